This is an optimization exercise on Yosys and OpenROAD, whose aim is a short achievable clock period and few clock cycles, not a production implementation.
Where RTL was checked, it was by simulation tests only, not by an equivalence proof against the original.
Order is by start time. A run may have started before the one above it ended, and the first run may already hold edits.
Some runs may be left out. An edit can pass the tests and still lose a function that they never use.
For run 5, only the layout was checked, not whether the RTL still works.
Power figures rest on the tool's default switching activity, not on a simulated workload.

==> flow/design.v <==
module mips_multi #(
  parameter int          ADDR_W   = 12,
  parameter logic [31:0] RESET_PC = 32'h0000_3000
) (
  input  logic                clock,
  input  logic                reset,
  output logic                mem_req,
  output logic                mem_we,
  output logic [ADDR_W-1:0]   mem_addr,
  output logic [31:0]         mem_wdata,
  input  logic [31:0]         mem_rdata,
  input  logic                mem_ack,
  output logic                halt,
  output logic [31:0]         pc_o
);
  typedef enum logic [2:0] {
    BOOT   = 3'd0,
    FETCH  = 3'd1,
    DECODE = 3'd2,
    EXEC   = 3'd3,
    MEM    = 3'd4,
    WB     = 3'd5,
    HALT   = 3'd6
  } state_t;
  localparam logic [5:0] OP_R    = 6'h00;
  localparam logic [5:0] OP_J    = 6'h02;
  localparam logic [5:0] OP_JAL  = 6'h03;
  localparam logic [5:0] OP_BEQ  = 6'h04;
  localparam logic [5:0] OP_ADDI = 6'h08;
  localparam logic [5:0] OP_ORI  = 6'h0d;
  localparam logic [5:0] OP_LUI  = 6'h0f;
  localparam logic [5:0] OP_LW   = 6'h23;
  localparam logic [5:0] OP_SW   = 6'h2b;
  localparam logic [5:0] FN_JR   = 6'h08;
  localparam logic [5:0] FN_ADDU = 6'h21;
  localparam logic [5:0] FN_SUBU = 6'h23;
  state_t       state, state_nx;
  logic [31:0]  pc, ir, a, b, aluout, mdr;
  logic [31:0]  gpr [32];
  logic [5:0]   op, funct;
  logic [4:0]   rs, rt, rd, wb_dst;
  logic [15:0]  imm;
  logic [25:0]  target;
  logic signed [31:0] simm;
  logic [31:0]  ea, wb_data;
  logic         is_r, is_addu, is_subu, is_jr, is_addi, is_ori, is_lui;
  logic         is_lw, is_sw, is_beq, is_j, is_jal, legal, wb_en, addi_ovf;
  assign op     = ir[31:26];
  assign rs     = ir[25:21];
  assign rt     = ir[20:16];
  assign rd     = ir[15:11];
  assign funct  = ir[5:0];
  assign imm    = ir[15:0];
  assign target = ir[25:0];
  assign simm   = {{16{imm[15]}}, imm};
  assign is_r    = (op == OP_R);
  assign is_addu = is_r && (funct == FN_ADDU);
  assign is_subu = is_r && (funct == FN_SUBU);
  assign is_jr   = is_r && (funct == FN_JR);
  assign is_addi = (op == OP_ADDI);
  assign is_ori  = (op == OP_ORI);
  assign is_lui  = (op == OP_LUI);
  assign is_lw   = (op == OP_LW);
  assign is_sw   = (op == OP_SW);
  assign is_beq  = (op == OP_BEQ);
  assign is_j    = (op == OP_J);
  assign is_jal  = (op == OP_JAL);
  assign legal   = is_addu | is_subu | is_jr | is_addi | is_ori | is_lui |
                   is_lw | is_sw | is_beq | is_j | is_jal;
  assign ea      = a + simm;
  assign wb_dst  = is_r ? rd : rt;
  assign wb_data = is_lw ? mdr : aluout;
  assign addi_ovf = (a[31] == simm[31]) && (aluout[31] != a[31]);
  assign wb_en    = (wb_dst != 5'd0) && !(is_addi && addi_ovf);
  assign mem_req   = (state == FETCH) || (state == MEM);
  assign mem_we    = (state == MEM) && is_sw;
  assign mem_addr  = (state == FETCH) ? pc[ADDR_W-1:0] :
                         (state == MEM)   ? aluout[ADDR_W-1:0] : '0;
  assign mem_wdata = ((state == MEM) && is_sw) ? b : 32'h0;
  assign halt    = (state == HALT);
  assign pc_o    = pc;
  always_ff @(posedge clock or negedge reset) begin
    if (!reset) state <= BOOT;
    else        state <= state_nx;
  end
  always_comb begin
    state_nx = state;
    case (state)
      BOOT:    state_nx = FETCH;
      FETCH:   if (mem_ack) state_nx = DECODE;
      DECODE:  state_nx = legal ? EXEC : HALT;
      EXEC: begin
        if (is_lw || is_sw)                      state_nx = (ea[1:0] != 2'b00) ? HALT : MEM;
        else if (is_beq || is_j || is_jal || is_jr) state_nx = FETCH;
        else                                     state_nx = WB;
      end
      MEM:     if (mem_ack) state_nx = is_lw ? WB : FETCH;
      WB:      state_nx = FETCH;
      HALT:    state_nx = HALT;
      default: state_nx = BOOT;
    endcase
  end
  always_ff @(posedge clock or negedge reset) begin
    if (!reset) begin
      pc     <= RESET_PC;
      ir     <= '0;
      a      <= '0;
      b      <= '0;
      aluout <= '0;
      mdr    <= '0;
      for (int i = 0; i < 32; i++) gpr[i] <= '0;
    end else begin
      case (state)
        FETCH: if (mem_ack) begin
          ir <= mem_rdata;
          pc <= pc + 32'd4;
        end
        DECODE: begin
          a      <= gpr[rs];
          b      <= gpr[rt];
          aluout <= pc + {simm[29:0], 2'b00};
        end
        EXEC: begin
          if (is_addu)                       aluout <= a + b;
          else if (is_subu)                  aluout <= a - b;
          else if (is_addi || is_lw || is_sw) aluout <= ea;
          else if (is_ori)                   aluout <= a | {16'h0, imm};
          else if (is_lui)                   aluout <= {imm, 16'h0};
          else if (is_beq) begin
            if (a == b) pc <= aluout;
          end else if (is_j || is_jal) begin
            pc <= {pc[31:28], target, 2'b00};
            if (is_jal) gpr[31] <= pc;
          end else if (is_jr)                pc <= a;
        end
        MEM: if (mem_ack && is_lw) mdr <= mem_rdata;
        WB:  if (wb_en) gpr[wb_dst] <= wb_data;
        default: ;
      endcase
    end
  end
endmodule
==> flow/run.sh <==
#!/bin/bash
# synth_recipe.tcl (not shown) runs the flow's synth.tcl, then flattens the netlist and writes it again
# the make line also repeats each setting of config.mk as NAME=value (left out here)
make -C /OpenROAD-flow-scripts/flow DESIGN_CONFIG=/design/flow/config.mk WORK_HOME=/design/flow/orfs CLKGATE_MAP_FILE= SYNTH_SCRIPT=/design/flow/synth_recipe.tcl finish
==> flow/config.mk <==
export PLATFORM = sky130hd
export DESIGN_NAME = mips_multi
export DESIGN_NICKNAME = mips_multi
export VERILOG_FILES = /design/flow/design.v
export SDC_FILE = /design/flow/constraint.sdc
export NUM_CORES = 4
export LEC_CHECK = 0
export CAP_MARGIN = 20
export CELL_PAD_IN_SITES_DETAIL_PLACEMENT = 1
export CELL_PAD_IN_SITES_GLOBAL_PLACEMENT = 2
export CORE_MARGIN = 2
export CORE_UTILIZATION = 30
export SLEW_MARGIN = 20
==> flow/constraint.sdc <==
create_clock -name core_clock -period 6.0 [get_ports {clock}]
set_input_delay 1.2000 -clock core_clock [delete_from_list [all_inputs] [get_ports {clock}]]
set_output_delay 1.2000 -clock core_clock [all_outputs]
set_load 0.01 [all_outputs]
==> out/results.md, run 1 <==
| Parameter | This run |
|:---|:---|
| Status | no timing/DRC/antenna violations |
| Fmax achieved | 203 MHz |
| Chip Width | 468 um |
| # hold bufs at CTS | 0 |
| Port Buffers | 113 |
| Post-CTS sizing | 0 |
| Worst endpoint required time | 4.80 ns |
| Count of buffers added by post-CTS timing repair for setup | 0 |
| Placer Congestion | 0.944 |
| Number of detailed-route iterations in the first pass | 7 |
| Final count of negative-setup-slack endpoints | 0 |
| Count of synthesis-stage warnings from yosys | 2 |
| Share of the synthesized area in the top cell type | 47.1% |
| Critical R2R Capture | pc[31] |
| Antenna violations before repair | 28 |
| Placed Cells | 9752 |
| # H-tree levels | 4 |
| Via count of the first global-routing pass | 63359 |
| Die height | 468 um |
| Rel. slew slack | 10.5% |
| Wirelength per Cell | 40.3 um |
| Final-layout setup total negative slack | 0 ns |
| Top register by number of flip-flops | gpr |
| Clock-pin transition on the worst setup and hold timing paths | 0.06 ns |
| Post-synthesis sequential area ratio | 47.2% |
| First-pass GRT wire length | 551 mm |
| Cells after Synth | 7195 |
| Main flop type after synthesis | sky130_fd_sc_hd__dfrtp_1 |
| Reg-to-Reg Start | a[23] |
| 1st-iter DRT viols | 8068 |
| Clock latency of the later-clocked register in the worst-skew pair | 0.85 ns |
| DRC viols | 0 |
| Number of rows created at floorplan | 170 |
| Cell area power density | 545 mW/mm^2 |
| Count of pins over their slew limit | 0 |
| Pin count of the biggest net entering global routing | 157 |
| Dominant cells by area after synthesis | sky130_fd_sc_hd__dfrtp_1 (47%), sky130_fd_sc_hd__nand2_1 (6.7%), sky130_fd_sc_hd__o21ai_0 (6.6%), sky130_fd_sc_hd__a221oi_1 (4.5%), sky130_fd_sc_hd__a22o_1 (4.4%) |
| Net count after synthesis | 7373 |
| Number of clock sinks | 1219 |
| Number of enable flip-flop cells after synthesis | 0 |
| DR vias/cell | 6.43 |
| Flip-flop count of the largest register, all copies and words added | 1024 |
| Share of post-route cells with drive strength above 1 | 11.0% |
| Detailed-route wire length | 405 mm |
| Setup crit end kind | output pin |
| Total number of vias | 64608 |
| Unrepaired setup endpoints after global routing | false |
| #FFs+latches synth | 1219 |
| Critical path peak fanout | 18 |
| Leakage Power | 31.7 nW |
| Setup skew after layout | 0.0407 ns |
| Type of the worst setup path | reg -> out |
| Starting Density | 30.2% |
| Relative area change from synthesis to final layout | 16.7% |
| Worst Setup Start Kind | register |
| Total Nets Final | 7248 |
| Area of the mapped netlist | 0.0647 sq mm |
| Die area | 0.219 sq mm |
| Final antenna-violating net count | 0 |
| Shortest clock period the worst path allows after layout | 4.92 ns |
| Hold Fails Final Rpt | 0 |
| Cts bufs inserted | 151 |
| Arrival time at the worst endpoint | 3.72 ns |
| Number of cells in the finished layout apart from fillers | 10041 |
| Count of different cell masters after synthesis | 88 |
| Min-Delay Path Class | in -> async |
| Cell type with the highest aggregate area in the netlist | sky130_fd_sc_hd__dfrtp_1 |
| Fin crit share | 82.0% |
| Proportion of synthesized flip-flops having asynchronous set or reset | 100% |
| Maximum buffer depth of the clock tree | 3 |
| Congestion Overflow GR | 0 |
| Root buffer cell | sky130_fd_sc_hd__clkbuf_16 |
| Utilization of the core after routing | 35.2% |
| Slew at the pin closest to its max-slew limit | 1.33 ns |
| GRT Overall Usage | 36.3% |
| Slack of the worst reg-to-reg path | 1.27 ns |
| Number of top-level design ports | 114 |
| Reg2reg path depth | 11 |
| Average cell area after synthesis | 8.99 sq um |
| Maximum ir drop on the vdd rail | 308 uV |
| Dpl hpwl | 256 mm |
| Core Region | 0.214 sq mm |
| TritonCTS clock tree | built |
| Number of maximum-capacitance constraint violations | 0 |
==> through the flow <==
step	hold WS [ns]	power [mW]	setup WS, ns	cell area (sq um)
floorplan	0.451	21.6	2.49	64700
global placement	0.387	30.6	1.32	70100
detailed placement	0.394	30.9	1.33	70400
CTS	0.370	40.5	0.996	75300
global route	0.397	42.6	0.957	75400
finish	0.364	41.1	1.08	75400
==> per-layer routing <==
metal | track usage [%] | wire length [um]
met4 | 17.0 | 21900
met5 | 0.725 | 256
met1 | 48.6 | 169000
met2 | 54.3 | 174000
met3 | 9.44 | 39600
==> kinds of logic after synthesis <==
kind of cell / after synthesis / share of synthesized area, %
AO/OA/AOI/OAI: 2827 / 28.8
AND/OR/NAND/NOR: 2035 / 13.5
flip-flops: 1219 / 47.2
buffers and inverters: 794 / 5.01
adder cells (fa/ha/maj): 143 / 2.81
multiplexers: 94 / 1.55
XOR/XNOR: 83 / 1.12
==> placed cells by master, fill, tap and decap left out, types with 18 or more instances in the layout <==
cell                              synthesis  layout
sky130_fd_sc_hd__xor2_1                  34      34
sky130_fd_sc_hd__a21o_1                  39      39
sky130_fd_sc_hd__o32ai_1                 67      57
sky130_fd_sc_hd__a221oi_1               329     329
sky130_fd_sc_hd__a22o_1                 323     323
sky130_fd_sc_hd__ha_1                   139     139
sky130_fd_sc_hd__o21a_1                  21      21
sky130_fd_sc_hd__nand2_1               1148    1132
sky130_fd_sc_hd__buf_12                   0      36
sky130_fd_sc_hd__nor3_1                  70      70
sky130_fd_sc_hd__o21ai_1                186     186
sky130_fd_sc_hd__nor2b_1                 20      19
sky130_fd_sc_hd__clkinv_2                 0      31
sky130_fd_sc_hd__mux2_2                  50      50
sky130_fd_sc_hd__xnor2_1                 49      49
sky130_fd_sc_hd__o31ai_1                 18      18
sky130_fd_sc_hd__nor2_4                   0      66
sky130_fd_sc_hd__clkbuf_16                0     156
sky130_fd_sc_hd__a31oi_1                 42      42
sky130_fd_sc_hd__clkbuf_1               560      31
sky130_fd_sc_hd__a22oi_1                342     342
sky130_fd_sc_hd__mux2i_4                  0      20
sky130_fd_sc_hd__nand3_1                107     104
sky130_fd_sc_hd__buf_4                    3     241
sky130_fd_sc_hd__dfrtp_1               1217    1216
sky130_fd_sc_hd__clkbuf_8                 0      24
sky130_fd_sc_hd__nand2b_1                21      21
sky130_fd_sc_hd__nand4_1                146     146
sky130_fd_sc_hd__a21oi_1                414     413
sky130_fd_sc_hd__o21ai_2                 21      21
sky130_fd_sc_hd__a211oi_1                28      28
sky130_fd_sc_hd__nor2_1                 403     335
sky130_fd_sc_hd__o21ai_0                858     858
sky130_fd_sc_hd__clkdlybuf4s50_1          0     112
sky130_fd_sc_hd__o22ai_1                 33      33
sky130_fd_sc_hd__inv_1                  111     111
==> report_power, final <==
group	internal [mW]	leakage (nW)	switching [mW]
registers	10.8	16.6	3.42
clock network	5.45	2.45	4.04
logic	5.20	12.6	12.2
==> final cells by class <==
cell class	instances	area, sq um
antenna	16	40.0
clock buffer	211	4350
clock inverter	59	594
fill	24170	139000
inverter	112	420
multi-input combinational	5182	32000
sequential	1219	30500
tap	2838	3550
timing repair buffer	404	3980
==> Yosys cell counts (9+ instances only) <==
master,n
sky130_fd_sc_hd__dfrtp_1,1217
sky130_fd_sc_hd__nand2_1,1148
sky130_fd_sc_hd__o21ai_0,858
sky130_fd_sc_hd__clkbuf_1,560
sky130_fd_sc_hd__a21oi_1,414
sky130_fd_sc_hd__nor2_1,403
sky130_fd_sc_hd__a22oi_1,342
sky130_fd_sc_hd__a221oi_1,329
sky130_fd_sc_hd__a22o_1,323
sky130_fd_sc_hd__o21ai_1,186
sky130_fd_sc_hd__nand4_1,146
sky130_fd_sc_hd__ha_1,139
sky130_fd_sc_hd__inv_1,111
sky130_fd_sc_hd__nand3_1,107
sky130_fd_sc_hd__buf_2,73
sky130_fd_sc_hd__nor3_1,70
sky130_fd_sc_hd__o32ai_1,67
sky130_fd_sc_hd__mux2_2,50
sky130_fd_sc_hd__xnor2_1,49
sky130_fd_sc_hd__mux2i_1,44
sky130_fd_sc_hd__a31oi_1,42
sky130_fd_sc_hd__a21o_1,39
sky130_fd_sc_hd__xor2_1,34
sky130_fd_sc_hd__o22ai_1,33
sky130_fd_sc_hd__a211oi_1,28
sky130_fd_sc_hd__or3_1,26
sky130_fd_sc_hd__buf_1,25
sky130_fd_sc_hd__buf_6,21
sky130_fd_sc_hd__nand2b_1,21
sky130_fd_sc_hd__o21a_1,21
sky130_fd_sc_hd__o21ai_2,21
sky130_fd_sc_hd__nor2b_1,20
sky130_fd_sc_hd__o31ai_1,18
sky130_fd_sc_hd__and3_1,17
sky130_fd_sc_hd__o211ai_1,16
sky130_fd_sc_hd__or2_2,13
sky130_fd_sc_hd__and2_1,12
sky130_fd_sc_hd__nand3b_1,10
sky130_fd_sc_hd__nor4_1,10
sky130_fd_sc_hd__o21bai_1,10
sky130_fd_sc_hd__o221ai_1,10
sky130_fd_sc_hd__nor3b_1,9
==> worst max path at each step <==
stage | start | slack [ns] | endpoint | cells past startpoint
final | ir[28] | 1.08 | mem_wdata[18] | 5
after global routing | ir[28] | 0.96 | mem_wdata[0] | 6
after CTS | ir[28] | 1.0 | mem_wdata[6] | 5
after detailed placement | a[23] | 1.33 | pc[31] | 11
after global placement | a[27] | 1.32 | pc[31] | 11
after floorplan | ir[15] | 2.49 | aluout[28] | 13
==> critical path, stage by stage (launching register included) <==
cell                              delay (ns)
sky130_fd_sc_hd__dfrtp_1                0.49
sky130_fd_sc_hd__and3b_1                0.27
sky130_fd_sc_hd__nand3b_1               0.57
sky130_fd_sc_hd__buf_4                  0.50
sky130_fd_sc_hd__nor3_1                 0.42
sky130_fd_sc_hd__clkdlybuf4s50_1        0.64
Testbench counts, summed over its fixed seeds: cycles 160,528.
==> run 2: changes to the inputs <==
==> flow/design.v (replaced) <==
module mips_multi #(
  parameter int          ADDR_W   = 12,
  parameter logic [31:0] RESET_PC = 32'h0000_3000
) (
  input  logic                clock,
  input  logic                reset,
  output logic                mem_req,
  output logic                mem_we,
  output logic [ADDR_W-1:0]   mem_addr,
  output logic [31:0]         mem_wdata,
  input  logic [31:0]         mem_rdata,
  input  logic                mem_ack,
  output logic                halt,
  output logic [31:0]         pc_o
);
  localparam logic [5:0] OP_R    = 6'h00;
  localparam logic [5:0] OP_J    = 6'h02;
  localparam logic [5:0] OP_JAL  = 6'h03;
  localparam logic [5:0] OP_BEQ  = 6'h04;
  localparam logic [5:0] OP_ADDI = 6'h08;
  localparam logic [5:0] OP_ORI  = 6'h0d;
  localparam logic [5:0] OP_LUI  = 6'h0f;
  localparam logic [5:0] OP_LW   = 6'h23;
  localparam logic [5:0] OP_SW   = 6'h2b;
  localparam logic [5:0] FN_JR   = 6'h08;
  localparam logic [5:0] FN_ADDU = 6'h21;
  localparam logic [5:0] FN_SUBU = 6'h23;
  logic [31:0]  gpr [32];
  logic         ev;           
  logic         halted;
  logic [31:0]  ir;
  logic [31:0]  pc4;          
  logic [31:0]  a, b, opb;    
  logic         cin;
  logic [4:0]   wdst;         
  logic         k_add, k_addi, k_ori, k_lui, k_jal, k_j, k_jr, k_beq, k_lw, k_sw, k_ill;
  logic [31:0]  f;
  logic [5:0]   f_op, f_fn;
  logic [4:0]   f_rs, f_rt, f_rd;
  logic [31:0]  f_simm;
  logic         f_r, f_addu, f_subu, f_jr, f_addi, f_ori, f_lui, f_lw, f_sw, f_beq, f_j, f_jal;
  logic [31:0]  f_a, f_b;
  logic [31:0]  sum, res, npc, bt;
  logic         ovf, taken, misal, stop, acc, commit, wen;
  logic [4:0]   wreg;
  logic [31:0]  wval;
  assign f      = mem_rdata;
  assign f_op   = f[31:26];
  assign f_fn   = f[5:0];
  assign f_rs   = f[25:21];
  assign f_rt   = f[20:16];
  assign f_rd   = f[15:11];
  assign f_simm = {{16{f[15]}}, f[15:0]};
  assign f_r    = (f_op == OP_R);
  assign f_addu = f_r && (f_fn == FN_ADDU);
  assign f_subu = f_r && (f_fn == FN_SUBU);
  assign f_jr   = f_r && (f_fn == FN_JR);
  assign f_addi = (f_op == OP_ADDI);
  assign f_ori  = (f_op == OP_ORI);
  assign f_lui  = (f_op == OP_LUI);
  assign f_lw   = (f_op == OP_LW);
  assign f_sw   = (f_op == OP_SW);
  assign f_beq  = (f_op == OP_BEQ);
  assign f_j    = (f_op == OP_J);
  assign f_jal  = (f_op == OP_JAL);
  assign sum   = a + opb + {31'd0, cin};
  assign ovf   = (a[31] == opb[31]) && (sum[31] != a[31]);
  assign misal = (k_lw || k_sw) && (sum[1:0] != 2'b00);
  assign stop  = ev && (k_ill || misal);
  assign taken = (a == b);
  assign bt    = pc4 + {{14{ir[15]}}, ir[15:0], 2'b00};
  always_comb begin
    npc = pc4;
    if (ev) begin
      if (k_j)                npc = {pc4[31:28], ir[25:0], 2'b00};
      else if (k_jr)          npc = a;
      else if (k_beq && taken) npc = bt;
    end
  end
  always_comb begin
    res = sum;
    if (k_ori)                 res = a | {16'h0, ir[15:0]};
    else if (k_lui)            res = {ir[15:0], 16'h0};
    else if (k_jal)            res = pc4;
    else if (k_addi && ovf)    res = b;
  end
  assign acc       = ev && (k_lw || k_sw);
  assign mem_req   = reset && !halted && !stop;
  assign mem_we    = acc && k_sw;
  assign mem_addr  = acc ? sum[ADDR_W-1:0] : npc[ADDR_W-1:0];
  assign mem_wdata = b;
  assign halt = halted || stop;
  assign pc_o = pc4;
  assign commit = mem_req && mem_ack;
  assign wreg = acc ? ir[20:16] : wdst;
  assign wval = acc ? mem_rdata : res;
  assign wen  = commit && (acc ? k_lw : ev);
  assign f_a = (ev && wdst != 5'd0 && wdst == f_rs) ? res : gpr[f_rs];
  assign f_b = (ev && wdst != 5'd0 && wdst == f_rt) ? res : gpr[f_rt];
  always_ff @(posedge clock or negedge reset) begin
    if (!reset) begin
      for (int i = 0; i < 32; i++) gpr[i] <= '0;
    end else if (wen && wreg != 5'd0) begin
      gpr[wreg] <= wval;
    end
  end
  always_ff @(posedge clock or negedge reset) begin
    if (!reset) begin
      halted <= 1'b0;
      ev     <= 1'b0;
      pc4    <= RESET_PC;
      ir     <= '0;
      a      <= '0;
      b      <= '0;
      opb    <= '0;
      cin    <= 1'b0;
      wdst   <= '0;
      {k_add, k_addi, k_ori, k_lui, k_jal, k_j, k_jr, k_beq, k_lw, k_sw, k_ill} <= '0;
    end else begin
      if (stop) halted <= 1'b1;
      if (commit) begin
        if (acc) begin
          ev  <= 1'b0;
        end else begin
          ev     <= 1'b1;
          ir     <= f;
          pc4    <= npc + 32'd4;
          a      <= f_a;
          b      <= f_b;
          opb    <= f_subu ? ~f_b : (f_addi || f_lw || f_sw) ? f_simm : f_b;
          cin    <= f_subu;
          wdst   <= (f_addu || f_subu) ? f_rd :
                    (f_addi || f_ori || f_lui) ? f_rt :
                    f_jal ? 5'd31 : 5'd0;
          k_add  <= f_addu || f_subu;
          k_addi <= f_addi;
          k_ori  <= f_ori;
          k_lui  <= f_lui;
          k_jal  <= f_jal;
          k_j    <= f_j || f_jal;
          k_jr   <= f_jr;
          k_beq  <= f_beq;
          k_lw   <= f_lw;
          k_sw   <= f_sw;
          k_ill  <= !(f_addu || f_subu || f_jr || f_addi || f_ori || f_lui ||
                      f_lw || f_sw || f_beq || f_j || f_jal);
        end
      end
    end
  end
endmodule
==> run 2 against run 1 <==
Compared with the run above:
- clock skew increased by 0.023 ns
- maximum frequency decreased by 17%
- non-clock buffer count up 101
- combinational power decreased by 54%
- cell count rose by 0.96%
- total power down 35%
- synthesized cell count rose by 0.35%
- critical path type unchanged
- sequential share of layout area down 0.51 points
- still clean on timing, DRC and antenna
==> out/results.md, run 2 <==
| Parameter | This run | Change |
|:---|:---|:---|
| Number of buffers and inverters on the critical path | 2 | unchanged |
| Dominant cells by area after synthesis | sky130_fd_sc_hd__dfrtp_1 (47%), sky130_fd_sc_hd__o21ai_0 (9.1%), sky130_fd_sc_hd__nand2_1 (8.8%), sky130_fd_sc_hd__a22oi_1 (6.9%), sky130_fd_sc_hd__clkbuf_1 (3.7%) |  |
| Slew at the pin closest to its max-slew limit | 1.31 ns | -0.0107 ns |
| Shortest clock period the worst path allows after layout | 5.96 ns | +1.03 ns |
| Relative area change from synthesis to final layout | 18.7% |  |
| Post-synthesis sequential area ratio | 47.4% | +0.18 points |
| Reg2reg path depth | 13 | +2 |
| Main flop type after synthesis | sky130_fd_sc_hd__dfrtp_1 |  |
| Top cell family by delay on the critical path | simple AND/OR/NAND/NOR gates |  |
| Crit path max-delay cell type | sky130_fd_sc_hd__xnor2_1 |  |
| Average cell area after synthesis | 8.75 sq um | -2.6% |
| Critical path peak fanout | 18 | unchanged |
| Total Nets Final | 7299 | +0.70% |
| GRT Overall Usage | 36.7% | +0.38 points |
| Rel. slew slack | 12.1% | +1.6 points |
| Total power consumption of the routed design | 26.7 mW | -35% |
| Number of cells in the finished layout apart from fillers | 10137 | +0.96% |
| Cell area after placement | 0.0698 sq mm | -0.78% |
| Maximum ir drop on the vdd rail | 311 uV | +1.1% |
| Number of clock sinks | 1196 | -1.9% |
| Slack of the worst reg-to-reg path | 0.48 ns | -0.79 ns |
| Share of post-route cells with drive strength above 1 | 12.3% | +1.4 points |
| Cells after Synth | 7220 | +0.35% |
| Pin count of the biggest net entering global routing | 151 | -3.8% |
| Final-layout setup total negative slack | 0 ns | unchanged |
| Starting Density | 30.2% | about the same |
| Type of the worst setup path | reg -> out |  |
| Slowest stage delay, CP | 0.80 ns | +0.16 ns |
| Final instance area | 0.0750 sq mm | -0.62% |
| Final hold slack | 0.219 ns | -0.145 ns |
| Most common cell after layout, fill and taps aside | sky130_fd_sc_hd__nand2_1 |  |
| Hold Fails Final Rpt | 0 | unchanged |
| Clock-pin transition on the worst setup and hold timing paths | 0.06 ns | about the same |
| Maximum buffer depth of the clock tree | 3 | unchanged |
| TritonCTS clock tree | built |  |
| Wirelength per Cell | 39.7 um | -1.3% |
| Number of rows created at floorplan | 168 | -1.2% |
| Setup crit end kind | output pin |  |
| Clock latency of the later-clocked register in the worst-skew pair | 0.86 ns | about the same |
| Unrepaired setup endpoints after global routing | false |  |
| Leading post-synthesis cells by instance count | sky130_fd_sc_hd__nand2_1 (1483), sky130_fd_sc_hd__dfrtp_1 (1194), sky130_fd_sc_hd__o21ai_0 (1151) |  |
| Fill cell count | 23856 | -1.3% |
| Cell area power density | 356 mW/mm^2 | -35% |
| Count of pins over their slew limit | 0 | unchanged |
| Final worst setup slack | 0.0431 ns | -1.03 ns |
| Worst Setup Start Kind | register |  |
| Number of enable flip-flop cells after synthesis | 0 | unchanged |
| Net count after synthesis | 7318 | -0.75% |
| Worst endpoint required time | 4.80 ns | about the same |
| 1st-iter DRT viols | 8020 | -0.59% |
| Chip Width | 463 um | -1.1% |
| Antenna violations before repair | 19 | -32% |
| Utilization of the core after routing | 35.8% | +0.59 points |
| Proportion of synthesized flip-flops having asynchronous set or reset | 100% | unchanged |
| Reg-to-Reg Start | a[15] |  |
| Cell with the most instances after synthesis | sky130_fd_sc_hd__nand2_1 |  |
| Commonest cells after routing, fill and taps aside | sky130_fd_sc_hd__nand2_1 (1456), sky130_fd_sc_hd__dfrtp_1 (1191), sky130_fd_sc_hd__o21ai_0 (1142) |  |
| # hold bufs at CTS | 0 | unchanged |
| Fin crit share | 99.3% | +17 points |
| Die height | 463 um | -1.1% |
| First-pass GRT wire length | 550 mm | -0.27% |
| #FFs+latches synth | 1196 | -1.9% |
| Number of top-level design ports | 114 | unchanged |
| Fmax achieved | 168 MHz | -17% |
| Number of maximum-capacitance constraint violations | 0 | unchanged |
| Total number of vias | 64498 | -0.17% |
| Cell-by-cell listing of the critical path | xnor2_1 > nand4_1 > or4_4 > nor3_4 > buf_4 > a21oi_1 > or2_2 > mux2_2 > clkdlybuf4s50_1 |  |
| Share of the synthesized area in the top cell type | 47.3% | +0.18 points |
| Min-Delay Path Class | in -> async |  |
| Arrival time at the worst endpoint | 4.76 ns | +1.04 ns |
| Dpl hpwl | 270 mm | +5.4% |
| DRC viols | 0 | unchanged |
| Leakage Power | 32.2 nW | +1.9% |
| Area of the mapped netlist | 0.0632 sq mm | -2.3% |
| Count of different cell masters after synthesis | 97 | +10% |
| Critical R2R Capture | gpr[20][24] |  |
| Cts bufs inserted | 150 | -0.66% |
| Cell type with the highest aggregate area in the netlist | sky130_fd_sc_hd__dfrtp_1 |  |
| Status | no timing/DRC/antenna violations |  |
| Core Region | 0.210 sq mm | -2.3% |
| Root buffer cell | sky130_fd_sc_hd__clkbuf_16 |  |
| Die area | 0.214 sq mm | -2.2% |
| Top register by number of flip-flops | gpr |  |
| Placer Congestion | 0.959 | +1.6% |
| Count of synthesis-stage warnings from yosys | 2 | unchanged |
| Flip-flop count of the largest register, all copies and words added | 1024 | unchanged |
| Via count of the first global-routing pass | 63486 | +0.20% |
| Congestion Overflow GR | 0 | unchanged |
| # H-tree levels | 4 | unchanged |
| Final antenna-violating net count | 0 | unchanged |
| Detailed-route wire length | 403 mm | -0.39% |
| Placed Cells | 9852 | +1.0% |
| Setup skew after layout | 0.0634 ns | +0.0227 ns |
| Number of detailed-route iterations in the first pass | 6 | -1 |
| Final count of negative-setup-slack endpoints | 0 | unchanged |
| Port Buffers | 113 | unchanged |
| DR vias/cell | 6.36 | -1.1% |
| Post-Place Setup Slack | 0.612 ns | -0.721 ns |
[run 2: changes by cell type after synthesis, sizes merged, moves of 62 or more]
cell	delta
o21ai	+96
a221oi	-126
clkbuf	+62
nand2	+335
buf	-68
inv	-68
a22oi	+238
ha	-79
a22o	-131
a21oi	-183
nor2	-122
[run 2: kinds of logic after synthesis]
family	count (synthesis)	synth area share, %
AO/OA/AOI/OAI	2720	27.9
AND/OR/NAND/NOR	2305	15.7
flip-flops	1196	47.4
buffers and inverters	720	4.32
multiplexers	119	2.04
XOR/XNOR	97	1.34
adder cells (fa/ha/maj)	63	1.28
[run 2: metal layers]
metal / global-route usage [%] / up-vias / wire, um
met5: 0 / - / 216
met3: 8.62 / 1178 / 35000
met4: 19.4 / 14 / 26200
li1: - / 26395 / -
met2: 56.5 / 3649 / 176000
met1: 47.7 / 33262 / 165000
[run 2: layout make-up]
class | instances | area [sq um] | share of cell area, %
clock buffer | 218 | 4330 | 5.78
multi-input combinational | 5304 | 31500 | 42.0
inverter | 44 | 165 | 0.220
antenna | 7 | 17.5 | 0.0234
timing repair buffer | 505 | 4780 | 6.37
clock inverter | 58 | 748 | 0.998
sequential | 1196 | 29900 | 39.9
tap | 2805 | 3510 | 4.68
[run 2: power by group]
part / internal [mW] / switching [mW] / total, mW
Combinational: 2.35 / 5.62 / 7.97
Sequential: 8.39 / 0.721 / 9.11
Clock: 5.53 / 4.06 / 9.59
Total: 16.3 / 10.4 / 26.7
[run 2: worst max path at each step]
stage | slack, ns | depth (start not counted) | to | from
final | 0.04 | 9 | mem_addr[7] | b[25]
after global placement | 0.66 | 12 | opb[21] | mem_rdata[19]
after CTS | 0.05 | 9 | mem_addr[7] | b[25]
after floorplan | 1.58 | 15 | pc4[22] | b[5]
after detailed placement | 0.61 | 12 | opb[21] | mem_rdata[19]
after global routing | 0.007 | 9 | mem_addr[7] | b[25]
[run 2: what timing repair did]
item	CTS	global route
setup buffers	0	1
endpoints found under the setup margin	1	10
gates resized for setup	1	4
cloned	0	0
pin swaps	0	1
Testbench counts for the RTL of run 2, summed over its fixed seeds: cycles 54,078.
==> run 3: changes to the inputs <==
==> flow/design.v (replaced) <==
module mips_multi #(
  parameter int          ADDR_W   = 12,
  parameter logic [31:0] RESET_PC = 32'h0000_3000
) (
  input  logic                clock,
  input  logic                reset,
  output logic                mem_req,
  output logic                mem_we,
  output logic [ADDR_W-1:0]   mem_addr,
  output logic [31:0]         mem_wdata,
  input  logic [31:0]         mem_rdata,
  input  logic                mem_ack,
  output logic                halt,
  output logic [31:0]         pc_o
);
  localparam logic [5:0] OP_R    = 6'h00;
  localparam logic [5:0] OP_J    = 6'h02;
  localparam logic [5:0] OP_JAL  = 6'h03;
  localparam logic [5:0] OP_BEQ  = 6'h04;
  localparam logic [5:0] OP_ADDI = 6'h08;
  localparam logic [5:0] OP_ORI  = 6'h0d;
  localparam logic [5:0] OP_LUI  = 6'h0f;
  localparam logic [5:0] OP_LW   = 6'h23;
  localparam logic [5:0] OP_SW   = 6'h2b;
  localparam logic [5:0] FN_JR   = 6'h08;
  localparam logic [5:0] FN_ADDU = 6'h21;
  localparam logic [5:0] FN_SUBU = 6'h23;
  logic [31:0]  gpr [32];
  localparam int CW = 16;
  logic [CW-1:0] cv;
  logic [5:0]    ctag [CW];
  logic [31:0]   cdat [CW];
  logic          chit, pm;
  logic [31:0]   cword;
  logic [31:0]  fpc;          
  logic         ev;           
  logic         halted;
  logic [15:0]  imm;
  logic [31:0]  pc4;          
  logic [31:0]  bt;           
  logic         pred;         
  logic         jr_bad;       
  logic [31:0]  a, b, opb;    
  logic         cin;
  logic [4:0]   wdst;         
  logic [4:0]   ldst;         
  logic [ADDR_W-1:0] ea;      
  logic         ea_ok;        
  logic         k_addi, k_ori, k_lui, k_jal, k_jr, k_beq, k_lw, k_sw, k_mem, k_ill;
  logic         w_v;
  logic [4:0]   w_reg;
  logic [31:0]  w_val;
  logic [31:0]  f;
  logic [5:0]   f_op, f_fn;
  logic [4:0]   f_rs, f_rt, f_rd;
  logic [31:0]  f_simm, f_pc4, f_bt, f_jt;
  logic         f_r, f_addu, f_subu, f_jr, f_addi, f_ori, f_lui, f_lw, f_sw, f_beq, f_j, f_jal;
  logic         f_pred, f_fa, f_fb;
  logic [31:0]  r_a, r_b, f_a, f_b;
  logic [31:0]  sum, res, wval, rtgt;
  logic         ovf, taken, misal, stop, dcyc, ack, fv, redirect, enter, wen, fwd;
  logic [4:0]   wreg;
  assign dcyc  = ev && k_mem;
  assign sum   = a + opb + {31'd0, cin};
  assign ovf   = (a[31] == opb[31]) && (sum[31] != a[31]);
  assign misal = (ea[1:0] != 2'b00);
  assign stop  = ev && (k_ill || (k_mem && ea_ok && misal));
  assign taken = (a == b);
  always_comb begin
    res = sum;
    if (k_ori)                 res = a | {16'h0, imm};
    else if (k_lui)            res = {imm, 16'h0};
    else if (k_jal)            res = pc4;
    else if (k_addi && ovf)    res = b;
  end
  assign redirect = ev && ((k_beq && (taken != pred)) || (k_jr && jr_bad));
  assign rtgt     = k_jr ? a : (taken ? bt : pc4);
  assign mem_req   = reset && !halted && !stop && !(dcyc && !ea_ok);
  assign mem_we    = dcyc && k_sw;
  assign mem_addr  = dcyc ? ea : fpc[ADDR_W-1:0];
  assign mem_wdata = b;
  assign halt = halted || stop;
  assign pc_o = pc4;
  assign ack   = mem_req && mem_ack;
  assign cword = cdat[fpc[5:2]];
  assign chit  = cv[fpc[5:2]] && (ctag[fpc[5:2]] == fpc[11:6]);
  assign fv    = ack && (!dcyc || chit);      
  assign enter = fv && !redirect;
  assign f      = dcyc ? cword : mem_rdata;
  assign f_op   = f[31:26];
  assign f_fn   = f[5:0];
  assign f_rs   = f[25:21];
  assign f_rt   = f[20:16];
  assign f_rd   = f[15:11];
  assign f_simm = {{16{f[15]}}, f[15:0]};
  assign f_r    = (f_op == OP_R);
  assign f_addu = f_r && (f_fn == FN_ADDU);
  assign f_subu = f_r && (f_fn == FN_SUBU);
  assign f_jr   = f_r && (f_fn == FN_JR);
  assign f_addi = (f_op == OP_ADDI);
  assign f_ori  = (f_op == OP_ORI);
  assign f_lui  = (f_op == OP_LUI);
  assign f_lw   = (f_op == OP_LW);
  assign f_sw   = (f_op == OP_SW);
  assign f_beq  = (f_op == OP_BEQ);
  assign f_j    = (f_op == OP_J);
  assign f_jal  = (f_op == OP_JAL);
  assign f_pred = (f_rs == f_rt);
  assign f_pc4  = fpc + 32'd4;
  assign f_bt   = f_pc4 + {f_simm[29:0], 2'b00};
  assign f_jt   = {f_pc4[31:28], f[25:0], 2'b00};
  assign wreg = dcyc ? ldst : wdst;
  assign wval = dcyc ? mem_rdata : res;
  assign fwd  = ev && (wreg != 5'd0);
  assign wen  = fwd && ack && (!dcyc || ea_ok);
  assign f_fa = fwd && (wreg == f_rs);
  assign f_fb = fwd && (wreg == f_rt);
  assign r_a  = (w_v && w_reg == f_rs) ? w_val : gpr[f_rs];
  assign r_b  = (w_v && w_reg == f_rt) ? w_val : gpr[f_rt];
  assign f_a  = f_fa ? wval : r_a;
  assign f_b  = f_fb ? wval : r_b;
  always_ff @(posedge clock or negedge reset) begin
    if (!reset) begin
      cv <= '0;
      pm <= 1'b0;
    end else begin
      if (ack && dcyc && k_sw && ctag[ea[5:2]] == ea[11:6]) cv[ea[5:2]] <= 1'b0;
      if (ack && !dcyc && pm) cv[fpc[5:2]] <= 1'b1;
      if (ack) pm <= dcyc && !chit;
    end
  end
  always_ff @(posedge clock) begin
    if (ack && !dcyc && pm) begin
      ctag[fpc[5:2]] <= fpc[11:6];
      cdat[fpc[5:2]] <= mem_rdata;
    end
  end
  always_ff @(posedge clock or negedge reset) begin
    if (!reset) begin
      for (int i = 0; i < 32; i++) gpr[i] <= '0;
      w_v   <= 1'b0;
      w_reg <= '0;
      w_val <= '0;
    end else begin
      if (w_v) gpr[w_reg] <= w_val;
      w_v <= wen;
      if (wen) begin
        w_reg <= wreg;
        w_val <= wval;
      end
    end
  end
  always_ff @(posedge clock or negedge reset) begin
    if (!reset) begin
      halted <= 1'b0;
      ev     <= 1'b0;
      fpc    <= RESET_PC;
      pc4    <= RESET_PC;
      bt     <= '0;
      pred   <= 1'b0;
      jr_bad <= 1'b0;
      imm    <= '0;
      a      <= '0;
      b      <= '0;
      opb    <= '0;
      cin    <= 1'b0;
      wdst   <= '0;
      ldst   <= '0;
      ea     <= '0;
      ea_ok  <= 1'b0;
      {k_addi, k_ori, k_lui, k_jal, k_jr, k_beq, k_lw, k_sw, k_mem, k_ill} <= '0;
    end else begin
      if (stop) halted <= 1'b1;
      if (dcyc && !ea_ok) begin
        ea    <= sum[ADDR_W-1:0];
        ea_ok <= 1'b1;
      end
      if (ack) begin
        ev <= enter;
        if (redirect)  fpc <= rtgt;
        else if (fv) begin
          if (f_j || f_jal)         fpc <= f_jt;
          else if (f_jr)            fpc <= r_a;
          else if (f_beq && f_pred) fpc <= f_bt;
          else                      fpc <= f_pc4;
        end
        if (enter) begin
          imm    <= f[15:0];
          pc4    <= f_pc4;
          bt     <= f_bt;
          pred   <= f_pred;
          jr_bad <= f_fa;
          a      <= f_a;
          b      <= f_b;
          opb    <= f_subu ? ~f_b : (f_addi || f_lw || f_sw) ? f_simm : f_b;
          cin    <= f_subu;
          wdst   <= (f_addu || f_subu) ? f_rd :
                    (f_addi || f_ori || f_lui) ? f_rt :
                    f_jal ? 5'd31 : 5'd0;
          ldst   <= f_lw ? f_rt : 5'd0;
          ea     <= r_a[ADDR_W-1:0] + f_simm[ADDR_W-1:0];
          ea_ok  <= !f_fa;
          k_addi <= f_addi;
          k_ori  <= f_ori;
          k_lui  <= f_lui;
          k_jal  <= f_jal;
          k_jr   <= f_jr;
          k_beq  <= f_beq;
          k_lw   <= f_lw;
          k_sw   <= f_sw;
          k_mem  <= f_lw || f_sw;
          k_ill  <= !(f_addu || f_subu || f_jr || f_addi || f_ori || f_lui ||
                      f_lw || f_sw || f_beq || f_j || f_jal);
        end
      end
    end
  end
endmodule
--- a/flow/config.mk
+++ b/flow/config.mk
@@ -5,9 +5,11 @@
 export SDC_FILE = /design/flow/constraint.sdc
 export NUM_CORES = 4
 export LEC_CHECK = 0
+export ABC_CLOCK_PERIOD_IN_PS = 3000
 export CAP_MARGIN = 20
 export CELL_PAD_IN_SITES_DETAIL_PLACEMENT = 1
 export CELL_PAD_IN_SITES_GLOBAL_PLACEMENT = 2
 export CORE_MARGIN = 2
 export CORE_UTILIZATION = 30
+export SETUP_SLACK_MARGIN = 3.0
 export SLEW_MARGIN = 20
==> run 3 against run 2 <==
Compared with the run above:
- maximum frequency rose by 1.1%
- clock power rose by about 60%
- area after synthesis is 57% higher
- flip-flop and latch count grew 734
- non-clock buffer count rose by 1018
- critical endpoint is now ea[10]
- largest power group is now sequential cells
- highest routed layer unchanged
==> out/results.md, run 3 <==
| Parameter | This run | Change |
|:---|:---|:---|
| Root buffer cell | sky130_fd_sc_hd__clkbuf_16 |  |
| Proportion of synthesized flip-flops having asynchronous set or reset | 68.5% | -32 points |
| Most common cell after layout, fill and taps aside | sky130_fd_sc_hd__dfrtp_1 |  |
| Arrival time at the worst endpoint | 6.82 ns | +2.06 ns |
| Relative area change from synthesis to final layout | 29.4% |  |
| DRC viols | 0 | unchanged |
| Launching element of the worst setup path | fpc[3] |  |
| Shortest clock period the worst path allows after layout | 5.89 ns | -0.0663 ns |
| Reg power frac | 33.8% | -0.4 points |
| Status | no timing/DRC/antenna violations |  |
| Dominant cells by area after synthesis | sky130_fd_sc_hd__dfrtp_1 (33%), sky130_fd_sc_hd__edfxtp_1 (18%), sky130_fd_sc_hd__mux2_2 (12%), sky130_fd_sc_hd__mux4_2 (4.3%), sky130_fd_sc_hd__a22oi_1 (3.6%) |  |
| Chip Width | 579 um | +25% |
| Placed Cells | 13167 | +34% |
| Worst endpoint required time | 6.93 ns | +2.13 ns |
| Slew at the pin closest to its max-slew limit | 1.23 ns | -0.0854 ns |
| # hold bufs at CTS | 0 | unchanged |
| Clock-pin transition on the worst setup and hold timing paths | 0.06 ns | about the same |
| Met1 capacity usage during global routing | 48.9% | +1.2 points |
| Detailed-route wire length | 665 mm | +65% |
| Area of the mapped netlist | 0.0990 sq mm | +57% |
| 1st-iter DRT viols | 12333 | +54% |
| Core Region | 0.328 sq mm | +56% |
| Flip-flop count of the largest register, all copies and words added | 1024 | unchanged |
| Cell area power density | 357 mW/mm^2 | +0.30% |
| First-pass GRT wire length | 867 mm | +58% |
| Number of enable flip-flop cells after synthesis | 608 | +608 |
| Average cell area after synthesis | 11.9 sq um | +36% |
| Critical Path Most Common Cell | sky130_fd_sc_hd__a21oi_2 |  |
| Via count of the first global-routing pass | 88121 | +39% |
| Final antenna-violating net count | 0 | unchanged |
| TritonCTS clock tree | built |  |
| Number of top-level design ports | 114 | unchanged |
| Clock share of power | 33.5% | -2.5 points |
| Starting Density | 30.2% | +0.054 points |
| Fin crit share | 98.2% | -1.1 points |
| Cts bufs inserted | 230 | +53% |
| Type of the worst setup path | reg -> reg |  |
| Switching power total | 16.5 mW | +58% |
| Combinational fraction of design power | 32.6% | +2.7 points |
| Count of pins over their slew limit | 0 | unchanged |
| Maximum buffer depth of the clock tree | 4 | +1 |
| Met2 track demand over resource | 57.0% | +0.53 points |
| Number of detailed-route iterations in the first pass | 8 | +2 |
| Setup skew after layout | 0.123 ns | +0.0600 ns |
| Total power consumption of the routed design | 45.7 mW | +71% |
| Rel. slew slack | 17.8% | +5.6 points |
| Die area | 0.335 sq mm | +56% |
| Net count after synthesis | 8421 | +15% |
| Global routing usage on met3 | 12.3% | +3.7 points |
| Dpl hpwl | 464 mm | +72% |
| Cell with the most instances after synthesis | sky130_fd_sc_hd__dfrtp_1 |  |
| Min-Delay Path Class | in -> async |  |
| Maximum ir drop on the vdd rail | 317 uV | +2.0% |
| Fmax achieved | 170 MHz | +1.1% |
| Commonest cells after routing, fill and taps aside | sky130_fd_sc_hd__dfrtp_1 (1306), sky130_fd_sc_hd__mux2_2 (1083), sky130_fd_sc_hd__buf_4 (1057) |  |
| Internal Power | 29.3 mW | +80% |
| Number of maximum-capacitance constraint violations | 0 | unchanged |
| Unrepaired setup endpoints after global routing | true |  |
| Clock latency of the later-clocked register in the worst-skew pair | 1.02 ns | +0.16 ns |
| Main flop type after synthesis | sky130_fd_sc_hd__dfrtp_1 |  |
| DR vias/cell | 6.50 | +2.2% |
| Final count of negative-setup-slack endpoints | 0 | unchanged |
| Crit path max-delay cell type | sky130_fd_sc_hd__dfrtp_4 |  |
| Wirelength per Cell | 47.6 um | +20% |
| Count of synthesis-stage warnings from yosys | 2 | unchanged |
| Number of clock sinks | 1930 | +61% |
| Pin count of the biggest net entering global routing | 171 | +13% |
| Count of different cell masters after synthesis | 121 | +25% |
| Post-synthesis sequential area ratio | 51.8% | +4.5 points |
| Number of rows created at floorplan | 210 | +25% |
| Peak-usage layer in the global routing report | met2 |  |
| Slowest stage delay, CP | 0.56 ns | -0.24 ns |
| Worst Setup Start Kind | register |  |
| Reg-to-Reg Start | fpc[3] |  |
| GRT Overall Usage | 38.7% | +2.1 points |
| Share of post-route cells with drive strength above 1 | 37.5% | +25 points |
| Number of cells in the finished layout apart from fillers | 13976 | +38% |
| Hold Fails Final Rpt | 0 | unchanged |
| Switch share | 36.0% | -3.0 points |
| Total Nets Final | 9482 | +30% |
| Die height | 579 um | +25% |
| Leading post-synthesis cells by instance count | sky130_fd_sc_hd__dfrtp_1 (1318), sky130_fd_sc_hd__mux2_2 (1087), sky130_fd_sc_hd__nand2_1 (873) |  |
| Placer Congestion | 1.03 | +7.4% |
| Cell type with the highest aggregate area in the netlist | sky130_fd_sc_hd__dfrtp_1 |  |
| Critical path peak fanout | 7 | -11 |
| Share of the synthesized area in the top cell type | 33.3% | -14 points |
| Cells after Synth | 8302 | +15% |
| Leakage Power | 53.8 nW | +67% |
| Setup crit end kind | register |  |
| Congestion Overflow GR | 0 | unchanged |
| Top register by number of flip-flops | gpr |  |
| Total number of vias | 90845 | +41% |
| Port Buffers | 113 | unchanged |
| #FFs+latches synth | 1930 | +61% |
| Antenna violations before repair | 92 | +73 |
| # H-tree levels | 4 | unchanged |
## run 3: changes by cell type in the layout (fill, tap and decap cells not counted), sizes merged, moves of 76 or more
cell | before | now
buf | 393 | 1398
nand2 | 1483 | 877
mux2i | 40 | 143
mux2 | 79 | 1088
mux4 | 0 | 203
clkbuf | 218 | 309
o21ai | 1161 | 312
edfxtp | 0 | 608
nor3 | 90 | 166
nand3 | 91 | 180
a22oi | 580 | 477
dfrtp | 1194 | 1318
## run 3: worst paths after layout
check	endpoint	slack, ns	depth (start not counted)
worst min-delay path	cv[10]	0.10	1
worst max register to register	ea[10]	0.11	26
max in group asynchronous	gpr[0][6]	2.77	4
worst min register to register	halted	0.46	1
min in group core_clock	halted	0.46	1
worst max-delay path	ea[10]	0.11	26
## run 3: power by group through the flow
stage	clock, mW	sequential, mW	combinational [mW]
floorplan	0	15.1	6.79
global placement	0	15.7	12.6
detailed placement	0	15.7	12.7
CTS	15.5	15.4	13.9
global route	15.9	15.5	15.4
finish	15.3	15.5	14.9
## run 3: layout make-up
| cell class | count | area, sq um |
|---|---|---|
| inverters | 65 | 248 |
| well taps | 4346 | 5440 |
| multi-input cells | 5613 | 47500 |
| flip-flops and latches | 1930 | 51400 |
| fillers | 34449 | 200000 |
| diodes | 68 | 170 |
| repair buffers | 1523 | 15300 |
| clock buffers | 300 | 6410 |
| clock inverters | 131 | 1710 |
## run 3: logic make-up (layout without fill, tap and decap cells)
| logic type | Yosys count | after routing | share of synthesized area (%) |
|---|---|---|---|
| AO/OA/AOI/OAI | 1979 | 1979 | 14.6 |
| XOR/XNOR | 164 | 164 | 1.45 |
| adder cells (fa/ha/maj) | 84 | 84 | 1.09 |
| buffers and inverters | 759 | 2019 | 3.31 |
| flip-flops | 1930 | 1930 | 51.8 |
| multiplexers | 1434 | 1434 | 18.5 |
| other | 0 | 68 | 0 |
| AND/OR/NAND/NOR | 1952 | 1952 | 9.22 |
## run 3: through the flow
stage               setup WS [ns]  cell area [sq um]  utilization [%]  hold WS [ns]  TNS [ns]
floorplan                   0.771              99300                -         0.425         0
global placement            -1.38             114000             34.7         0.442    -21.87
detailed placement         -0.933             114000             34.7         0.449     -6.83
CTS                         0.253             125000             38.1        0.0604         0
global route              0.00813             128000             39.0        0.0950         0
finish                      0.109             128000             39.1         0.100         0
## run 3: routing by layer
| metal | part of all wire, % | vias up |
|---|---|---|
| li1 | - | 34175 |
| met1 | 39 | 48158 |
| met2 | 42 | 6359 |
| met3 | 10 | 2097 |
| met4 | 8.0 | 56 |
| met5 | 0.090 | - |
## run 3: worst max-delay path, delay by kind of cell (launching register included)
| kind | cells | cell delay, ns |
|---|---|---|
| xor+xnor | 1 | 0.14 |
| mux | 2 | 0.66 |
| simple gates | 5 | 0.88 |
| fa+ha+maj | 2 | 0.55 |
| compound gates | 12 | 2.22 |
| flops | 1 | 0.56 |
| buf+inv | 4 | 0.83 |
## run 3: repair_timing
item	CTS	global route
setup buffers	143	147
endpoints found under the setup margin	1902	2071
resized for setup	305	365
pin swaps	80	166
cloned	12	6
Testbench counts for the RTL of run 3, summed over its fixed seeds: cycles 48,489.
==> run 4: changes to the inputs <==
==> flow/config.mk (replaced) <==
export PLATFORM = sky130hd
export DESIGN_NAME = mips_multi
export DESIGN_NICKNAME = mips_multi
export VERILOG_FILES = /design/flow/design.v
export SDC_FILE = /design/flow/constraint.sdc
export NUM_CORES = 4
export LEC_CHECK = 0
export CAP_MARGIN = 20
export CELL_PAD_IN_SITES_DETAIL_PLACEMENT = 1
export CELL_PAD_IN_SITES_GLOBAL_PLACEMENT = 2
export CORE_MARGIN = 2
export CORE_UTILIZATION = 30
export SETUP_SLACK_MARGIN = 2.0
export SLEW_MARGIN = 20
==> run 4 against run 3 <==
Compared with the run above:
- combinational power about the same
- largest power group unchanged
- global-route usage grew 0.57 points
- maximum frequency rose by 0.90%
- critical endpoint unchanged
- flip-flop and latch count is the same
- highest routed layer unchanged
- die area unchanged
- first-iteration DRC count is 5.4% lower
- synthesized cell count unchanged
- routed wire length rose by 0.87%
- non-clock buffer count shrank 124
- utilization down 0.54 points
- critical path depth increased by 4
- critical path type unchanged
- clock skew decreased by 0.0044 ns
==> out/results.md, run 4 <==
| Parameter | This run | Change |
|:---|:---|:---|
| Placer Congestion | 1.03 | -0.13% |
| Utilization of the core after routing | 38.6% | -0.54 points |
| Number of buffers and inverters on the critical path | 7 | +3 |
| Chip Width | 579 um | unchanged |
| Reg power frac | 34.1% | +0.3 points |
| Die height | 579 um | unchanged |
| Share of post-route cells with drive strength above 1 | 36.2% | -1.3 points |
| Number of rows created at floorplan | 210 | unchanged |
| Number of cells in the finished layout apart from fillers | 13834 | -1.0% |
| Top cell family by delay on the critical path | compound AO/OA/AOI/OAI gates |  |
| Flip-flop count of the largest register, all copies and words added | 1024 | unchanged |
| First-pass GRT wire length | 876 mm | +0.96% |
| Reg-to-Reg Start | fpc[2] |  |
| Clock share of power | 33.4% | about the same |
| Cts bufs inserted | 234 | +1.7% |
| Net count after synthesis | 8421 | unchanged |
| Dominant cells by area after synthesis | sky130_fd_sc_hd__dfrtp_1 (33%), sky130_fd_sc_hd__edfxtp_1 (18%), sky130_fd_sc_hd__mux2_2 (12%), sky130_fd_sc_hd__mux4_2 (4.3%), sky130_fd_sc_hd__a22oi_1 (3.6%) |  |
| TritonCTS clock tree | built |  |
| Hold Fails Final Rpt | 0 | unchanged |
| Cell area power density | 359 mW/mm^2 | +0.53% |
| Final instance area | 0.126 sq mm | -1.4% |
| Core Region | 0.328 sq mm | unchanged |
| Fmax achieved | 171 MHz | +0.90% |
| Post-synthesis sequential area ratio | 51.8% | unchanged |
| Switch share | 36.2% | +0.17 points |
| Number of detailed-route iterations in the first pass | 6 | -2 |
| Total number of vias | 89103 | -1.9% |
| Root buffer cell | sky130_fd_sc_hd__clkbuf_16 |  |
| Commonest cells after routing, fill and taps aside | sky130_fd_sc_hd__dfrtp_1 (1305), sky130_fd_sc_hd__mux2_2 (1084), sky130_fd_sc_hd__buf_4 (1000) |  |
| Arrival time at the worst endpoint | 6.75 ns | -0.07 ns |
| Count of synthesis-stage warnings from yosys | 2 | unchanged |
| Most common cell after layout, fill and taps aside | sky130_fd_sc_hd__dfrtp_1 |  |
| Cell area after placement | 0.114 sq mm | -0.17% |
| # H-tree levels | 4 | unchanged |
| Relative area change from synthesis to final layout | 27.6% |  |
| Worst Setup Start Kind | register |  |
| Wirelength per Cell | 48.5 um | +1.9% |
| DRC viols | 0 | unchanged |
| Area of the mapped netlist | 0.0990 sq mm | unchanged |
| Port Buffers | 113 | unchanged |
| Clock-pin transition on the worst setup and hold timing paths | 0.06 ns | about the same |
| Setup crit end kind | register |  |
| Top register by number of flip-flops | gpr |  |
| Cell with the most instances after synthesis | sky130_fd_sc_hd__dfrtp_1 |  |
| Proportion of synthesized flip-flops having asynchronous set or reset | 68.5% | unchanged |
| Congestion Overflow GR | 0 | unchanged |
| Average cell area after synthesis | 11.9 sq um | unchanged |
| Main flop type after synthesis | sky130_fd_sc_hd__dfrtp_1 |  |
| Worst endpoint required time | 6.91 ns | -0.02 ns |
| Via count of the first global-routing pass | 87742 | -0.43% |
| 1st-iter DRT viols | 11668 | -5.4% |
| Clock latency of the later-clocked register in the worst-skew pair | 1.02 ns | about the same |
| Min-Delay Path Class | in -> async |  |
| Number of top-level design ports | 114 | unchanged |
| # hold bufs at CTS | 0 | unchanged |
| Crit path max-delay cell type | sky130_fd_sc_hd__mux4_1 |  |
| Status | no timing/DRC/antenna violations |  |
| Number of enable flip-flop cells after synthesis | 608 | unchanged |
| Switching power total | 16.4 mW | -0.40% |
| Detailed-route wire length | 671 mm | +0.87% |
| Cells after Synth | 8302 | unchanged |
| Share of the synthesized area in the top cell type | 33.3% | unchanged |
| Combinational fraction of design power | 32.5% | about the same |
| GRT Overall Usage | 39.3% | +0.57 points |
| Placed Cells | 13119 | -0.36% |
| Pin count of the biggest net entering global routing | 138 | -19% |
| Slowest stage delay, CP | 0.55 ns | about the same |
| Cell type with the highest aggregate area in the netlist | sky130_fd_sc_hd__dfrtp_1 |  |
| Starting Density | 30.2% | unchanged |
| Slack of the worst reg-to-reg path | 0.16 ns | +0.05 ns |
| Final-layout setup total negative slack | 0 ns | unchanged |
| Setup skew after layout | 0.119 ns | -0.00440 ns |
| Number of clock sinks | 1930 | unchanged |
| Dpl hpwl | 472 mm | +1.8% |
| Type of the worst setup path | reg -> reg |  |
| Final antenna-violating net count | 0 | unchanged |
| Reg2reg path depth | 30 | +15% |
| Maximum ir drop on the vdd rail | 307 uV | -3.1% |
| Rel. slew slack | 8.68% | -9.1 points |
| Maximum buffer depth of the clock tree | 4 | unchanged |
| Leakage Power | 53.0 nW | -1.6% |
| Shortest clock period the worst path allows after layout | 5.84 ns | -0.0526 ns |
| Count of pins over their slew limit | 0 | unchanged |
| DR vias/cell | 6.44 | -0.91% |
| Fin crit share | 97.3% | -0.88 points |
| Unrepaired setup endpoints after global routing | true |  |
| Internal Power | 28.9 mW | -1.1% |
| Final count of negative-setup-slack endpoints | 0 | unchanged |
| Antenna violations before repair | 83 | -9.8% |
| Number of maximum-capacitance constraint violations | 0 | unchanged |
| Count of different cell masters after synthesis | 121 | unchanged |
| Leading post-synthesis cells by instance count | sky130_fd_sc_hd__dfrtp_1 (1318), sky130_fd_sc_hd__mux2_2 (1087), sky130_fd_sc_hd__nand2_1 (873) |  |
| Critical R2R Capture | ea[10] |  |
| Slew at the pin closest to its max-slew limit | 1.37 ns | +0.141 ns |
| #FFs+latches synth | 1930 | unchanged |
| Critical path peak fanout | 8 | +1 |
| Total Nets Final | 9364 | -1.2% |
| Die area | 0.335 sq mm | unchanged |
| Critical Path Most Common Cell | sky130_fd_sc_hd__buf_4 |  |
==> run 4: cell types whose count changed in the layout (fill, tap and decap cells not counted), moves of 7 or more <==
cell                        delta
sky130_fd_sc_hd__bufinv_16     -7
sky130_fd_sc_hd__nand2_1      +11
sky130_fd_sc_hd__clkbuf_1     +11
sky130_fd_sc_hd__buf_4        -57
sky130_fd_sc_hd__clkinv_1      +7
sky130_fd_sc_hd__buf_8        -13
sky130_fd_sc_hd__buf_6        -48
sky130_fd_sc_hd__diode_2      -22
sky130_fd_sc_hd__nor3_4        -9
sky130_fd_sc_hd__nand2_4       -8
==> run 4: through the flow <==
| step | power (mW) | hold slack (ns) | worst slack, ns |
|---|---|---|---|
| 2_1_floorplan | 22.1 | 0.425 | 0.817 |
| 3_3_place_gp | 28.5 | 0.442 | -0.909 |
| 3_5_place_dp | 28.6 | 0.458 | -0.796 |
| 4_1_cts | 44.8 | 0.0260 | 0.214 |
| 5_1_grt | 46.5 | 0.0509 | -0.0104 |
| 6_report | 45.3 | 0.0388 | 0.162 |
==> run 4: worst max-delay path by stage <==
| stage | end | slack [ns] | depth (start not counted) | startpoint |
|---|---|---|---|---|
| final | ea[10] | 0.16 | 30 | fpc[2] |
| after global routing | ea[10] | -0.01 | 30 | fpc[2] |
| after CTS | ea[10] | 0.21 | 30 | fpc[2] |
| after detailed placement | ea[10] | -0.80 | 27 | mem_rdata[23] |
| after global placement | ea[10] | -0.91 | 27 | mem_rdata[23] |
| after floorplan | ea[10] | 0.82 | 32 | fpc[3] |
==> run 4: power by group through the flow <==
stage	Combinational, mW	Clock, mW	Sequential [mW]
CTS	14.0	15.3	15.4
global placement	12.8	0	15.7
detailed placement	12.9	0	15.7
finish	14.7	15.2	15.5
floorplan	7.02	0	15.1
global route	15.2	15.8	15.5
==> run 4: area by class of cell <==
class,count,area [sq um]
Clock buffer,310,6480
Sequential cell,1930,51400
Inverter,65,250
Timing Repair Buffer,1399,14000
Tap cell,4346,5440
Antenna cell,46,115
Clock inverter,123,1500
Fill cell,34577,201000
Multi-Input combinational cell,5615,47300
==> run 4: timing repair <==
item,in CTS,in global routing
resized for setup,292,184
pin swaps,102,109
setup endpoints to repair,888,911
endpoints found under the hold margin,0,0
gates cloned,13,3
setup buffers,122,98
==> run 4: cells by family after synthesis <==
logic type,Yosys count,share of synthesized area (%)
AO/OA/AOI/OAI,1979,14.6
buffers and inverters,759,3.31
AND/OR/NAND/NOR,1952,9.22
multiplexers,1434,18.5
flip-flops,1930,51.8
XOR/XNOR,164,1.45
adder cells (fa/ha/maj),84,1.09
==> run 4: per-layer routing <==
metal  global-route usage, %  vias to the layer above  wire length, um  part of all wire [%]
met4                    25.7                       24            54200                   8.1
met3                    9.84                     1863            62900                   9.4
met1                    50.8                    47597           267000                    40
li1                        -                    33913                -                     -
met2                    58.2                     5706           287000                    43
met5                       0                        -              140                 0.021
==> run 5: changes to the inputs <==
--- a/flow/design.v
+++ b/flow/design.v
@@ -25,13 +25,29 @@
   localparam logic [5:0] FN_JR   = 6'h08;
   localparam logic [5:0] FN_ADDU = 6'h21;
   localparam logic [5:0] FN_SUBU = 6'h23;
+  function automatic logic [31:0] kadd(input logic [31:0] x, input logic [31:0] y,
+                                       input logic c0);
+    logic [31:0] g, p, gg, pp;
+    int d, i;
+    g  = x & y;
+    p  = x ^ y;
+    gg = g;
+    pp = p;
+    gg[0] = g[0] | (p[0] & c0);
+    for (d = 1; d < 32; d = d * 2)
+      for (i = 31; i >= d; i = i - 1) begin
+        gg[i] = gg[i] | (pp[i] & gg[i-d]);
+        pp[i] = pp[i] & pp[i-d];
+      end
+    kadd = p ^ {gg[30:0], c0};
+  endfunction
   logic [31:0]  gpr [32];
   localparam int CW = 16;
   logic [CW-1:0] cv;
   logic [5:0]    ctag [CW];
   logic [31:0]   cdat [CW];
-  logic          chit, pm;
-  logic [31:0]   cword;
+  logic          chit, pm, ch_n;
+  logic [31:0]   cword, cw_n;
   logic [31:0]  fpc;          
   logic         ev;           
   logic         halted;
@@ -56,12 +72,12 @@
   logic [31:0]  f_simm, f_pc4, f_bt, f_jt;
   logic         f_r, f_addu, f_subu, f_jr, f_addi, f_ori, f_lui, f_lw, f_sw, f_beq, f_j, f_jal;
   logic         f_pred, f_fa, f_fb;
-  logic [31:0]  r_a, r_b, f_a, f_b;
+  logic [31:0]  r_a, r_b, f_a, f_b, ea_f;
   logic [31:0]  sum, res, wval, rtgt;
   logic         ovf, taken, misal, stop, dcyc, ack, fv, redirect, enter, wen, fwd;
   logic [4:0]   wreg;
   assign dcyc  = ev && k_mem;
-  assign sum   = a + opb + {31'd0, cin};
+  assign sum   = kadd(a, opb, cin);
   assign ovf   = (a[31] == opb[31]) && (sum[31] != a[31]);
   assign misal = (ea[1:0] != 2'b00);
   assign stop  = ev && (k_ill || (k_mem && ea_ok && misal));
@@ -82,8 +98,9 @@
   assign halt = halted || stop;
   assign pc_o = pc4;
   assign ack   = mem_req && mem_ack;
-  assign cword = cdat[fpc[5:2]];
-  assign chit  = cv[fpc[5:2]] && (ctag[fpc[5:2]] == fpc[11:6]);
+  assign cw_n  = cdat[f_pc4[5:2]];
+  assign ch_n  = cv[f_pc4[5:2]] && (ctag[f_pc4[5:2]] == f_pc4[11:6]) &&
+                 !(dcyc && k_sw && ea[11:2] == f_pc4[11:2]);
   assign fv    = ack && (!dcyc || chit);      
   assign enter = fv && !redirect;
   assign f      = dcyc ? cword : mem_rdata;
@@ -106,8 +123,8 @@
   assign f_j    = (f_op == OP_J);
   assign f_jal  = (f_op == OP_JAL);
   assign f_pred = (f_rs == f_rt);
-  assign f_pc4  = fpc + 32'd4;
-  assign f_bt   = f_pc4 + {f_simm[29:0], 2'b00};
+  assign f_pc4  = kadd(fpc, 32'd4, 1'b0);
+  assign f_bt   = kadd(f_pc4, {f_simm[29:0], 2'b00}, 1'b0);
   assign f_jt   = {f_pc4[31:28], f[25:0], 2'b00};
   assign wreg = dcyc ? ldst : wdst;
   assign wval = dcyc ? mem_rdata : res;
@@ -118,15 +135,22 @@
   assign r_a  = (w_v && w_reg == f_rs) ? w_val : gpr[f_rs];
   assign r_b  = (w_v && w_reg == f_rt) ? w_val : gpr[f_rt];
   assign f_a  = f_fa ? wval : r_a;
+  assign ea_f = kadd(r_a, f_simm, 1'b0);
   assign f_b  = f_fb ? wval : r_b;
   always_ff @(posedge clock or negedge reset) begin
     if (!reset) begin
-      cv <= '0;
-      pm <= 1'b0;
+      cv    <= '0;
+      pm    <= 1'b0;
+      chit  <= 1'b0;
+      cword <= '0;
     end else begin
       if (ack && dcyc && k_sw && ctag[ea[5:2]] == ea[11:6]) cv[ea[5:2]] <= 1'b0;
       if (ack && !dcyc && pm) cv[fpc[5:2]] <= 1'b1;
       if (ack) pm <= dcyc && !chit;
+      if (enter) begin
+        chit  <= ch_n;
+        cword <= cw_n;
+      end
     end
   end
   always_ff @(posedge clock) begin
@@ -198,7 +222,7 @@
                     (f_addi || f_ori || f_lui) ? f_rt :
                     f_jal ? 5'd31 : 5'd0;
           ldst   <= f_lw ? f_rt : 5'd0;
-          ea     <= r_a[ADDR_W-1:0] + f_simm[ADDR_W-1:0];
+          ea     <= ea_f;
           ea_ok  <= !f_fa;
           k_addi <= f_addi;
           k_ori  <= f_ori;
==> flow/config.mk (replaced) <==
export PLATFORM = sky130hd
export DESIGN_NAME = mips_multi
export DESIGN_NICKNAME = mips_multi
export VERILOG_FILES = /design/flow/design.v
export SDC_FILE = /design/flow/constraint.sdc
export NUM_CORES = 4
export LEC_CHECK = 0
export ABC_CLOCK_PERIOD_IN_PS = 2000
export CAP_MARGIN = 20
export CELL_PAD_IN_SITES_DETAIL_PLACEMENT = 0
export CELL_PAD_IN_SITES_GLOBAL_PLACEMENT = 1
export CORE_MARGIN = 2
export CORE_UTILIZATION = 55
export SETUP_SLACK_MARGIN = 3.0
export SLEW_MARGIN = 20
==> run 5 against run 4 <==
Compared with the run above:
- the run now fails in 5_1_grt
- synthesized cell count is 1.4% lower
- area after synthesis grew 0.87%
==> out/results.md, run 5 <==
| Parameter | This run | Change |
|:---|:---|:---|
| Pin count of the biggest net entering global routing | 163 |  |
| Leading post-synthesis cells by instance count | sky130_fd_sc_hd__dfrtp_1 (1351), sky130_fd_sc_hd__mux2_2 (1064), sky130_fd_sc_hd__nand2_1 (820) |  |
| Via count of the first global-routing pass | 113984 |  |
| Cell type with the highest aggregate area in the netlist | sky130_fd_sc_hd__dfrtp_1 |  |
| Main flop type after synthesis | sky130_fd_sc_hd__dfrtp_1 |  |
| Number of top-level design ports | 114 | unchanged |
| Number of clock sinks | 1963 | +1.7% |
| Stopped at | 5_1_grt |  |
| Average cell area after synthesis | 12.2 sq um | +2.3% |
| Number of rows created at floorplan | 156 | -26% |
| Dominant cells by area after synthesis | sky130_fd_sc_hd__dfrtp_1 (34%), sky130_fd_sc_hd__edfxtp_1 (18%), sky130_fd_sc_hd__mux2_2 (12%), sky130_fd_sc_hd__mux4_2 (4.7%), sky130_fd_sc_hd__a22oi_1 (3.4%) |  |
| Post-synthesis sequential area ratio | 52.2% | +0.38 points |
| Net count after synthesis | 8301 | -1.4% |
| Number of enable flip-flop cells after synthesis | 608 | unchanged |
| Tool Error | [ERROR GRT-0116] Global routing finished with congestion. Check the congestion regions in the DRC Viewer. |  |
| Placer Congestion | 1.14 | +11% |
| Port Buffers | 113 | unchanged |
| Cts bufs inserted | 201 | -14% |
| Count of different cell masters after synthesis | 125 | +3.3% |
| Congestion Overflow GR | 2835 |  |
| Area of the mapped netlist | 0.0999 sq mm | +0.87% |
| Dpl hpwl | 345 mm | -27% |
| Share of the synthesized area in the top cell type | 33.8% | +0.54 points |
| Cells after Synth | 8182 | -1.4% |
| GRT Overall Usage | 84.6% |  |
| Status | did not finish |  |
| Post-Place Setup Slack | -0.198 ns | +0.599 ns |
| Starting Density | 55.3% | +25 points |
| #FFs+latches synth | 1963 | +1.7% |
| Root buffer cell | sky130_fd_sc_hd__clkbuf_16 |  |
| First-pass GRT wire length | 1080 mm |  |
| Proportion of synthesized flip-flops having asynchronous set or reset | 69.0% | +0.53 points |
| Maximum buffer depth of the clock tree | 3 | -1 |
| Cell with the most instances after synthesis | sky130_fd_sc_hd__dfrtp_1 |  |
| # H-tree levels | 4 | unchanged |
| Chip Width | 430 um | -26% |
| Count of synthesis-stage warnings from yosys | 2 | unchanged |
| Die height | 430 um | -26% |
==> run 5: per-layer routing <==
layer / track usage, % / GRT overflow
met3: 73.5 / 278
met2: 96.7 / 1553
met5: 51.7 / 30
met1: 86.6 / 242
met4: 78.8 / 732
==> run 5: power groups by stage <==
stage | registers, mW | logic, mW | clock network (mW)
2_1_floorplan | 15.1 | 6.92 | 0
3_3_place_gp | 15.6 | 9.54 | 0
3_5_place_dp | 15.6 | 9.73 | 0
4_1_cts | 15.4 | 11.6 | 13.1
==> run 5: what timing repair did <==
action | 4_1_cts
endpoints found under the setup margin | 1205
setup buffers | 656
pin swaps | 356
resized for setup | 1541
hold buffers | 0
cloned | 166
==> run 5: stage by stage <==
step	utilization, %	hold WS [ns]	area (sq um)	cells
detailed placement	60.2	0.462	109000	10693
global placement	60.2	0.453	109000	10691
CTS	73.0	0.114	132000	11893
floorplan	-	0.437	102000	8182
==> run 5: how the worst max path moves through the flow <==
stage,start,cells past startpoint,end,slack (ns)
floorplan,mem_rdata[24],25,ea[10],1.29
global placement,mem_rdata[21],25,ea[9],-0.26
detailed placement,mem_rdata[23],26,ea[9],-0.20
CTS,k_mem,24,ea[11],1.12
==> run 5: cells by family after synthesis <==
group,Yosys count,share of synthesized area (%)
DFF,1963,52.2
and+or+nand+nor,1773,8.76
buffers and inverters,740,3.47
adders and majority gates,84,1.08
AOI/OAI and AO/OA,2065,15.1
muxes,1380,17.8
xor gates and xnor gates,177,1.56
==> run 6: changes to the inputs <==
--- a/flow/design.v
+++ b/flow/design.v
@@ -41,14 +41,29 @@
       end
     kadd = p ^ {gg[30:0], c0};
   endfunction
+  function automatic logic [31:0] btgt(input logic [31:0] p, input logic [13:0] hp,
+                                       input logic [13:0] hm, input logic [15:0] im);
+    logic [10:0] lo;
+    logic [6:0]  m0, m1, m;
+    lo = {1'b0, p[11:2]} + {1'b0, im[9:0]} + 11'd1;
+    m0 = {1'b0, p[17:12]} + {1'b0, im[15:10]};
+    m1 = {1'b0, p[17:12]} + {1'b0, im[15:10]} + 7'd1;
+    m  = lo[10] ? m1 : m0;
+    btgt = {(m[6] == im[15]) ? p[31:18] : m[6] ? hp : hm, m[5:0], lo[9:0], p[1:0]};
+  endfunction
   logic [31:0]  gpr [32];
   localparam int CW = 16;
   logic [CW-1:0] cv;
   logic [5:0]    ctag [CW];
   logic [31:0]   cdat [CW];
   logic          chit, pm, ch_n;
+  logic          fsel;       
   logic [31:0]   cword, cw_n;
   logic [31:0]  fpc;          
+  logic [63:0]  bv;
+  logic [1:0]   bc [64];
+  logic [5:0]   bidx;         
+  logic [1:0]   bst;          
   logic         ev;           
   logic         halted;
   logic [15:0]  imm;
@@ -61,6 +76,8 @@
   logic [4:0]   wdst;         
   logic [4:0]   ldst;         
   logic [ADDR_W-1:0] ea;      
+  logic [5:0]   ea_l, ea_h0, ea_h1;   
+  logic         ea_c;         
   logic         ea_ok;        
   logic         k_addi, k_ori, k_lui, k_jal, k_jr, k_beq, k_lw, k_sw, k_mem, k_ill;
   logic         w_v;
@@ -72,11 +89,13 @@
   logic [31:0]  f_simm, f_pc4, f_bt, f_jt;
   logic         f_r, f_addu, f_subu, f_jr, f_addi, f_ori, f_lui, f_lw, f_sw, f_beq, f_j, f_jal;
   logic         f_pred, f_fa, f_fb;
-  logic [31:0]  r_a, r_b, f_a, f_b, ea_f;
+  logic [31:0]  r_a, r_b, f_a, f_b;
+  logic [6:0]   ea_lo;
   logic [31:0]  sum, res, wval, rtgt;
   logic         ovf, taken, misal, stop, dcyc, ack, fv, redirect, enter, wen, fwd;
   logic [4:0]   wreg;
   assign dcyc  = ev && k_mem;
+  assign ea    = {ea_c ? ea_h1 : ea_h0, ea_l};
   assign sum   = kadd(a, opb, cin);
   assign ovf   = (a[31] == opb[31]) && (sum[31] != a[31]);
   assign misal = (ea[1:0] != 2'b00);
@@ -103,7 +122,7 @@
                  !(dcyc && k_sw && ea[11:2] == f_pc4[11:2]);
   assign fv    = ack && (!dcyc || chit);      
   assign enter = fv && !redirect;
-  assign f      = dcyc ? cword : mem_rdata;
+  assign f      = fsel ? cword : mem_rdata;
   assign f_op   = f[31:26];
   assign f_fn   = f[5:0];
   assign f_rs   = f[25:21];
@@ -122,9 +141,16 @@
   assign f_beq  = (f_op == OP_BEQ);
   assign f_j    = (f_op == OP_J);
   assign f_jal  = (f_op == OP_JAL);
-  assign f_pred = (f_rs == f_rt);
+  assign f_pred = bv[fpc[7:2]] ? bc[fpc[7:2]][1] : (f_rs == f_rt);
   assign f_pc4  = kadd(fpc, 32'd4, 1'b0);
-  assign f_bt   = kadd(f_pc4, {f_simm[29:0], 2'b00}, 1'b0);
+  logic [13:0] pc_hi, pc_hi_p, pc_hi_m;
+  logic [31:0] bt_mw, bt_cw;
+  assign pc_hi   = fpc[31:18];
+  assign pc_hi_p = pc_hi + 14'd1;
+  assign pc_hi_m = pc_hi - 14'd1;
+  assign bt_mw   = btgt(fpc, pc_hi_p, pc_hi_m, mem_rdata[15:0]);
+  assign bt_cw   = btgt(fpc, pc_hi_p, pc_hi_m, cword[15:0]);
+  assign f_bt    = fsel ? bt_cw : bt_mw;
   assign f_jt   = {f_pc4[31:28], f[25:0], 2'b00};
   assign wreg = dcyc ? ldst : wdst;
   assign wval = dcyc ? mem_rdata : res;
@@ -132,10 +158,20 @@
   assign wen  = fwd && ack && (!dcyc || ea_ok);
   assign f_fa = fwd && (wreg == f_rs);
   assign f_fb = fwd && (wreg == f_rt);
-  assign r_a  = (w_v && w_reg == f_rs) ? w_val : gpr[f_rs];
-  assign r_b  = (w_v && w_reg == f_rt) ? w_val : gpr[f_rt];
+  logic [4:0]  m_rs, m_rt, c_rs, c_rt;
+  logic [31:0] r_am, r_bm, r_ac, r_bc;
+  assign m_rs = mem_rdata[25:21];
+  assign m_rt = mem_rdata[20:16];
+  assign c_rs = cword[25:21];
+  assign c_rt = cword[20:16];
+  assign r_am = (w_v && w_reg == m_rs) ? w_val : gpr[m_rs];
+  assign r_bm = (w_v && w_reg == m_rt) ? w_val : gpr[m_rt];
+  assign r_ac = (w_v && w_reg == c_rs) ? w_val : gpr[c_rs];
+  assign r_bc = (w_v && w_reg == c_rt) ? w_val : gpr[c_rt];
+  assign r_a  = fsel ? r_ac : r_am;
+  assign r_b  = fsel ? r_bc : r_bm;
   assign f_a  = f_fa ? wval : r_a;
-  assign ea_f = kadd(r_a, f_simm, 1'b0);
+  assign ea_lo = {1'b0, r_a[5:0]} + {1'b0, f[5:0]};
   assign f_b  = f_fb ? wval : r_b;
   always_ff @(posedge clock or negedge reset) begin
     if (!reset) begin
@@ -145,7 +181,7 @@
       cword <= '0;
     end else begin
       if (ack && dcyc && k_sw && ctag[ea[5:2]] == ea[11:6]) cv[ea[5:2]] <= 1'b0;
-      if (ack && !dcyc && pm) cv[fpc[5:2]] <= 1'b1;
+      if (!dcyc && pm) cv[fpc[5:2]] <= 1'b1;
       if (ack) pm <= dcyc && !chit;
       if (enter) begin
         chit  <= ch_n;
@@ -153,8 +189,27 @@
       end
     end
   end
+  always_ff @(posedge clock or negedge reset) begin
+    if (!reset) begin
+      bv <= '0;
+    end else if (ack && ev && k_beq) begin
+      bv[bidx] <= 1'b1;
+    end
+  end
   always_ff @(posedge clock) begin
-    if (ack && !dcyc && pm) begin
+    if (ack && ev && k_beq) begin
+      if (taken) bc[bidx] <= (bst == 2'b11) ? 2'b11 : bst + 2'd1;
+      else       bc[bidx] <= (bst == 2'b00) ? 2'b00 : bst - 2'd1;
+    end
+  end
+  always_ff @(posedge clock) begin
+    if (enter) begin
+      bidx <= fpc[7:2];
+      bst  <= bv[fpc[7:2]] ? bc[fpc[7:2]] : {1'b0, (f_rs == f_rt)} + 2'd1;
+    end
+  end
+  always_ff @(posedge clock) begin
+    if (!dcyc && pm) begin
       ctag[fpc[5:2]] <= fpc[11:6];
       cdat[fpc[5:2]] <= mem_rdata;
     end
@@ -178,6 +233,7 @@
     if (!reset) begin
       halted <= 1'b0;
       ev     <= 1'b0;
+      fsel   <= 1'b0;
       fpc    <= RESET_PC;
       pc4    <= RESET_PC;
       bt     <= '0;
@@ -190,17 +246,23 @@
       cin    <= 1'b0;
       wdst   <= '0;
       ldst   <= '0;
-      ea     <= '0;
+      ea_l   <= '0;
+      ea_h0  <= '0;
+      ea_h1  <= '0;
+      ea_c   <= 1'b0;
       ea_ok  <= 1'b0;
       {k_addi, k_ori, k_lui, k_jal, k_jr, k_beq, k_lw, k_sw, k_mem, k_ill} <= '0;
     end else begin
       if (stop) halted <= 1'b1;
       if (dcyc && !ea_ok) begin
-        ea    <= sum[ADDR_W-1:0];
+        ea_l  <= sum[5:0];
+        ea_h0 <= sum[11:6];
+        ea_c  <= 1'b0;
         ea_ok <= 1'b1;
       end
       if (ack) begin
-        ev <= enter;
+        ev   <= enter;
+        fsel <= enter && (f_lw || f_sw);
         if (redirect)  fpc <= rtgt;
         else if (fv) begin
           if (f_j || f_jal)         fpc <= f_jt;
@@ -222,7 +284,10 @@
                     (f_addi || f_ori || f_lui) ? f_rt :
                     f_jal ? 5'd31 : 5'd0;
           ldst   <= f_lw ? f_rt : 5'd0;
-          ea     <= ea_f;
+          ea_l   <= ea_lo[5:0];
+          ea_c   <= ea_lo[6];
+          ea_h0  <= r_a[11:6] + f[11:6];
+          ea_h1  <= r_a[11:6] + f[11:6] + 6'd1;
           ea_ok  <= !f_fa;
           k_addi <= f_addi;
           k_ori  <= f_ori;
==> flow/config.mk (replaced) <==
export PLATFORM = sky130hd
export DESIGN_NAME = mips_multi
export DESIGN_NICKNAME = mips_multi
export VERILOG_FILES = /design/flow/design.v
export SDC_FILE = /design/flow/constraint.sdc
export NUM_CORES = 4
export LEC_CHECK = 0
export CAP_MARGIN = 20
export CELL_PAD_IN_SITES_DETAIL_PLACEMENT = 1
export CELL_PAD_IN_SITES_GLOBAL_PLACEMENT = 2
export CORE_MARGIN = 2
export CORE_UTILIZATION = 40
export SETUP_SLACK_MARGIN = 3.0
export SLEW_MARGIN = 20
==> run 6 against run 5 <==
Compared with the run above:
- the run again fails in 5_1_grt
- synthesized cell count rose by 35%
- area after synthesis rose by 22%
==> out/results.md, run 6 <==
| Parameter | This run | Change |
|:---|:---|:---|
| Share of the synthesized area in the top cell type | 29.2% | -4.6 points |
| Net count after synthesis | 11218 | +35% |
| Port Buffers | 113 | unchanged |
| Proportion of synthesized flip-flops having asynchronous set or reset | 65.7% | -3.3 points |
| Via count of the first global-routing pass | 147816 |  |
| Dpl hpwl | 592 mm | +71% |
| Cell type with the highest aggregate area in the netlist | sky130_fd_sc_hd__dfrtp_1 |  |
| Cts bufs inserted | 263 | +31% |
| Main flop type after synthesis | sky130_fd_sc_hd__dfrtp_1 |  |
| GRT Overall Usage | 72.4% |  |
| Number of enable flip-flop cells after synthesis | 744 | +22% |
| Cell with the most instances after synthesis | sky130_fd_sc_hd__a22oi_1 |  |
| Number of rows created at floorplan | 202 | +29% |
| Placer Congestion | 1.09 | -4.8% |
| Dominant cells by area after synthesis | sky130_fd_sc_hd__dfrtp_1 (29%), sky130_fd_sc_hd__edfxtp_1 (18%), sky130_fd_sc_hd__mux2_2 (10%), sky130_fd_sc_hd__a22oi_1 (9.1%), sky130_fd_sc_hd__mux4_2 (5.0%) |  |
| Tool Error | [ERROR GRT-0116] Global routing finished with congestion. Check the congestion regions in the DRC Viewer. |  |
| Average cell area after synthesis | 11.0 sq um | -9.9% |
| #FFs+latches synth | 2171 | +11% |
| # H-tree levels | 5 | +1 |
| Congestion Overflow GR | 24 |  |
| Count of synthesis-stage warnings from yosys | 2 | unchanged |
| Area of the mapped netlist | 0.122 sq mm | +22% |
| Leading post-synthesis cells by instance count | sky130_fd_sc_hd__a22oi_1 (1478), sky130_fd_sc_hd__dfrtp_1 (1423), sky130_fd_sc_hd__mux2_2 (1088) |  |
| Chip Width | 556 um | +29% |
| Root buffer cell | sky130_fd_sc_hd__clkbuf_16 |  |
| Maximum buffer depth of the clock tree | 4 | +1 |
| Number of top-level design ports | 114 | unchanged |
| Count of different cell masters after synthesis | 93 | -26% |
| Stopped at | 5_1_grt |  |
| Die height | 556 um | +29% |
| Number of clock sinks | 2171 | +11% |
| First-pass GRT wire length | 1500 mm |  |
| Starting Density | 40.2% | -15 points |
| Post-synthesis sequential area ratio | 47.6% | -4.6 points |
| Status | did not finish |  |
| Cells after Synth | 11083 | +35% |
| # hold bufs at CTS | 0 | unchanged |
| Pin count of the biggest net entering global routing | 164 |  |
==> run 6: timing repair <==
| item | in CTS |
|---|---|
| setup buffers | 1054 |
| pin swaps | 618 |
| setup endpoints to repair | 1965 |
| cloned | 116 |
| gates resized for setup | 2368 |
==> run 6: worst max-delay path by stage <==
stage	slack, ns	endpoint	start
detailed placement	-0.04	opb[11]	mem_rdata[18]
floorplan	1.58	ea_h1[5]	mem_rdata[21]
CTS	1.73	ea_h1[5]	cword[23]
global placement	-0.03	ea_l[5]	mem_rdata[24]
==> run 6: power groups by stage <==
stage                     clock network [mW]  logic [mW]  registers (mW)
after floorplan                            0        13.4            17.4
after global placement                     0        23.1            19.1
after detailed placement                   0        23.6            19.1
after CTS                               17.8        33.8            18.6
==> run 6: cells by family after synthesis <==
kind of cell,after synthesis,synth area share (%)
adders and majority gates,102,1.09
and+or+nand+nor,2812,11.0
muxes,1558,16.7
DFF,2171,47.6
AOI/OAI and AO/OA,3090,18.5
xor gates and xnor gates,212,1.55
buffers and inverters,1138,3.57
==> run 6: metrics by stage <==
step	std cells	hold slack, ns	utilization [%]	area [sq um]	setup slack [ns]
CTS	16588	0.179	54.5	165000	1.73
detailed placement	14947	0.445	44.2	134000	-0.0379
floorplan	11083	0.423	-	125000	1.58
global placement	14945	0.432	44.2	134000	-0.0295
==> run 6: layer usage <==
metal  overflow  global-route usage, %
met1          0                   76.1
met2         10                   87.8
met5          0                   30.8
met4         12                   67.2
met3          2                   54.9
Testbench counts for the RTL of run 6, summed over its fixed seeds: cycles 48,173.
==> run 7: changes to the inputs <==
--- a/flow/design.v
+++ b/flow/design.v
@@ -51,6 +51,15 @@
     m  = lo[10] ? m1 : m0;
     btgt = {(m[6] == im[15]) ? p[31:18] : m[6] ? hp : hm, m[5:0], lo[9:0], p[1:0]};
   endfunction
+  function automatic logic [31:0] inc4(input logic [31:0] x);
+    logic [31:0] r;
+    int i;
+    r[1:0] = x[1:0];
+    r[2]   = !x[2];
+    for (i = 3; i < 32; i = i + 1)
+      r[i] = x[i] ^ (&(x[31:2] | ~((30'd1 << (i - 2)) - 30'd1)));
+    inc4 = r;
+  endfunction
   logic [31:0]  gpr [32];
   localparam int CW = 16;
   logic [CW-1:0] cv;
@@ -58,6 +67,7 @@
   logic [31:0]   cdat [CW];
   logic          chit, pm, ch_n;
   logic          fsel;       
+  logic [31:0]   c_rs_oh, c_rt_oh;   
   logic [31:0]   cword, cw_n;
   logic [31:0]  fpc;          
   logic [63:0]  bv;
@@ -72,6 +82,8 @@
   logic         pred;         
   logic         jr_bad;       
   logic [31:0]  a, b, opb;    
+  logic         a_w, b_w, o_w;   
+  logic [31:0]  ae, be, ob;   
   logic         cin;
   logic [4:0]   wdst;         
   logic [4:0]   ldst;         
@@ -89,31 +101,34 @@
   logic [31:0]  f_simm, f_pc4, f_bt, f_jt;
   logic         f_r, f_addu, f_subu, f_jr, f_addi, f_ori, f_lui, f_lw, f_sw, f_beq, f_j, f_jal;
   logic         f_pred, f_fa, f_fb;
-  logic [31:0]  r_a, r_b, f_a, f_b;
+  logic [31:0]  r_a, r_b;
   logic [6:0]   ea_lo;
   logic [31:0]  sum, res, wval, rtgt;
   logic         ovf, taken, misal, stop, dcyc, ack, fv, redirect, enter, wen, fwd;
   logic [4:0]   wreg;
   assign dcyc  = ev && k_mem;
   assign ea    = {ea_c ? ea_h1 : ea_h0, ea_l};
-  assign sum   = kadd(a, opb, cin);
-  assign ovf   = (a[31] == opb[31]) && (sum[31] != a[31]);
+  assign ae    = a_w ? w_val : a;
+  assign be    = b_w ? w_val : b;
+  assign ob    = o_w ? (w_val ^ {32{cin}}) : opb;
+  assign sum   = kadd(ae, ob, cin);
+  assign ovf   = (ae[31] == ob[31]) && (sum[31] != ae[31]);
   assign misal = (ea[1:0] != 2'b00);
   assign stop  = ev && (k_ill || (k_mem && ea_ok && misal));
-  assign taken = (a == b);
+  assign taken = (ae == be);
   always_comb begin
     res = sum;
-    if (k_ori)                 res = a | {16'h0, imm};
+    if (k_ori)                 res = ae | {16'h0, imm};
     else if (k_lui)            res = {imm, 16'h0};
     else if (k_jal)            res = pc4;
-    else if (k_addi && ovf)    res = b;
+    else if (k_addi && ovf)    res = be;
   end
   assign redirect = ev && ((k_beq && (taken != pred)) || (k_jr && jr_bad));
-  assign rtgt     = k_jr ? a : (taken ? bt : pc4);
+  assign rtgt     = k_jr ? ae : (taken ? bt : pc4);
   assign mem_req   = reset && !halted && !stop && !(dcyc && !ea_ok);
   assign mem_we    = dcyc && k_sw;
   assign mem_addr  = dcyc ? ea : fpc[ADDR_W-1:0];
-  assign mem_wdata = b;
+  assign mem_wdata = be;
   assign halt = halted || stop;
   assign pc_o = pc4;
   assign ack   = mem_req && mem_ack;
@@ -121,7 +136,7 @@
   assign ch_n  = cv[f_pc4[5:2]] && (ctag[f_pc4[5:2]] == f_pc4[11:6]) &&
                  !(dcyc && k_sw && ea[11:2] == f_pc4[11:2]);
   assign fv    = ack && (!dcyc || chit);      
-  assign enter = fv && !redirect;
+  assign enter = fv && !redirect;    
   assign f      = fsel ? cword : mem_rdata;
   assign f_op   = f[31:26];
   assign f_fn   = f[5:0];
@@ -142,7 +157,7 @@
   assign f_j    = (f_op == OP_J);
   assign f_jal  = (f_op == OP_JAL);
   assign f_pred = bv[fpc[7:2]] ? bc[fpc[7:2]][1] : (f_rs == f_rt);
-  assign f_pc4  = kadd(fpc, 32'd4, 1'b0);
+  assign f_pc4  = inc4(fpc);
   logic [13:0] pc_hi, pc_hi_p, pc_hi_m;
   logic [31:0] bt_mw, bt_cw;
   assign pc_hi   = fpc[31:18];
@@ -166,26 +181,37 @@
   assign c_rt = cword[20:16];
   assign r_am = (w_v && w_reg == m_rs) ? w_val : gpr[m_rs];
   assign r_bm = (w_v && w_reg == m_rt) ? w_val : gpr[m_rt];
-  assign r_ac = (w_v && w_reg == c_rs) ? w_val : gpr[c_rs];
-  assign r_bc = (w_v && w_reg == c_rt) ? w_val : gpr[c_rt];
+  logic [31:0] g_ac, g_bc;
+  always_comb begin
+    g_ac = '0;
+    g_bc = '0;
+    for (int k = 0; k < 32; k++) begin
+      g_ac = g_ac | (gpr[k] & {32{c_rs_oh[k]}});
+      g_bc = g_bc | (gpr[k] & {32{c_rt_oh[k]}});
+    end
+  end
+  assign r_ac = (w_v && w_reg == c_rs) ? w_val : g_ac;
+  assign r_bc = (w_v && w_reg == c_rt) ? w_val : g_bc;
   assign r_a  = fsel ? r_ac : r_am;
   assign r_b  = fsel ? r_bc : r_bm;
-  assign f_a  = f_fa ? wval : r_a;
   assign ea_lo = {1'b0, r_a[5:0]} + {1'b0, f[5:0]};
-  assign f_b  = f_fb ? wval : r_b;
   always_ff @(posedge clock or negedge reset) begin
     if (!reset) begin
       cv    <= '0;
       pm    <= 1'b0;
-      chit  <= 1'b0;
-      cword <= '0;
+      chit    <= 1'b0;
+      cword   <= '0;
+      c_rs_oh <= 32'd1;
+      c_rt_oh <= 32'd1;
     end else begin
       if (ack && dcyc && k_sw && ctag[ea[5:2]] == ea[11:6]) cv[ea[5:2]] <= 1'b0;
       if (!dcyc && pm) cv[fpc[5:2]] <= 1'b1;
       if (ack) pm <= dcyc && !chit;
-      if (enter) begin
-        chit  <= ch_n;
-        cword <= cw_n;
+      if (fv) begin
+        chit    <= ch_n;
+        cword   <= cw_n;
+        c_rs_oh <= 32'd1 << cw_n[25:21];
+        c_rt_oh <= 32'd1 << cw_n[20:16];
       end
     end
   end
@@ -203,7 +229,7 @@
     end
   end
   always_ff @(posedge clock) begin
-    if (enter) begin
+    if (fv) begin
       bidx <= fpc[7:2];
       bst  <= bv[fpc[7:2]] ? bc[fpc[7:2]] : {1'b0, (f_rs == f_rt)} + 2'd1;
     end
@@ -243,6 +269,9 @@
       a      <= '0;
       b      <= '0;
       opb    <= '0;
+      a_w    <= 1'b0;
+      b_w    <= 1'b0;
+      o_w    <= 1'b0;
       cin    <= 1'b0;
       wdst   <= '0;
       ldst   <= '0;
@@ -270,15 +299,18 @@
           else if (f_beq && f_pred) fpc <= f_bt;
           else                      fpc <= f_pc4;
         end
-        if (enter) begin
+        if (fv) begin
           imm    <= f[15:0];
           pc4    <= f_pc4;
           bt     <= f_bt;
           pred   <= f_pred;
           jr_bad <= f_fa;
-          a      <= f_a;
-          b      <= f_b;
-          opb    <= f_subu ? ~f_b : (f_addi || f_lw || f_sw) ? f_simm : f_b;
+          a      <= r_a;
+          b      <= r_b;
+          opb    <= (f_addi || f_lw || f_sw) ? f_simm : f_subu ? ~r_b : r_b;
+          a_w    <= f_fa;
+          b_w    <= f_fb;
+          o_w    <= f_fb && !(f_addi || f_lw || f_sw);
           cin    <= f_subu;
           wdst   <= (f_addu || f_subu) ? f_rd :
                     (f_addi || f_ori || f_lui) ? f_rt :
--- a/flow/config.mk
+++ b/flow/config.mk
@@ -9,6 +9,6 @@
 export CELL_PAD_IN_SITES_DETAIL_PLACEMENT = 1
 export CELL_PAD_IN_SITES_GLOBAL_PLACEMENT = 2
 export CORE_MARGIN = 2
-export CORE_UTILIZATION = 40
-export SETUP_SLACK_MARGIN = 3.0
+export CORE_UTILIZATION = 25
+export SETUP_SLACK_MARGIN = 2.5
 export SLEW_MARGIN = 20
==> run 7 against run 6 <==
Compared with the run above:
- now clean on timing, DRC and antenna
- synthesized cell count is 3.3% higher
- area after synthesis rose by 2.4%
==> out/results.md, run 7 <==
| Parameter | This run | Change |
|:---|:---|:---|
| Die area | 0.505 sq mm |  |
| Number of cells in the finished layout apart from fillers | 19327 |  |
| Count of synthesis-stage warnings from yosys | 2 | unchanged |
| Share of post-route cells with drive strength above 1 | 34.2% |  |
| Shortest clock period the worst path allows after layout | 4.26 ns |  |
| Placed Cells | 17979 | +20% |
| Placer Congestion | 1.05 | -3.8% |
| Maximum buffer depth of the clock tree | 4 | unchanged |
| Cells after Synth | 11445 | +3.3% |
| Setup skew after layout | 0.103 ns |  |
| Worst Setup Start Kind | primary input |  |
| Detailed-route wire length | 991 mm |  |
| Cell area power density | 402 mW/mm^2 |  |
| Antenna violations before repair | 136 |  |
| Count of different cell masters after synthesis | 107 | +15% |
| Main flop type after synthesis | sky130_fd_sc_hd__dfrtp_1 |  |
| Fmax achieved | 235 MHz |  |
| Slew at the pin closest to its max-slew limit | 1.25 ns |  |
| # H-tree levels | 5 | unchanged |
| Number of detailed-route iterations in the first pass | 10 |  |
| Dominant cells by area after synthesis | sky130_fd_sc_hd__dfrtp_1 (30%), sky130_fd_sc_hd__edfxtp_1 (18%), sky130_fd_sc_hd__mux2_2 (8.6%), sky130_fd_sc_hd__a22oi_1 (7.8%), sky130_fd_sc_hd__mux4_2 (4.6%) |  |
| Port Buffers | 113 | unchanged |
| Hold Fails Final Rpt | 0 |  |
| # hold bufs at CTS | 0 | unchanged |
| Total number of vias | 129644 |  |
| Min-Delay Path Class | in -> async |  |
| Total Nets Final | 12451 |  |
| Via count of the first global-routing pass | 125125 |  |
| GRT Overall Usage | 37.8% |  |
| Critical path peak fanout | 5 |  |
| Top register by number of flip-flops | gpr |  |
| Clock-pin transition on the worst setup and hold timing paths | 0.06 ns |  |
| First-pass GRT wire length | 1280 mm |  |
| Die height | 711 um | +28% |
| Number of top-level design ports | 114 | unchanged |
| Root buffer cell | sky130_fd_sc_hd__clkbuf_16 |  |
| Number of clock sinks | 2237 | +3.0% |
| Commonest cells after routing, fill and taps aside | sky130_fd_sc_hd__dfrtp_1 (1397), sky130_fd_sc_hd__a22oi_1 (1271), sky130_fd_sc_hd__buf_4 (962) |  |
| Clock latency of the later-clocked register in the worst-skew pair | 1.05 ns |  |
| Cell with the most instances after synthesis | sky130_fd_sc_hd__dfrtp_1 |  |
| Number of enable flip-flop cells after synthesis | 744 | unchanged |
| Leading post-synthesis cells by instance count | sky130_fd_sc_hd__dfrtp_1 (1487), sky130_fd_sc_hd__a22oi_1 (1304), sky130_fd_sc_hd__nand2_1 (983) |  |
| Cell type with the highest aggregate area in the netlist | sky130_fd_sc_hd__dfrtp_1 |  |
| Fin crit share | 71.1% |  |
| Pin count of the biggest net entering global routing | 149 |  |
| 1st-iter DRT viols | 20423 |  |
| Congestion Overflow GR | 0 |  |
| Starting Density | 25.1% | -15 points |
| Proportion of synthesized flip-flops having asynchronous set or reset | 66.7% | +1.0 points |
| Most common cell after layout, fill and taps aside | sky130_fd_sc_hd__dfrtp_1 |  |
| Worst endpoint required time | 6.83 ns |  |
| Net count after synthesis | 11587 | +3.3% |
| Setup crit end kind | register |  |
| Flip-flop count of the largest register, all copies and words added | 1024 |  |
| Chip Width | 711 um | +28% |
| Dpl hpwl | 651 mm | +9.9% |
| Number of maximum-capacitance constraint violations | 0 |  |
| Type of the worst setup path | in -> reg |  |
| Post-Place Setup Slack | -0.0354 ns | +0.00251 ns |
| Cts bufs inserted | 287 | +9.1% |
| Unrepaired setup endpoints after global routing | true |  |
| Final antenna-violating net count | 0 |  |
| Area of the mapped netlist | 0.125 sq mm | +2.4% |
| Core Region | 0.497 sq mm |  |
| Share of the synthesized area in the top cell type | 29.8% | +0.60 points |
| #FFs+latches synth | 2237 | +3.0% |
| Maximum ir drop on the vdd rail | 623 uV |  |
| Final worst setup slack | 1.74 ns |  |
| Post-synthesis sequential area ratio | 47.8% | +0.22 points |
| Number of rows created at floorplan | 259 | +28% |
| DRC viols | 0 |  |
| Wirelength per Cell | 51.3 um |  |
| TritonCTS clock tree | built |  |
| Final count of negative-setup-slack endpoints | 0 |  |
| Relative area change from synthesis to final layout | 31.7% |  |
| Leakage Power | 67.8 nW |  |
| Status | no timing/DRC/antenna violations |  |
| Count of pins over their slew limit | 0 |  |
| Average cell area after synthesis | 10.9 sq um | -0.85% |
| DR vias/cell | 6.71 |  |
| Arrival time at the worst endpoint | 5.09 ns |  |
| Rel. slew slack | 16.9% |  |
-- run 7: metrics by stage --
step	hold slack (ns)	setup TNS (ns)	utilization, %	cell area (sq um)	power (mW)
after CTS	0.128	0	32.1	159000	63.5
final	0.120	0	33.0	164000	66.0
after global placement	0.433	-0.487	28.0	139000	41.9
after detailed placement	0.443	-0.0391	28.0	139000	42.2
after floorplan	0.423	0	-	126000	30.2
after global routing	0.137	0	33.0	164000	67.0
-- run 7: final cells by class --
class                           instances  area [sq um]
Inverter                              101           478
Sequential cell                      2237         59900
Timing Repair Buffer                 1661         18400
Multi-Input combinational cell       8019         67300
Tap cell                             6655          8330
Fill cell                           53636        333000
Clock buffer                          399          8120
Timing Repair inverter                  2          17.5
Clock inverter                        114          1480
Antenna cell                          139           348
-- run 7: cell families (layout without fill, tap and decap cells) --
family	after synthesis	after routing	share of synthesized area (%)
DFF	2237	2237	47.8
xor gates and xnor gates	290	290	2.03
adders and majority gates	109	109	1.14
other	0	139	0
and+or+nand+nor	2985	2993	11.8
muxes	1367	1369	14.5
buffers and inverters	1199	2277	3.76
AOI/OAI and AO/OA	3258	3258	18.9
-- run 7: path summary, 6_finish.rpt --
check                               from           to  slack, ns  depth (start not counted)
setup / recovery           mem_rdata[25]     ea_h1[4]       1.74                         20
hold / removal                     reset      pc4[23]       0.12                          1
setup reg to reg             c_rs_oh[12]     ea_h1[4]       1.90                         17
max in group asynchronous          reset  gpr[28][28]       2.92                          4
hold reg to reg                   bv[22]       bv[22]       0.45                          1
min in group core_clock           bv[22]       bv[22]       0.45                          1
-- run 7: critical path, stage by stage --
cell and delay [ns]:
sky130_fd_sc_hd__buf_16 0.13, sky130_fd_sc_hd__buf_12 0.17, sky130_fd_sc_hd__and3b_2 0.22, sky130_fd_sc_hd__buf_4 0.16
sky130_fd_sc_hd__and2_4 0.18, sky130_fd_sc_hd__a2111oi_4 0.31, sky130_fd_sc_hd__nand3_2 0.13, sky130_fd_sc_hd__nor4_4 0.38
sky130_fd_sc_hd__o311a_1 0.30, sky130_fd_sc_hd__a21oi_4 0.09, sky130_fd_sc_hd__buf_12 0.18, sky130_fd_sc_hd__ha_4 0.15
sky130_fd_sc_hd__buf_6 0.11, sky130_fd_sc_hd__fa_2 0.42, sky130_fd_sc_hd__buf_6 0.15, sky130_fd_sc_hd__xor2_4 0.19
sky130_fd_sc_hd__buf_4 0.16, sky130_fd_sc_hd__nand3_1 0.15, sky130_fd_sc_hd__xor2_2 0.18, sky130_fd_sc_hd__o21ai_1 0.07
-- run 7: repair_timing --
item | in CTS | in global routing
setup endpoints to repair | 879 | 446
setup buffers | 475 | 158
gates resized for setup | 1464 | 617
gates cloned | 44 | 19
pin swaps | 313 | 262
endpoints found under the hold margin | 0 | 0
-- run 7: routing by layer --
metal  share of wire [%]  vias to the layer above  track usage [%]
met5               0.044                        -             1.12
met4                 9.0                       41             27.5
met3                  12                     4032             14.1
met2                  42                    11020             55.4
met1                  37                    68141             45.3
li1                    -                    46410                -
-- run 7: power breakdown --
group	internal, mW	switching [mW]
combinational	10.3	17.6
sequential	17.2	2.74
clock	10.4	7.81
total	37.9	28.1
Testbench counts for the RTL of run 7, summed over its fixed seeds: cycles 48,173.
==> run 8: changes to the inputs <==
--- a/flow/design.v
+++ b/flow/design.v
@@ -74,6 +74,9 @@
   logic [1:0]   bc [64];
   logic [5:0]   bidx;         
   logic [1:0]   bst;          
+  logic         bq_v;         
+  logic [1:0]   bq_c;         
+  logic         seq_ok;       
   logic         ev;           
   logic         halted;
   logic [15:0]  imm;
@@ -156,7 +159,7 @@
   assign f_beq  = (f_op == OP_BEQ);
   assign f_j    = (f_op == OP_J);
   assign f_jal  = (f_op == OP_JAL);
-  assign f_pred = bv[fpc[7:2]] ? bc[fpc[7:2]][1] : (f_rs == f_rt);
+  assign f_pred = (seq_ok && bq_v) ? bq_c[1] : (f_rs == f_rt);
   assign f_pc4  = inc4(fpc);
   logic [13:0] pc_hi, pc_hi_p, pc_hi_m;
   logic [31:0] bt_mw, bt_cw;
@@ -231,7 +234,17 @@
   always_ff @(posedge clock) begin
     if (fv) begin
       bidx <= fpc[7:2];
-      bst  <= bv[fpc[7:2]] ? bc[fpc[7:2]] : {1'b0, (f_rs == f_rt)} + 2'd1;
+      bst  <= (seq_ok && bq_v) ? bq_c : {1'b0, (f_rs == f_rt)} + 2'd1;
+      bq_v <= bv[f_pc4[7:2]];
+      bq_c <= bc[f_pc4[7:2]];
+    end
+  end
+  always_ff @(posedge clock or negedge reset) begin
+    if (!reset) begin
+      seq_ok <= 1'b0;
+    end else if (ack) begin
+      if (redirect) seq_ok <= 1'b0;
+      else if (fv)  seq_ok <= !(f_j || f_jal || f_jr || (f_beq && f_pred));
     end
   end
   always_ff @(posedge clock) begin
==> run 8 against run 7 <==
Compared with the run above:
- die area down 0.48%
- global-route usage fell by 0.40 points
- sequential power is 5% lower
- routed wire length is 1.9% lower
- critical endpoint is now w_val[23]
- largest power group unchanged
==> out/results.md, run 8 <==
| Parameter | This run | Change |
|:---|:---|:---|
| Number of top-level design ports | 114 | unchanged |
| Number of buffers and inverters on the critical path | 4 | -3 |
| Crit path max-delay cell type | sky130_fd_sc_hd__dfrtp_4 |  |
| DRC viols | 0 | unchanged |
| Critical path peak fanout | 8 | +3 |
| Relative area change from synthesis to final layout | 28.4% |  |
| Root buffer cell | sky130_fd_sc_hd__clkbuf_16 |  |
| Area of the mapped netlist | 0.124 sq mm | -0.49% |
| Status | no timing/DRC/antenna violations |  |
| Count of different cell masters after synthesis | 114 | +6.5% |
| Slack of the worst reg-to-reg path | 1.66 ns | -0.24 ns |
| Detailed-route wire length | 972 mm | -1.9% |
| Final antenna-violating net count | 0 | unchanged |
| Cell with the most instances after synthesis | sky130_fd_sc_hd__dfrtp_1 |  |
| Port Buffers | 113 | unchanged |
| Total number of vias | 125823 | -2.9% |
| Fmax achieved | 231 MHz | -1.7% |
| Via count of the first global-routing pass | 122459 | -2.1% |
| Setup skew after layout | 0.0671 ns | -0.0358 ns |
| Arrival time at the worst endpoint | 5.22 ns | +0.13 ns |
| Die height | 709 um | -0.24% |
| First-pass GRT wire length | 1260 mm | -1.5% |
| Top cell family by delay on the critical path | compound AO/OA/AOI/OAI gates |  |
| # hold bufs at CTS | 0 | unchanged |
| Pin count of the biggest net entering global routing | 138 | -7.4% |
| Final worst setup slack | 1.66 ns | -0.0740 ns |
| Rel. slew slack | 11.9% | -4.9 points |
| Average cell area after synthesis | 11.2 sq um | +2.4% |
| Dominant cells by area after synthesis | sky130_fd_sc_hd__dfrtp_1 (30%), sky130_fd_sc_hd__edfxtp_1 (18%), sky130_fd_sc_hd__mux2_2 (9.3%), sky130_fd_sc_hd__a22oi_1 (8.0%), sky130_fd_sc_hd__mux4_2 (5.2%) |  |
| Setup crit end kind | register |  |
| Hold Fails Final Rpt | 0 | unchanged |
| Critical Path Most Common Cell | sky130_fd_sc_hd__buf_4 |  |
| Post-Place Setup Slack | 0.0586 ns | +0.0939 ns |
| Main flop type after synthesis | sky130_fd_sc_hd__dfrtp_1 |  |
| Number of clock sinks | 2241 | +0.18% |
| Share of the synthesized area in the top cell type | 30.0% | +0.17 points |
| Flip-flop count of the largest register, all copies and words added | 1024 | unchanged |
| Cell area power density | 380 mW/mm^2 | -5.5% |
| DR vias/cell | 6.68 | -0.48% |
| Post-synthesis sequential area ratio | 48.2% | +0.33 points |
| Leakage Power | 64.4 nW | -5.0% |
| Number of maximum-capacitance constraint violations | 0 | unchanged |
| Fill cell count | 53429 | -0.39% |
| Slew at the pin closest to its max-slew limit | 1.32 ns | +0.0737 ns |
| Cts bufs inserted | 283 | -1.4% |
| Cell type with the highest aggregate area in the netlist | sky130_fd_sc_hd__dfrtp_1 |  |
| Starting Density | 25.1% | +0.041 points |
| Type of the worst setup path | reg -> reg |  |
| Net count after synthesis | 11269 | -2.7% |
| Cell-by-cell listing of the critical path | buf_8 > mux2_4 > ha_4 > a21o_1 > or3_4 > o21ba_4 > o211ai_1 > a31oi_4 > buf_6 > mux2i_4 > a221oi_2 > a211oi_2 > buf_4 > a21oi_1 > buf_4 > a21oi_2 |  |
| Total power consumption of the routed design | 60.6 mW | -8.3% |
| Total Nets Final | 12003 | -3.6% |
| Count of synthesis-stage warnings from yosys | 2 | unchanged |
| Final count of negative-setup-slack endpoints | 0 | unchanged |
| Worst Setup Start Kind | register |  |
| Clock-pin transition on the worst setup and hold timing paths | 0.07 ns | about the same |
| # H-tree levels | 5 | unchanged |
| Count of pins over their slew limit | 0 | unchanged |
| Chip Width | 709 um | -0.24% |
| Number of detailed-route iterations in the first pass | 13 | +3 |
| Most common cell after layout, fill and taps aside | sky130_fd_sc_hd__dfrtp_1 |  |
| Cells after Synth | 11127 | -2.8% |
| 1st-iter DRT viols | 20475 | +0.25% |
| Unrepaired setup endpoints after global routing | true |  |
| Antenna violations before repair | 128 | -5.9% |
| Share of post-route cells with drive strength above 1 | 33.8% | -0.42 points |
| TritonCTS clock tree | built |  |
| Number of enable flip-flop cells after synthesis | 747 | +0.40% |
| Worst endpoint required time | 6.88 ns | +0.05 ns |
| GRT Overall Usage | 37.4% | -0.40 points |
| Number of rows created at floorplan | 258 | -0.39% |
| Maximum ir drop on the vdd rail | 429 uV | -31% |
| Wirelength per Cell | 51.6 um | +0.56% |
| Maximum buffer depth of the clock tree | 4 | unchanged |
| Dpl hpwl | 647 mm | -0.50% |
| Commonest cells after routing, fill and taps aside | sky130_fd_sc_hd__dfrtp_1 (1399), sky130_fd_sc_hd__a22oi_1 (1300), sky130_fd_sc_hd__mux2_2 (990) |  |
| #FFs+latches synth | 2241 | +0.18% |
| Fin crit share | 72.3% | +1.2 points |
| Min-Delay Path Class | in -> async |  |
| Die area | 0.502 sq mm | -0.48% |
| Congestion Overflow GR | 0 | unchanged |
| Top register by number of flip-flops | gpr |  |
| Slowest stage delay, CP | 0.58 ns | +0.16 ns |
| Placer Congestion | 1.05 | +0.75% |
| Clock latency of the later-clocked register in the worst-skew pair | 1.02 ns | -0.03 ns |
| Leading post-synthesis cells by instance count | sky130_fd_sc_hd__dfrtp_1 (1488), sky130_fd_sc_hd__a22oi_1 (1317), sky130_fd_sc_hd__mux2_2 (1030) |  |
| Proportion of synthesized flip-flops having asynchronous set or reset | 66.7% | -0.075 points |
| Shortest clock period the worst path allows after layout | 4.34 ns | +0.0740 ns |
| Core Region | 0.494 sq mm | -0.65% |
[run 8: changes by cell type after synthesis, moves of 50 or more]
cell / previous run / this run
sky130_fd_sc_hd__mux2_2: 950 / 1030
sky130_fd_sc_hd__nor3_1: 72 / 126
sky130_fd_sc_hd__and3_1: 513 / 214
sky130_fd_sc_hd__a22o_1: 222 / 310
sky130_fd_sc_hd__o21ai_0: 505 / 440
sky130_fd_sc_hd__clkbuf_1: 907 / 771
sky130_fd_sc_hd__buf_2: 65 / 121
sky130_fd_sc_hd__nand3_1: 350 / 300
sky130_fd_sc_hd__a2111oi_0: 163 / 76
sky130_fd_sc_hd__a221oi_1: 216 / 273
[run 8: kinds of logic after synthesis]
family	Yosys count	share of synthesized area, %
muxes	1438	15.5
DFF	2241	48.2
adders and majority gates	109	1.14
xor gates and xnor gates	296	2.11
AOI/OAI and AO/OA	3253	19.0
buffers and inverters	1124	3.63
and+or+nand+nor	2666	10.4
[run 8: layout make-up]
| cell class | instances | area [sq um] | share of cell area [%] |
|---|---|---|---|
| antenna | 131 | 328 | 0.205 |
| clock buffer | 380 | 7920 | 4.97 |
| clock inverter | 131 | 1650 | 1.04 |
| inverter | 94 | 420 | 0.264 |
| multi-input combinational | 7769 | 65500 | 41.0 |
| sequential | 2241 | 60000 | 37.6 |
| tap | 6630 | 8300 | 5.20 |
| timing repair buffer | 1472 | 15400 | 9.68 |
[run 8: what timing repair did]
| action | 4_1_cts | 5_1_grt |
|---|---|---|
| gates cloned | 35 | 15 |
| setup buffers | 395 | 114 |
| endpoints found under the setup margin | 821 | 422 |
| resized for setup | 1219 | 414 |
| pin swaps | 236 | 155 |
[run 8: final timing paths]
kind                        start           to  cells past startpoint
setup reg to reg           jr_bad    w_val[23]                     16
min in group core_clock    bv[11]       bv[11]                      1
hold reg to reg            bv[11]       bv[11]                      1
hold / removal              reset  gpr[11][24]                      1
max in group asynchronous   reset      fpc[11]                      4
setup / recovery           jr_bad    w_val[23]                     16
[run 8: power breakdown]
group	switching, mW	leakage [nW]	internal [mW]	total [mW]
Sequential	2.00	27.1	17.1	19.1
Combinational	14.5	32.7	8.81	23.3
Clock	7.72	4.68	10.4	18.2
Total	24.2	64.4	36.3	60.6
[run 8: routing by layer]
metal | up-vias | part of all wire [%] | track usage (%)
li1 | 45084 | - | -
met1 | 66255 | 38 | 44.9
met2 | 10566 | 42 | 55.1
met3 | 3865 | 11 | 14.1
met4 | 53 | 8.7 | 25.9
met5 | - | 0.10 | 0.827
[run 8: through the flow]
step | area, sq um | hold slack (ns) | setup TNS (ns) | cells | util [%]
6_report | 160000 | 0.0785 | 0 | 18848 | 32.3
2_1_floorplan | 125000 | 0.423 | 0 | 11127 | -
5_1_grt | 159000 | 0.0842 | 0 | 18732 | 32.2
3_3_place_gp | 138000 | 0.432 | -1.38 | 17640 | 27.9
3_5_place_dp | 138000 | 0.442 | 0 | 17646 | 27.9
4_1_cts | 156000 | 0.0811 | 0 | 18587 | 31.6
Testbench counts for the RTL of run 8, summed over its fixed seeds: cycles 48,229.

[static timing again, ports no longer ideal]
In the flow no input, the clock included, has a driving cell. The finished layouts below were timed again as built, in two steps.
Step 1 assumes that a clkbuf_16 drives the clock port and a buf_2 every other input.
Step 2 also shifts input and output timing later by t, the mid clock arrival at the registers, as if the neighbouring blocks saw the same clock.
a / b / c = ideal ports / drivers / drivers and shift; a / b = the first two.
| run | t (ns) | setup slack, ns | worst hold slack (ns) | latest minus earliest clock arrival (ns) | worst data-port slew with drivers (ns) |
|---|---|---|---|---|---|
| run 1 | 0.922 | 1.078 / 0.988 / 1.267 | 0.364 / 0.359 / 0.406 | 0.043 / 0.043 | 0.08 |
| run 2 | 0.924 | 0.043 / -0.048 / 0.304 | 0.219 / 0.216 / 0.396 | 0.064 / 0.064 | 0.08 |
| run 3 | 1.063 | 0.109 / 0.109 / -0.531 | 0.100 / 0.081 / 0.460 | 0.123 / 0.124 | 0.09 |
| run 4 | 1.081 | 0.162 / 0.162 / -0.433 | 0.039 / 0.007 / 0.468 | 0.130 / 0.130 | 0.13 |
| run 7 | 1.138 | 1.737 / 1.816 / 0.678 | 0.120 / 0.062 / 0.451 | 0.118 / 0.118 | 0.15 |
| run 8 | 1.118 | 1.663 / 1.663 / 0.624 | 0.078 / 0.059 / 0.453 | 0.071 / 0.071 | 0.31 |
With both steps, setup timing fails in run 3 and run 4, where it was met with ideal ports. The setup slack of run 7, which loses most, moves by +0.079 ns with the drivers and by -1.059 ns with both steps.
